This design comes from an exercise in tuning for small area and a short achievable clock period on the open sky130 flow, not from production work. Where RTL was checked, it was by simulation tests only, not by an equivalence proof against the original. Order is by start time. A run may have started before the one above it ended, and the first run may already hold edits. The series may have gaps, and a smaller design here may also do less where the tests do not look. Only the layout flow was run in runs 2 to 7; the RTL was not checked for function there. Power figures rest on the tool's default switching activity, not on a simulated workload.

<file path="design.v">
package qspi_mem_pkg;
    typedef logic [7:0] data_byte_t;    
    typedef logic [3:0] nibble_t;       
    typedef logic [23:0] bus_addr_t;    
    typedef enum logic [1:0] {
        PHASE_CMD,
        PHASE_RECEIVE,
        PHASE_DUMMY,
        PHASE_SEND
    } phy_phase_e;
    typedef enum logic [1:0] {
        CTRL_IDLE,     
        CTRL_ADDR,     
        CTRL_WRITE,
        CTRL_READ
    } ctrl_state_e;
    typedef struct packed {
        data_byte_t data;
        logic       is_cmd;       
        logic       read_req;     
    } rx_byte_t;
endpackage
module byte_ram #(
    parameter int mem_depth = 256,
    localparam int addr_w = $clog2(mem_depth)
) (
    input  logic              clk,
    input  logic              we,
    input  logic              re,
    input  logic [addr_w-1:0] addr,
    input  qspi_mem_pkg::data_byte_t        wdata,
    output qspi_mem_pkg::data_byte_t        rdata
);
    qspi_mem_pkg::data_byte_t mem [mem_depth];
    always_ff @(posedge clk) begin
        if (we) begin
            mem[addr] <= wdata;
        end
        if (re) begin
            rdata <= mem[addr];     
        end
    end
endmodule
module qspi_phy (
    input  logic       clk,
    input  logic       qspi_reset,
    input  logic       qspi_clk,
    input  logic       qspi_ncs,
    input  qspi_mem_pkg::nibble_t    io_in,
    output qspi_mem_pkg::nibble_t    io_out,
    output logic       io_oe,
    input  qspi_mem_pkg::data_byte_t tx_byte,
    output qspi_mem_pkg::rx_byte_t   rx_byte,
    output logic       rx_strobe,
    output logic       start,
    output logic       tx_req
);
    qspi_mem_pkg::phy_phase_e phase;
    logic       phase_rst;
    logic [2:0] cnt;
    logic       read_cmd;
    qspi_mem_pkg::nibble_t    upper_nibble;
    logic       rx_done;
    logic       rx_toggle;
    logic       tx_load;
    logic       tx_sw;
    logic       tx_toggle;
    qspi_mem_pkg::data_byte_t tx_data;
    logic [2:0] ncs_sync;
    logic [2:0] rx_sync;
    logic [2:0] tx_sync;
    logic [2:0] sck_sync;
    logic [1:0] cs_sync;
    qspi_mem_pkg::nibble_t    io_sync0;
    qspi_mem_pkg::nibble_t    io_sync1;
    logic       sck_rise;
    logic       sck_fall;
    qspi_mem_pkg::nibble_t    io_s;
    always_ff @(posedge clk or posedge qspi_reset) begin
        if (qspi_reset) begin
            sck_sync <= 3'b000;
            cs_sync  <= 2'b11;
        end else begin
            sck_sync <= {sck_sync[1:0], qspi_clk};
            cs_sync  <= {cs_sync[0], qspi_ncs};
        end
    end
    always_ff @(posedge clk) begin
        io_sync0 <= io_in;
        io_sync1 <= io_sync0;
    end
    assign sck_rise  = sck_sync[1] && !sck_sync[2];
    assign sck_fall  = !sck_sync[1] && sck_sync[2];
    assign io_s      = io_sync1;
    assign phase_rst = cs_sync[1];     
    assign rx_done = cnt[0] && (phase == qspi_mem_pkg::PHASE_CMD || phase == qspi_mem_pkg::PHASE_RECEIVE);
    assign tx_load = (phase == qspi_mem_pkg::PHASE_SEND) && !tx_sw;
    always_ff @(posedge clk or posedge qspi_reset) begin
        if (qspi_reset) begin
            phase    <= qspi_mem_pkg::PHASE_CMD;
            cnt      <= 3'd0;
            read_cmd <= 1'b0;
        end else if (phase_rst) begin
            phase    <= qspi_mem_pkg::PHASE_CMD;
            cnt      <= 3'd0;
            read_cmd <= 1'b0;
        end else if (sck_rise) begin
            cnt <= cnt + 3'd1;
            case (phase)
                qspi_mem_pkg::PHASE_CMD: begin
                    if (cnt == 3'd1) begin
                        read_cmd <= !io_s[0];     
                        phase    <= qspi_mem_pkg::PHASE_RECEIVE;
                    end
                end
                qspi_mem_pkg::PHASE_RECEIVE: begin
                    if (read_cmd && cnt == 3'd7) begin
                        phase <= qspi_mem_pkg::PHASE_DUMMY;
                    end
                end
                qspi_mem_pkg::PHASE_DUMMY: begin
                    if (cnt == 3'd3) begin
                        phase <= qspi_mem_pkg::PHASE_SEND;
                    end
                end
                default: ;
            endcase
        end
    end
    always_ff @(posedge clk) begin
        if (sck_rise) begin
            if (!cnt[0]) begin
                upper_nibble <= io_s;     
            end
            if (rx_done) begin
                rx_byte.data     <= {upper_nibble, io_s};
                rx_byte.is_cmd   <= (phase == qspi_mem_pkg::PHASE_CMD);
                rx_byte.read_req <= !io_s[0];
            end
        end
    end
    always_ff @(posedge clk or posedge qspi_reset) begin
        if (qspi_reset) begin
            rx_toggle <= 1'b0;
        end else if (sck_rise && rx_done && !phase_rst) begin
            rx_toggle <= !rx_toggle;
        end
    end
    always_ff @(posedge clk or posedge qspi_reset) begin
        if (qspi_reset) begin
            tx_sw <= 1'b0;
        end else if (phase_rst) begin
            tx_sw <= 1'b0;
        end else if (sck_fall) begin
            tx_sw <= tx_load;     
        end
    end
    always_ff @(posedge clk) begin
        if (sck_fall && tx_load && !phase_rst) begin
            tx_data <= tx_byte;
        end
    end
    always_ff @(posedge clk or posedge qspi_reset) begin
        if (qspi_reset) begin
            tx_toggle <= 1'b0;
        end else if (sck_fall && tx_load && !phase_rst) begin
            tx_toggle <= !tx_toggle;
        end
    end
    assign io_oe = (phase == qspi_mem_pkg::PHASE_SEND);
    assign io_out = tx_sw ? tx_data[7:4] : tx_data[3:0];
    always_ff @(posedge clk or posedge qspi_reset) begin
        if (qspi_reset) begin
            ncs_sync  <= 3'b111;
            rx_sync   <= 3'b000;
            tx_sync   <= 3'b000;
            start     <= 1'b0;
            rx_strobe <= 1'b0;
            tx_req    <= 1'b0;
        end else begin
            ncs_sync  <= {ncs_sync[1:0], qspi_ncs};
            rx_sync   <= {rx_sync[1:0], rx_toggle};
            tx_sync   <= {tx_sync[1:0], tx_toggle};
            start     <= ncs_sync[2] && !ncs_sync[1];     
            rx_strobe <= rx_sync[2] ^ rx_sync[1];
            tx_req    <= tx_sync[2] ^ tx_sync[1];
        end
    end
endmodule
module qspi_mem_ctrl #(
    parameter int mem_depth = 256,
    localparam int addr_w = $clog2(mem_depth)
) (
    input  logic              clk,
    input  logic              qspi_reset,
    input  qspi_mem_pkg::rx_byte_t          rx_byte,
    input  logic              rx_strobe,
    input  logic              start,
    input  logic              tx_req,
    output qspi_mem_pkg::data_byte_t        tx_byte,
    output logic              mem_we,
    output logic              mem_re,
    output logic [addr_w-1:0] mem_addr,
    output qspi_mem_pkg::data_byte_t        mem_wdata,
    input  qspi_mem_pkg::data_byte_t        mem_rdata
);
    qspi_mem_pkg::ctrl_state_e state;
    logic [1:0]  addr_bytes;     
    logic [15:0] addr_hi;
    qspi_mem_pkg::bus_addr_t   next_addr;
    logic        read_cmd;
    logic        fetch_q;        
    assign next_addr = {addr_hi, rx_byte.data};
    always_ff @(posedge clk or posedge qspi_reset) begin
        if (qspi_reset) begin
            state      <= qspi_mem_pkg::CTRL_IDLE;
            addr_bytes <= 2'd0;
            read_cmd   <= 1'b0;
            mem_addr   <= '0;
            mem_we     <= 1'b0;
            mem_re     <= 1'b0;
            fetch_q    <= 1'b0;
        end else begin
            mem_we  <= 1'b0;
            mem_re  <= 1'b0;
            fetch_q <= mem_re;
            if (mem_we) begin
                mem_addr <= mem_addr + 1'b1;     
            end
            if (start) begin
                state <= qspi_mem_pkg::CTRL_IDLE;
            end else begin
                case (state)
                    qspi_mem_pkg::CTRL_IDLE: begin
                        if (rx_strobe && rx_byte.is_cmd) begin
                            read_cmd   <= rx_byte.read_req;
                            addr_bytes <= 2'd0;
                            state      <= qspi_mem_pkg::CTRL_ADDR;
                        end
                    end
                    qspi_mem_pkg::CTRL_ADDR: begin
                        if (rx_strobe) begin
                            addr_bytes <= addr_bytes + 2'd1;
                            if (addr_bytes == 2'd2) begin
                                mem_addr <= next_addr[addr_w-1:0];
                                if (read_cmd) begin
                                    mem_re <= 1'b1;     
                                    state  <= qspi_mem_pkg::CTRL_READ;
                                end else begin
                                    state <= qspi_mem_pkg::CTRL_WRITE;
                                end
                            end
                        end
                    end
                    qspi_mem_pkg::CTRL_WRITE: begin
                        if (rx_strobe) begin
                            mem_we <= 1'b1;
                        end
                    end
                    qspi_mem_pkg::CTRL_READ: begin
                        if (tx_req) begin
                            mem_addr <= mem_addr + 1'b1;
                            mem_re   <= 1'b1;
                        end
                    end
                    default: state <= qspi_mem_pkg::CTRL_IDLE;
                endcase
            end
        end
    end
    always_ff @(posedge clk) begin
        if (state == qspi_mem_pkg::CTRL_ADDR && rx_strobe) begin
            addr_hi <= next_addr[15:0];
        end
        if (state == qspi_mem_pkg::CTRL_WRITE && rx_strobe) begin
            mem_wdata <= rx_byte.data;
        end
        if (fetch_q) begin
            tx_byte <= mem_rdata;
        end
    end
endmodule
module qspi_mem_top #(
    parameter int mem_depth = 256
) (
    input  logic    clk,
    input  logic    qspi_reset,
    input  logic    qspi_clk,
    input  logic    qspi_ncs,
    input  qspi_mem_pkg::nibble_t io_in,
    output qspi_mem_pkg::nibble_t io_out,
    output logic    io_oe
);
    localparam int addr_w = $clog2(mem_depth);
    qspi_mem_pkg::rx_byte_t          rx_byte;
    logic              rx_strobe;
    logic              start;
    logic              tx_req;
    qspi_mem_pkg::data_byte_t        tx_byte;
    logic              mem_we;
    logic              mem_re;
    logic [addr_w-1:0] mem_addr;
    qspi_mem_pkg::data_byte_t        mem_wdata;
    qspi_mem_pkg::data_byte_t        mem_rdata;
    qspi_phy phy_i (
        .clk        (clk),
        .qspi_reset (qspi_reset),
        .qspi_clk   (qspi_clk),
        .qspi_ncs   (qspi_ncs),
        .io_in      (io_in),
        .io_out     (io_out),
        .io_oe      (io_oe),
        .tx_byte    (tx_byte),
        .rx_byte    (rx_byte),
        .rx_strobe  (rx_strobe),
        .start      (start),
        .tx_req     (tx_req)
    );
    qspi_mem_ctrl #(
        .mem_depth (mem_depth)
    ) ctrl_i (
        .clk        (clk),
        .qspi_reset (qspi_reset),
        .rx_byte    (rx_byte),
        .rx_strobe  (rx_strobe),
        .start      (start),
        .tx_req     (tx_req),
        .tx_byte    (tx_byte),
        .mem_we     (mem_we),
        .mem_re     (mem_re),
        .mem_addr   (mem_addr),
        .mem_wdata  (mem_wdata),
        .mem_rdata  (mem_rdata)
    );
    byte_ram #(
        .mem_depth (mem_depth)
    ) ram_i (
        .clk   (clk),
        .we    (mem_we),
        .re    (mem_re),
        .addr  (mem_addr),
        .wdata (mem_wdata),
        .rdata (mem_rdata)
    );
endmodule
</file>
<file path="run.sh">
#!/bin/bash
# synth_recipe.tcl (not shown) runs the flow's synth.tcl, then flattens the netlist and writes it again
# the make line also repeats each setting of config.mk as NAME=value (left out here)
make -C /OpenROAD-flow-scripts/flow DESIGN_CONFIG=/design/flow/config.mk WORK_HOME=/design/flow/orfs CLKGATE_MAP_FILE= SYNTH_SCRIPT=/design/flow/synth_recipe.tcl finish
</file>
<file path="config.mk">
export PLATFORM = sky130hd
export DESIGN_NAME = qspi_mem_top
export DESIGN_NICKNAME = qspi_mem_top
export VERILOG_FILES = /design/flow/design.v
export SDC_FILE = /design/flow/constraint.sdc
export NUM_CORES = 4
export LEC_CHECK = 0
export CAP_MARGIN = 20
export CORE_MARGIN = 2
export CORE_UTILIZATION = 40
export SLEW_MARGIN = 20
</file>
<file path="constraint.sdc">
create_clock -name core_clock -period 4.0 [get_ports {clk}]
set_input_delay 0.8000 -clock core_clock [delete_from_list [all_inputs] [get_ports {clk}]]
set_output_delay 0.8000 -clock core_clock [all_outputs]
set_load 0.01 [all_outputs]
</file>
==> run notes, run 1 <==
- Netlist Area Pre-Place: 81800 sq um
- Cells along the critical path: buf_12 > buf_12 > buf_12 > mux4_2 > a22oi_1 > a21oi_1 > o41ai_1 > buf_4 > nand4_1
- Reg-to-reg slack, setup: 0.29 ns
- Count of buffers added by post-CTS timing repair for setup: 0
- Share of the synthesized area in the top cell type: 0.769
- Nets@finish: 4097
- Most used cells in the layout excluding fill and tap cells: 2094 x sky130_fd_sc_hd__edfxtp_1, 508 x sky130_fd_sc_hd__mux4_2, 294 x sky130_fd_sc_hd__buf_4
- Portion of the post-synthesis area used by sequential elements: 0.783
- Critical hold path startpoint: phy_i.io_sync0[0]
- Largest cells by area after synthesis: sky130_fd_sc_hd__edfxtp_1 77%, sky130_fd_sc_hd__mux4_2 14%, sky130_fd_sc_hd__a22oi_1 2.4%
- Startpoint kind of the worst setup timing path: register
- Largest driver fanout on the critical path: 31
- Die height: 456 microns
- Final count of negative-setup-slack endpoints: 0
- First-pass GRT wire length: 287000 microns
- Rows: 165
- Nets in the synthesized netlist: 3780
- Crit path arrival time: 4.27 ns
- Horizontal die dimension: 456 microns
- Transition time at the pin with the least slew margin: 1.26 ns
- Number of buffers between clock root and the deepest sink: 3
- Unrepaired setup endpoints after global routing: false
- Total via count in the routed design: 39600
- Placed cell count: 6537
- Final period utilization: 0.929
- Highest cell delay on the worst timing path: 0.69 ns
- Pwr Density: 615 nW/um^2
- Warning count from the yosys run: 3
- Detailed-route wire length: 199000 microns
- Count of maximum capacitance violations: 0
- Number of top-level pins: 13
- Number of hold-repair buffers added at the cts stage: 0
- Vias in the first global route: 40000
- Placed wire-length estimate: 118000 microns
- Routability cong.: 0.804
- Total routing usage reported by global routing: 0.189
- Slew Limit Fails: 0
- Synth unique cells: 40
- Util after Layout: 0.463
- Static leakage power: 28.8 nW
- Synthesized-area fraction occupied by adder cells: 0.00214
- Post-route ant nets: 0
- Crit-path slowest cell: sky130_fd_sc_hd__o41ai_1
- Clock tree sinks: 2142
- Required time of the critical path: 4.56 ns
- Synth area leader: sky130_fd_sc_hd__edfxtp_1
- Die Outline Area: 208000 sq um
- Buffer cell driving the clock tree root: sky130_fd_sc_hd__clkbuf_16
- H-Tree Depth: 4
- Synthesized-area fraction occupied by ao, oa, aoi and oai cells: 0.0373
- Worst R2R End: ram_i.rdata[7]
- Dominant combinational cell family by area after synthesis: multiplexers
- Wire length per cell: 28.8 microns
- Flip-flop and latch count after synthesis: 2142
- Clock network latency to the later pin of the worst-skew pair: 0.84 ns
- Fraction of registers with async set or reset after synthesis: 0.0187
- Area share of and/or/nand/nor cells after synthesis: 0.0191
- Min-delay worst type: reg -> reg
- Overflow left after global routing: 0
- Number of I/O port buffers: 12
- Cell repeated most along the worst path: sky130_fd_sc_hd__buf_12
- Area growth from synthesis to final layout: 14.8%
- Setup slack after layout: 0.286 ns
- Logic depth of the worst register-to-register path: 9
- EDFF count, synth: 2094
- FMAX: 0.269 GHz
- Total core area: 203000 sq um
- Number of detailed-routing iterations run before antenna repair: 5
- Final non-filler cell total: 6918
- Resize count post-CTS: 0
- Gate count of the mapped netlist: 3758
- Worst setup slack before clock tree synthesis: 0.0489 ns
- Initial Util: 0.403
- Peak supply drop: 0.501 mV
- Max-slew headroom at the worst pin: 0.163
- Final Critical Period: 3.71 ns
- Count of unresolved DRC violations after routing: 0
- Multiplexer fraction of the synthesized cell area: 0.142
- Diode count: 0
- Iteration-0 DRC count of the detailed router: 4917
- Initial antenna violation count: 4
- Prevailing post-synth register cell: sky130_fd_sc_hd__edfxtp_1
- Instance count along the most critical hold path: 0
- RR Startpoint: ctrl_i.mem_addr[0]
- Most common cell after layout, fill and taps aside: sky130_fd_sc_hd__edfxtp_1
- Kind of end point of the critical path: register
- Setup Total Neg Slack: 0 ns
- Mean instance size in the synthesized netlist: 21.8 sq um
- Largest net degree at the start of global routing: 189
- Worst Hold Slack: 0.330 ns
- Status: timing/DRC/antenna clean
- CTS tree: done
- Avg Vias per Cell: 5.73
- Critical path class: reg -> reg
- Clock transition at the registers of the reported paths: 0.07 ns
- Worst Hold Path EP: phy_i.io_sync1[0]
- Final hold violation count: 0
- Xor and xnor fraction of the mapped netlist area: 0.00182
- Clock buffers created by TritonCTS: 207
- Proportion of layout cells with a drive suffix above 1: 0.275
- Worst Clk Skew: 0.0309 ns
-- worst max-delay path, delay by kind of cell (launching register included) --
kind / cells / cell delay, ns
compound gates: 3 / 1.25
buf+inv: 4 / 0.98
mux: 1 / 0.54
flops: 1 / 0.51
simple gates: 1 / 0.10
-- registers in the layout (all words and copies together), names as in the netlist, 4 cells and up --
register and cells:
ctrl_i.mem_addr 8, ctrl_i.mem_wdata 8, ctrl_i.tx_byte 8, phy_i.io_sync0 4
phy_i.io_sync1 4, phy_i.rx_byte 10, phy_i.tx_data 8, phy_i.upper_nibble 4
ram_i.mem 2048, ram_i.rdata 8
-- worst max-delay path by stage --
| stage | from | end | slack (ns) | depth (start not counted) |
|---|---|---|---|---|
| after floorplan | ctrl_i.mem_wdata[0] | ram_i.mem[0][0] | -0.05 | 0 |
| after global placement | ctrl_i.mem_addr[0] | ram_i.rdata[5] | -0.009 | 10 |
| after detailed placement | ctrl_i.mem_addr[0] | ram_i.rdata[5] | 0.05 | 10 |
| after CTS | ctrl_i.mem_addr[0] | ram_i.rdata[5] | 0.04 | 10 |
| after global routing | ctrl_i.mem_addr[0] | ram_i.rdata[7] | 0.12 | 9 |
| final | ctrl_i.mem_addr[0] | ram_i.rdata[7] | 0.29 | 9 |
-- layout make-up --
type | instances | area (sq um)
clock buffers | 261 | 5490
well taps | 2672 | 3340
multi-input cells | 1365 | 16700
repair buffers | 348 | 3180
flip-flops and latches | 2142 | 64100
clock inverters | 119 | 1030
inverters | 11 | 41.3
fillers | 16700 | 109000
-- power breakdown --
part	leakage (nW)	internal [mW]	total [mW]	switching [mW]
logic	6.21	6.04	13.8	7.75
clock network	3.20	10.7	18.9	8.29
registers	19.4	24.8	25.0	0.223
total	28.8	41.5	57.7	16.3
-- routing by layer --
metal  wire [microns]  track usage  up-vias  share of wire
met2            96600        0.302     1629           0.49
met1            81900        0.265    21200           0.41
met5                0            0        -              0
met3            15200       0.0356      272          0.076
li1                 -            -    16500              -
met4             5190       0.0551        0          0.026
-- per-stage QoR --
stage / instance area (sq um) / power, mW
floorplan: 81800 / 34.5
global placement: 87300 / 39.4
detailed placement: 87300 / 39.4
CTS: 93800 / 58.2
global route: 93800 / 59.8
finish: 93800 / 57.7
-- synth_stat cells (2+ instances only) --
library cell and count:
sky130_fd_sc_hd__a211oi_1 3, sky130_fd_sc_hd__a21oi_1 134, sky130_fd_sc_hd__a22oi_1 263, sky130_fd_sc_hd__and2_1 3, sky130_fd_sc_hd__and3_1 19, sky130_fd_sc_hd__and4_1 2
sky130_fd_sc_hd__buf_1 28, sky130_fd_sc_hd__buf_2 48, sky130_fd_sc_hd__buf_4 8, sky130_fd_sc_hd__buf_6 15, sky130_fd_sc_hd__clkbuf_1 141, sky130_fd_sc_hd__dfrtp_1 37
sky130_fd_sc_hd__dfstp_2 3, sky130_fd_sc_hd__dfxtp_1 8, sky130_fd_sc_hd__edfxtp_1 2094, sky130_fd_sc_hd__ha_1 14, sky130_fd_sc_hd__inv_1 11, sky130_fd_sc_hd__mux2_2 6
sky130_fd_sc_hd__mux2i_1 2, sky130_fd_sc_hd__mux4_1 4, sky130_fd_sc_hd__mux4_2 508, sky130_fd_sc_hd__nand2_1 29, sky130_fd_sc_hd__nand2b_1 6, sky130_fd_sc_hd__nand3_1 21
sky130_fd_sc_hd__nand3b_1 4, sky130_fd_sc_hd__nand4_1 11, sky130_fd_sc_hd__nor2_1 254, sky130_fd_sc_hd__nor2b_1 9, sky130_fd_sc_hd__nor3_1 3, sky130_fd_sc_hd__nor3b_1 2
sky130_fd_sc_hd__o21ai_0 6, sky130_fd_sc_hd__o22ai_1 8, sky130_fd_sc_hd__o41ai_1 32, sky130_fd_sc_hd__xnor2_1 6, sky130_fd_sc_hd__xor2_1 11
-- logic make-up after synthesis --
family / count (synthesis)
compound gates: 449
flops: 2142
buf+inv: 251
mux: 520
xor+xnor: 17
simple gates: 365
fa+ha+maj: 14
==> run 2, diff against run 1 <==
==> design.v (replaced) <==
package qspi_mem_pkg;
    typedef logic [7:0] data_byte_t;    
    typedef logic [3:0] nibble_t;       
endpackage
module byte_ram (
    input  logic                     clk,
    input  logic                     we,        
    input  logic [3:0]               ring,
    input  qspi_mem_pkg::data_byte_t wdata,
    output qspi_mem_pkg::data_byte_t rdata      
);
    logic [127:0] rings [16];
    qspi_mem_pkg::data_byte_t tails [16];
    for (genvar r = 0; r < 16; r++) begin : g_ring
        assign tails[r] = rings[r][127:120];
        always_ff @(posedge clk) begin
            rings[r] <= {rings[r][119:0],
                         (we && ring == 4'(r)) ? wdata : rings[r][127:120]};
        end
    end
    assign rdata = tails[ring];
endmodule
module qspi_phy (
    input  logic                  clk,
    input  logic                  qspi_reset,
    input  logic                  qspi_clk,
    input  logic                  qspi_ncs,
    input  qspi_mem_pkg::nibble_t io_in,
    output logic                  rise,      
    output logic                  desel,     
    output qspi_mem_pkg::nibble_t io_s
);
    logic [2:0] sck_sync;
    logic [1:0] cs_sync;
    qspi_mem_pkg::nibble_t io_sync0;
    always_ff @(posedge clk or posedge qspi_reset) begin
        if (qspi_reset) begin
            sck_sync <= 3'b000;
            cs_sync  <= 2'b11;
        end else begin
            sck_sync <= {sck_sync[1:0], qspi_clk};
            cs_sync  <= {cs_sync[0], qspi_ncs};
        end
    end
    always_ff @(posedge clk) begin
        io_sync0 <= io_in;
        io_s     <= io_sync0;
    end
    assign desel = cs_sync[1];
    assign rise  = sck_sync[1] && !sck_sync[2] && !desel;
endmodule
module qspi_mem_ctrl (
    input  logic                     clk,
    input  logic                     qspi_reset,
    input  logic                     rise,
    input  logic                     desel,
    input  qspi_mem_pkg::nibble_t    io_s,
    output qspi_mem_pkg::nibble_t    io_out,
    output logic                     io_oe,
    output logic                     mem_we,
    output logic [3:0]               mem_ring,
    output qspi_mem_pkg::data_byte_t mem_wdata,
    input  qspi_mem_pkg::data_byte_t mem_rdata
);
    logic [3:0] cnt;
    logic       wr;           
    logic       pend;         
    logic [3:0] phase;        
    logic [7:0] addr;
    qspi_mem_pkg::data_byte_t dbuf;
    qspi_mem_pkg::nibble_t    nib;
    qspi_mem_pkg::nibble_t    oq;
    logic       hit;
    logic even, c7, c_odd_rd, c12, c_odd_wr;
    assign even     = !cnt[0];
    assign c7       = cnt == 4'd7;
    assign c_odd_rd = cnt == 4'd11 || cnt == 4'd13;
    assign c12      = cnt == 4'd12;
    assign c_odd_wr = cnt[3] && cnt[0];
    assign hit       = pend && phase == addr[3:0];
    assign mem_we    = hit && wr;
    assign mem_ring  = addr[7:4];
    assign mem_wdata = dbuf;
    assign io_out    = oq;
    always_ff @(posedge clk or posedge qspi_reset) begin
        if (qspi_reset) begin
            cnt   <= 4'd0;
            io_oe <= 1'b0;
        end else if (desel) begin
            cnt   <= 4'd0;
            io_oe <= 1'b0;
        end else if (rise) begin
            cnt <= (cnt == 4'd13) ? 4'd12 : cnt + 4'd1;
            if (!wr && c_odd_rd) io_oe <= 1'b1;
        end
    end
    always_ff @(posedge clk) begin
        phase <= phase + 4'd1;
        if (rise && cnt == 4'd1) wr <= io_s[0];
        if (rise && c7) begin
            addr <= {nib, io_s};
        end else if (hit) begin
            addr <= addr + 8'd1;
        end
        if (rise && ((c7 && !wr) || (c_odd_rd && !wr) || (c_odd_wr && wr))) begin
            pend <= 1'b1;
        end else if (hit) begin
            pend <= 1'b0;
        end
        if (rise && wr && c_odd_wr) begin
            dbuf <= {nib, io_s};
        end else if (hit && !wr) begin
            dbuf <= mem_rdata;
        end
        if (rise && even && (wr || !cnt[3])) begin
            nib <= io_s;
        end else if (rise && !wr && c_odd_rd) begin
            nib <= dbuf[3:0];
        end
        if (rise && !wr && c_odd_rd) begin
            oq <= dbuf[7:4];
        end else if (rise && !wr && c12) begin
            oq <= nib;
        end
    end
endmodule
module qspi_mem_top #(
    parameter int mem_depth = 256
) (
    input  logic    clk,
    input  logic    qspi_reset,
    input  logic    qspi_clk,
    input  logic    qspi_ncs,
    input  qspi_mem_pkg::nibble_t io_in,
    output qspi_mem_pkg::nibble_t io_out,
    output logic    io_oe
);
    logic                     rise;
    logic                     desel;
    qspi_mem_pkg::nibble_t    io_s;
    logic                     mem_we;
    logic [3:0]               mem_ring;
    qspi_mem_pkg::data_byte_t mem_wdata;
    qspi_mem_pkg::data_byte_t mem_rdata;
    qspi_phy phy_i (
        .clk        (clk),
        .qspi_reset (qspi_reset),
        .qspi_clk   (qspi_clk),
        .qspi_ncs   (qspi_ncs),
        .io_in      (io_in),
        .rise       (rise),
        .desel      (desel),
        .io_s       (io_s)
    );
    qspi_mem_ctrl ctrl_i (
        .clk        (clk),
        .qspi_reset (qspi_reset),
        .rise       (rise),
        .desel      (desel),
        .io_s       (io_s),
        .io_out     (io_out),
        .io_oe      (io_oe),
        .mem_we     (mem_we),
        .mem_ring   (mem_ring),
        .mem_wdata  (mem_wdata),
        .mem_rdata  (mem_rdata)
    );
    byte_ram ram_i (
        .clk   (clk),
        .we    (mem_we),
        .ring  (mem_ring),
        .wdata (mem_wdata),
        .rdata (mem_rdata)
    );
endmodule
==> run 2 against run 1 <==
Against the previous run: critical endpoint is now ram_i.rings[3][2]; utilization up 1.2 points; cell area down 42%; worst setup slack better by 0.84 ns; clock-buffer cell count up 3; non-clock buffer count down 323; synthesized cell count down 32%; via count down 56%; final cell count down 36%.
==> run notes, run 2 <==
- Clock network latency to the later pin of the worst-skew pair: 0.76 ns
- Clock buffers created by TritonCTS: 182
- Final count of negative-setup-slack endpoints: 0
- Critical hold path startpoint: ram_i.rings[14][43]
- Clock tree sinks: 2096
- Avg Vias per Cell: 3.99
- Max-slew headroom at the worst pin: 0.241
- Clock transition at the registers of the reported paths: 0.06 ns
- Fraction of registers with async set or reset after synthesis: 0.00477
- Number of buffers between clock root and the deepest sink: 3
- Number of hold-repair buffers added at the cts stage: 0
- Most common cell after layout, fill and taps aside: sky130_fd_sc_hd__dfxtp_1
- Iteration-0 DRC count of the detailed router: 1022
- Area growth from synthesis to final layout: 18.2%
- Share of the synthesized area in the top cell type: 0.898
- Warning count from the yosys run: 5
- Final period utilization: 0.718
- Final Critical Period: 2.87 ns
- Status: timing/DRC/antenna clean
- CTS tree: done
- Die Outline Area: 118000 sq um
- Nets in the synthesized netlist: 2562
- Count of maximum capacitance violations: 0
- Most used cells in the layout excluding fill and tap cells: 2061 x sky130_fd_sc_hd__dfxtp_1, 185 x sky130_fd_sc_hd__clkbuf_16, 131 x sky130_fd_sc_hd__mux2_2
- Nets@finish: 2733
- Portion of the post-synthesis area used by sequential elements: 0.920
- Biggest regs: ram_i.rings (2048), ctrl_i.addr (8), ctrl_i.dbuf (8)
- Die height: 343 microns
- Horizontal die dimension: 343 microns
- FMAX: 0.348 GHz
- Total via count in the routed design: 17500
- RR Startpoint: ctrl_i.addr[4]
- Min-delay worst type: reg -> reg
- Largest cells by area after synthesis: sky130_fd_sc_hd__dfxtp_1 90%, sky130_fd_sc_hd__mux2_2 3.2%, sky130_fd_sc_hd__edfxtp_1 1.6%
- Overflow left after global routing: 0
- Worst Clk Skew: 0.0317 ns
- Final hold violation count: 0
- Count of unresolved DRC violations after routing: 0
- Netlist Area Pre-Place: 45900 sq um
- Synth unique cells: 52
- Crit path arrival time: 3.50 ns
- Fill cell total of the finished layout: 9495
- First-pass GRT wire length: 106000 microns
- Mean instance size in the synthesized netlist: 18.0 sq um
- EDFF count, synth: 25
- Total routing usage reported by global routing: 0.120
- Total core area: 114000 sq um
- Proportion of layout cells with a drive suffix above 1: 0.165
- Register with the most flip-flops: ram_i.rings
- H-Tree Depth: 4
- Gate count of the mapped netlist: 2552
- Resize count post-CTS: 0
- Critical path class: reg -> reg
- Wire length per cell: 15.8 microns
- Flip-flop and latch count after synthesis: 2096
- Post-route ant nets: 0
- Setup Total Neg Slack: 0 ns
- Synth area leader: sky130_fd_sc_hd__dfxtp_1
- Largest driver fanout on the critical path: 27
- Area after detailed placement: 47900 sq um
- Transition time at the pin with the least slew margin: 1.14 ns
- Routability cong.: 0.848
- Slew Limit Fails: 0
- Number of I/O port buffers: 12
- Unrepaired setup endpoints after global routing: false
- Cell area after layout: 54300 sq um
- Required time of the critical path: 4.63 ns
- Flip-flop count of the largest register, all copies and words added: 2048
- Startpoint kind of the worst setup timing path: register
- Largest net degree at the start of global routing: 28
- Beginning of the critical path: ctrl_i.addr[4]
- Initial antenna violation count: 4
- Prevailing post-synth register cell: sky130_fd_sc_hd__dfxtp_1
- Vias in the first global route: 17800
- Worst Hold Slack: 0.305 ns
- Number of detailed-routing iterations run before antenna repair: 6
- Count of buffers added by post-CTS timing repair for setup: 0
- Placed wire-length estimate: 42000 microns
- Cell types with the highest counts after synthesis: 2061 x sky130_fd_sc_hd__dfxtp_1, 131 x sky130_fd_sc_hd__mux2_2, 36 x sky130_fd_sc_hd__mux2i_1
- Final non-filler cell total: 4396
- Kind of end point of the critical path: register
- Buffer cell driving the clock tree root: sky130_fd_sc_hd__clkbuf_16
- Rows: 124
- Detailed-route wire length: 69500 microns
- Number of top-level pins: 13
- Initial Util: 0.402
- Most common cell in the netlist: sky130_fd_sc_hd__dfxtp_1
- Placed cell count: 4051
## run 2: path summary, 6_finish.rpt
check,depth (start not counted),slack [ns],endpoint
worst max-delay path,4,1.13,ram_i.rings[3][2]
worst min-delay path,0,0.30,ram_i.rings[14][51]
worst max register to register,4,1.13,ram_i.rings[3][2]
worst min register to register,0,0.30,ram_i.rings[14][51]
max in group asynchronous,2,3.30,phy_i.cs_sync[1]
min in group asynchronous,2,0.36,phy_i.sck_sync[0]
## run 2: cell type report
cell class | instances | area [sq um] | area share
Sequential cell | 2096 | 42300 | 0.779
Timing Repair Buffer | 25 | 284 | 0.00523
Tap cell | 1512 | 1890 | 0.0349
Inverter | 7 | 26.3 | 0.000484
Clock buffer | 264 | 5370 | 0.0989
Clock inverter | 77 | 1020 | 0.0188
Multi-Input combinational cell | 411 | 3420 | 0.0629
Antenna cell | 4 | 10.0 | 0.000184
## run 2: worst max-delay path, cell delays in order, from the launching register on
cell	delay, ns
sky130_fd_sc_hd__edfxtp_1	0.99
sky130_fd_sc_hd__nand2_1	0.32
sky130_fd_sc_hd__nor2_1	0.40
sky130_fd_sc_hd__and3_1	0.62
sky130_fd_sc_hd__mux2_2	0.41
## run 2: cell families (layout without fill, tap and decap cells)
group                    after synthesis  in the layout  synth area share
AND/OR/NAND/NOR                      145            145            0.0181
other                                  0              4                 0
adder cells (fa/ha/maj)                2              2          0.000545
AO/OA/AOI/OAI                         73             73            0.0101
multiplexers                         175            175            0.0426
buffers and inverters                 45            373           0.00550
XOR/XNOR                              16             16           0.00305
flip-flops                          2096           2096             0.920
## run 2: layer usage
layer | GRT usage | share of wire | vias to the layer above
li1 | - | - | 8596
met1 | 0.171 | 0.50 | 8412
met2 | 0.174 | 0.42 | 370
met4 | 0.0492 | 0.029 | 2
met3 | 0.0313 | 0.046 | 144
met5 | 0 | 0.00017 | -
## run 2: metrics by stage
stage / setup slack, ns / utilization
floorplan: 1.89 / -
global placement: 1.22 / 0.418
detailed placement: 1.14 / 0.419
CTS: 1.09 / 0.475
global route: 0.919 / 0.475
finish: 1.13 / 0.475
Power of run 2 is not shown: the default activity estimate is doubtful for this run.
==> run 3, diff against run 2 <==
--- a/design.v
+++ b/design.v
@@ -71,5 +71,5 @@
     qspi_mem_pkg::nibble_t    nib;
     qspi_mem_pkg::nibble_t    oq;
-    logic       hit;
+    logic       hit;          
     logic even, c7, c_odd_rd, c12, c_odd_wr;
     assign even     = !cnt[0];
@@ -78,5 +78,4 @@
     assign c12      = cnt == 4'd12;
     assign c_odd_wr = cnt[3] && cnt[0];
-    assign hit       = pend && phase == addr[3:0];
     assign mem_we    = hit && wr;
     assign mem_ring  = addr[7:4];
@@ -97,4 +96,5 @@
     always_ff @(posedge clk) begin
         phase <= phase + 4'd1;
+        hit   <= pend && !hit && phase == addr[3:0];
         if (rise && cnt == 4'd1) wr <= io_s[0];
         if (rise && c7) begin
--- a/config.mk
+++ b/config.mk
@@ -9,3 +9,4 @@
 export CORE_MARGIN = 2
 export CORE_UTILIZATION = 40
+export SETUP_SLACK_MARGIN = 2.0
 export SLEW_MARGIN = 20
==> run 3 against run 2 <==
Against the previous run: still clean on timing, DRC and antenna; sequential cell count up 1; routed wire length up 2.8%; first-iteration DRC count up 12%; critical endpoint is now io_out[3].
==> run notes, run 3 <==
- Most common cell after layout, fill and taps aside: sky130_fd_sc_hd__dfxtp_1
- Critical path class: reg -> out
- Worst Clk Skew: 0.0458 ns
- CTS tree: done
- Prevailing post-synth register cell: sky130_fd_sc_hd__dfxtp_1
- Min-delay worst type: reg -> reg
- Share of the synthesized area in the top cell type: 0.901
- Util after Layout: 0.482
- Total core area: 114000 sq um
- Most common cell in the netlist: sky130_fd_sc_hd__dfxtp_1
- Worst Path Buf+Inv: 1
- Unrepaired setup endpoints after global routing: true
- Post-route ant nets: 0
- Kind of end point of the critical path: output port
- Highest cell delay on the worst timing path: 0.44 ns
- Gate count of the mapped netlist: 2552
- Count of unresolved DRC violations after routing: 0
- Detailed-route wire length: 71400 microns
- Status: timing/DRC/antenna clean
- Top delay family on crit path: flip-flops
- Total via count in the routed design: 18100
- Die height: 343 microns
- Final count of negative-setup-slack endpoints: 0
- Crit-path slowest cell: sky130_fd_sc_hd__edfxtp_1
- Die Outline Area: 117000 sq um
- Clock network latency to the later pin of the worst-skew pair: 0.76 ns
- Proportion of layout cells with a drive suffix above 1: 0.187
- Cell types with the highest counts after synthesis: 2062 x sky130_fd_sc_hd__dfxtp_1, 135 x sky130_fd_sc_hd__mux2_2, 25 x sky130_fd_sc_hd__edfxtp_1, 25 x sky130_fd_sc_hd__mux2i_1
- Total stage count of the critical path: 1
- Largest cells by area after synthesis: sky130_fd_sc_hd__dfxtp_1 90%, sky130_fd_sc_hd__mux2_2 3.3%, sky130_fd_sc_hd__edfxtp_1 1.6%
- Logic depth of the worst register-to-register path: 8
- Clock tree sinks: 2097
- Slew Limit Fails: 0
- Mean instance size in the synthesized netlist: 18.0 sq um
- Nets@finish: 2785
- Netlist Area Pre-Place: 45800 sq um
- Final Critical Period: 2.18 ns
- Clock buffers created by TritonCTS: 181
- Max-slew headroom at the worst pin: 0.359
- Number of top-level pins: 13
- Final hold violation count: 0
- Cells along the critical path: buf_2
- Initial Util: 0.402
- Instance count along the most critical hold path: 0
- Overflow left after global routing: 0
- Area growth from synthesis to final layout: 19.9%
- Clock transition at the registers of the reported paths: 0.06 ns
- FMAX: 0.459 GHz
- Routability cong.: 0.961
- Largest driver fanout on the critical path: 1
- Setup slack after layout: 1.82 ns
- Count of maximum capacitance violations: 0
- Flip-flop count of the largest register, all copies and words added: 2048
- Final period utilization: 0.544
- Synth unique cells: 55
- Number of detailed-routing iterations run before antenna repair: 7
- Portion of the post-synthesis area used by sequential elements: 0.923
- Synth area leader: sky130_fd_sc_hd__dfxtp_1
- Warning count from the yosys run: 5
- Avg Vias per Cell: 4.07
- Initial antenna violation count: 7
- Buffer cell driving the clock tree root: sky130_fd_sc_hd__clkbuf_16
- H-Tree Depth: 4
- Transition time at the pin with the least slew margin: 0.961 ns
- Wire length per cell: 16.1 microns
- Horizontal die dimension: 343 microns
- EDFF count, synth: 25
- Flip-flop and latch count after synthesis: 2097
- Setup Total Neg Slack: 0 ns
- First-pass GRT wire length: 106000 microns
- Rows: 124
- Number of buffers between clock root and the deepest sink: 3
- Most used cells in the layout excluding fill and tap cells: 2062 x sky130_fd_sc_hd__dfxtp_1, 186 x sky130_fd_sc_hd__clkbuf_16, 123 x sky130_fd_sc_hd__mux2_2
- Largest net degree at the start of global routing: 28
- Vias in the first global route: 18000
- Total routing usage reported by global routing: 0.121
- Register with the most flip-flops: ram_i.rings
- Worst setup slack before clock tree synthesis: 1.31 ns
- Startpoint kind of the worst setup timing path: register
- Iteration-0 DRC count of the detailed router: 1143
- Fraction of registers with async set or reset after synthesis: 0.00477
- Nets in the synthesized netlist: 2562
- Biggest regs: ram_i.rings (2048), ctrl_i.addr (8), ctrl_i.dbuf (8)
- Number of I/O port buffers: 12
- Placed wire-length estimate: 43000 microns
- Number of hold-repair buffers added at the cts stage: 0
- Required time of the critical path: 3.20 ns
- Crit path arrival time: 1.38 ns
-- run 3: final cells by class --
class	instances	area, sq um
antenna	10	25.0
fill	9358	59100
multi-input combinational	412	3760
inverter	7	26.3
clock inverter	63	918
sequential	2097	42300
clock buffer	262	5250
timing repair buffer	76	795
tap	1512	1890
-- run 3: layer usage --
layer,wire (microns),vias up,global-route usage,part of all wire
met5,13,-,0,0.00018
met3,4100,265,0.0316,0.057
li1,-,8712,-,-
met4,3390,2,0.0595,0.047
met1,33900,8493,0.166,0.47
met2,30000,580,0.177,0.42
-- run 3: what timing repair did --
| action | in CTS | in global routing |
|---|---|---|
| cloned | 0 | 2 |
| setup buffers | 27 | 25 |
| pin swaps | 8 | 17 |
| resized for setup | 55 | 70 |
| setup endpoints to repair | 172 | 114 |
-- run 3: final timing paths --
path                               startpoint                 end  slack, ns
min                        ram_i.rings[7][58]  ram_i.rings[7][66]       0.30
max                              ctrl_i.oq[3]           io_out[3]       1.82
min reg2reg                ram_i.rings[7][58]  ram_i.rings[7][66]       0.30
max reg2reg                    ctrl_i.addr[7]  ram_i.rings[14][4]       1.85
min in group asynchronous          qspi_reset       ctrl_i.cnt[3]       0.36
max in group asynchronous          qspi_reset        ctrl_i.io_oe       3.29
-- run 3: logic make-up after synthesis --
kind of cell	Yosys count	share of synthesized area
simple gates	147	0.0179
buf+inv	44	0.00434
xor+xnor	14	0.00268
flops	2097	0.923
mux	164	0.0399
compound gates	84	0.0120
fa+ha+maj	2	0.000546
-- run 3: through the flow --
step	hold slack [ns]	instance area (sq um)	cells
2_1_floorplan	0.310	45800	2552
6_report	0.301	54900	4439
5_1_grt	0.301	54900	4429
4_1_cts	0.290	54300	4402
3_3_place_gp	0.310	47700	4047
3_5_place_dp	0.312	47800	4050
Power of run 3 is not shown: the default activity estimate is doubtful for this run.
==> run 4, diff against run 3 <==
--- a/config.mk
+++ b/config.mk
@@ -8,5 +8,6 @@
 export CAP_MARGIN = 20
 export CORE_MARGIN = 2
-export CORE_UTILIZATION = 40
+export CORE_UTILIZATION = 65
+export PLACE_DENSITY = 0.75
 export SETUP_SLACK_MARGIN = 2.0
 export SLEW_MARGIN = 20
==> run 4 against run 3 <==
Against the previous run: still clean; global-route usage rose by 12 points; cell area fell by 1.6%; clock-buffer cell count fell by 9; sequential share of layout area rose by 1.3 points; critical path depth did not move; clock skew rose by 0.014 ns; fmax fell by 0.69%; first-iteration DRC count fell by 4.9%; worst setup slack got worse by 0.015 ns; hold slack got worse by 0.013 ns; die area fell by 38%; utilization rose by 29 points.
==> run notes, run 4 <==
- Status: timing/DRC/antenna clean
- Synth area leader: sky130_fd_sc_hd__dfxtp_1
- Flip-flop and latch count after synthesis: 2097
- Number of hold-repair buffers added at the cts stage: 0
- Final Critical Period: 2.19 ns
- Startpoint kind of the worst setup timing path: register
- Synthesized-area fraction occupied by adder cells: 0.000546
- Unrepaired setup endpoints after global routing: true
- Synthesized-area fraction occupied by ao, oa, aoi and oai cells: 0.0120
- Xor and xnor fraction of the mapped netlist area: 0.00268
- Nets in the synthesized netlist: 2562
- Fraction of registers with async set or reset after synthesis: 0.00477
- Overflow left after global routing: 0
- Number of top-level pins: 13
- FMAX: 0.456 GHz
- Cell area after layout: 54100 sq um
- Detailed-route wire length: 90400 microns
- Biggest regs: ram_i.rings (2048), ctrl_i.addr (8), ctrl_i.dbuf (8)
- Critical path capture point: io_out[0]
- Vias in the first global route: 20300
- EDFF count, synth: 25
- Prevailing post-synth register cell: sky130_fd_sc_hd__dfxtp_1
- Count of maximum capacitance violations: 0
- Final count of negative-setup-slack endpoints: 0
- Portion of the post-synthesis area used by sequential elements: 0.923
- Total routing usage reported by global routing: 0.244
- Beginning of the critical path: ctrl_i.oq[0]
- Die Outline Area: 72700 sq um
- CTS tree: done
- Fill cell total of the finished layout: 3503
- Clock buffers created by TritonCTS: 173
- Multi-input combinational cell area: 3670 sq um
- Final period utilization: 0.548
- Area used by sequential logic in the layout: 42300 sq um
- Clock network latency to the later pin of the worst-skew pair: 0.79 ns
- Min-delay worst type: reg -> reg
- Largest driver fanout on the critical path: 1
- Highest cell delay on the worst timing path: 0.48 ns
- Die height: 270 microns
- Register with the most flip-flops: ram_i.rings
- Number of I/O port buffers: 12
- Horizontal die dimension: 270 microns
- Final hold violation count: 0
- Gate count of the mapped netlist: 2552
- Initial Util: 0.656
- Dominant combinational cell family by area after synthesis: multiplexers
- Nets@finish: 2784
- Share of the synthesized area in the top cell type: 0.901
- Initial antenna violation count: 5
- Most common cell after layout, fill and taps aside: sky130_fd_sc_hd__dfxtp_1
- Wire length per cell: 23.4 microns
- Most used cells in the layout excluding fill and tap cells: 2062 x sky130_fd_sc_hd__dfxtp_1, 178 x sky130_fd_sc_hd__clkbuf_16, 134 x sky130_fd_sc_hd__mux2_2
- Required time of the critical path: 3.20 ns
- Area share of and/or/nand/nor cells after synthesis: 0.0179
- Synth unique cells: 55
- Total stage count of the critical path: 1
- Cell types with the highest counts after synthesis: 2062 x sky130_fd_sc_hd__dfxtp_1, 135 x sky130_fd_sc_hd__mux2_2, 25 x sky130_fd_sc_hd__edfxtp_1, 25 x sky130_fd_sc_hd__mux2i_1
- Cells along the critical path: buf_6
- Crit path arrival time: 1.39 ns
- Transition time at the pin with the least slew margin: 1.16 ns
- Most common cell in the netlist: sky130_fd_sc_hd__dfxtp_1
- Rows: 97
- Buffer cell driving the clock tree root: sky130_fd_sc_hd__clkbuf_16
- Netlist Area Pre-Place: 45800 sq um
- Worst Clk Skew: 0.0594 ns
- Largest net degree at the start of global routing: 37
- Clock tree sinks: 2097
- H-Tree Depth: 4
- Slew Limit Fails: 0
- Setup Total Neg Slack: 0 ns
- Area after detailed placement: 47000 sq um
- Worst R2R End: ctrl_i.oq[2]
- Warning count from the yosys run: 5
- Routability cong.: 0.826
- Placed wire-length estimate: 45600 microns
- Mean instance size in the synthesized netlist: 18.0 sq um
- Worst Path Buf+Inv: 1
- Max-slew headroom at the worst pin: 0.224
- Count of unresolved DRC violations after routing: 0
- Multiplexer fraction of the synthesized cell area: 0.0399
- Critical path class: reg -> out
- Total core area: 69900 sq um
- Total via count in the routed design: 18500
- Proportion of layout cells with a drive suffix above 1: 0.191
- Top delay family on crit path: flip-flops
- Flip-flop count of the largest register, all copies and words added: 2048
- Kind of end point of the critical path: output port
- Iteration-0 DRC count of the detailed router: 1087
- Logic depth of the worst register-to-register path: 3
- Largest cells by area after synthesis: sky130_fd_sc_hd__dfxtp_1 90%, sky130_fd_sc_hd__mux2_2 3.3%, sky130_fd_sc_hd__edfxtp_1 1.6%
- Crit-path slowest cell: sky130_fd_sc_hd__edfxtp_1
- Number of detailed-routing iterations run before antenna repair: 5
- Avg Vias per Cell: 4.80
- Post-route ant nets: 0
- Clock transition at the registers of the reported paths: 0.09 ns
- Area growth from synthesis to final layout: 18.0%
- RR Startpoint: phy_i.sck_sync[2]
- Reg-to-reg slack, setup: 1.96 ns
- Number of buffers between clock root and the deepest sink: 3
- First-pass GRT wire length: 129000 microns
-- run 4: cell counts after synthesis --
Identical to the previous run, type by type.
-- run 4: worst min path at each step --
stage / from / end / depth (start not counted)
floorplan: phy_i.io_sync0[0] / phy_i.io_s[0] / 0
global placement: ram_i.rings[6][69] / ram_i.rings[6][77] / 0
detailed placement: ram_i.rings[13][12] / ram_i.rings[13][20] / 0
CTS: ram_i.rings[1][15] / ram_i.rings[1][23] / 0
global route: ram_i.rings[2][54] / ram_i.rings[2][62] / 0
finish: ram_i.rings[2][54] / ram_i.rings[2][62] / 0
-- run 4: timing repair --
action,in CTS,in global routing
setup buffers,31,25
hold endpoints to repair,0,0
pin swaps,11,20
gates resized for setup,70,43
gates cloned,2,2
endpoints found under the setup margin,182,90
-- run 4: layout make-up --
| cell class | count | area share |
|---|---|---|
| timing repair buffer | 84 | 0.0163 |
| clock inverter | 63 | 0.0168 |
| clock buffer | 253 | 0.0946 |
| antenna | 2 | 0.0000926 |
| tap | 940 | 0.0218 |
| multi-input combinational | 411 | 0.0679 |
| sequential | 2097 | 0.782 |
| inverter | 7 | 0.000486 |
-- run 4: cells by family (layout without fill, tap and decap cells) --
| family | Yosys count | in the layout |
|---|---|---|
| flops | 2097 | 2097 |
| buf+inv | 44 | 407 |
| fa+ha+maj | 2 | 2 |
| simple gates | 147 | 147 |
| other cells | 0 | 2 |
| xor+xnor | 14 | 14 |
| mux | 164 | 164 |
| compound gates | 84 | 84 |
-- run 4: per-layer routing --
| metal | routed length (microns) | global-route usage | share of wire | vias to the layer above |
|---|---|---|---|---|
| li1 | - | - | - | 8695 |
| met1 | 38700 | 0.311 | 0.43 | 9185 |
| met2 | 45500 | 0.416 | 0.50 | 455 |
| met3 | 3200 | 0.0444 | 0.035 | 177 |
| met4 | 2830 | 0.0911 | 0.031 | 6 |
| met5 | 45 | 0 | 0.00050 | - |
-- run 4: per-stage QoR --
step	setup WS, ns	util	std cells	hold WS [ns]
after floorplan	2.16	-	2552	0.310
final	1.81	0.773	3857	0.288
after CTS	1.80	0.767	3828	0.288
after global placement	1.53	0.673	3479	0.310
after global routing	1.78	0.773	3855	0.302
after detailed placement	1.47	0.673	3479	0.312
Power of run 4 is not shown: the default activity estimate is doubtful for this run.
==> run 5, diff against run 4 <==
--- a/design.v
+++ b/design.v
@@ -70,27 +70,26 @@
     qspi_mem_pkg::data_byte_t dbuf;
     qspi_mem_pkg::nibble_t    nib;
-    qspi_mem_pkg::nibble_t    oq;
+    qspi_mem_pkg::nibble_t    hi;           
     logic       hit;          
-    logic even, c7, c_odd_rd, c12, c_odd_wr;
+    logic even, c7, c_odd_rd, c_odd_wr;
     assign even     = !cnt[0];
     assign c7       = cnt == 4'd7;
     assign c_odd_rd = cnt == 4'd11 || cnt == 4'd13;
-    assign c12      = cnt == 4'd12;
     assign c_odd_wr = cnt[3] && cnt[0];
     assign mem_we    = hit && wr;
     assign mem_ring  = addr[7:4];
     assign mem_wdata = dbuf;
-    assign io_out    = oq;
     always_ff @(posedge clk or posedge qspi_reset) begin
         if (qspi_reset) begin
-            cnt   <= 4'd0;
-            io_oe <= 1'b0;
+            cnt <= 4'd0;
         end else if (desel) begin
-            cnt   <= 4'd0;
-            io_oe <= 1'b0;
+            cnt <= 4'd0;
         end else if (rise) begin
             cnt <= (cnt == 4'd13) ? 4'd12 : cnt + 4'd1;
-            if (!wr && c_odd_rd) io_oe <= 1'b1;
         end
+    end
+    always_ff @(posedge clk) begin
+        io_oe  <= !wr && cnt[3] && cnt[2];
+        io_out <= cnt[0] ? nib : hi;
     end
     always_ff @(posedge clk) begin
@@ -119,7 +118,5 @@
         end
         if (rise && !wr && c_odd_rd) begin
-            oq <= dbuf[7:4];
-        end else if (rise && !wr && c12) begin
-            oq <= nib;
+            hi <= dbuf[7:4];
         end
     end
==> run 5 against run 4 <==
Against the previous run: sequential share of layout area rose by 0.092 points; register-to-register slack got worse by 0.02 ns; still clean on timing, DRC and antenna; clock-buffer cell count rose by 17; synthesized cell count up 0.43%; critical path depth grew 5; die area increased by 0.67%; final cell count is 0.13% lower; critical path type is now reg -> reg; worst setup slack gained 0.13 ns.
==> run notes, run 5 <==
- Unrepaired setup endpoints after global routing: true
- Placed wire-length estimate: 43500 microns
- Clock tree sinks: 2101
- Reg-to-reg slack, setup: 1.94 ns
- CTS tree: done
- Setup Total Neg Slack: 0 ns
- Final count of negative-setup-slack endpoints: 0
- Largest cells by area after synthesis: sky130_fd_sc_hd__dfxtp_1 90%, sky130_fd_sc_hd__mux2_2 3.2%, sky130_fd_sc_hd__edfxtp_1 1.6%
- Largest net degree at the start of global routing: 22
- FMAX: 0.486 GHz
- Count of maximum capacitance violations: 0
- Startpoint kind of the worst setup timing path: register
- Worst Clk Skew: 0.0531 ns
- Most common cell after layout, fill and taps aside: sky130_fd_sc_hd__dfxtp_1
- Setup slack after layout: 1.94 ns
- Number of detailed-routing iterations run before antenna repair: 7
- Final hold violation count: 0
- Overflow left after global routing: 0
- Most common cell in the netlist: sky130_fd_sc_hd__dfxtp_1
- Fraction of registers with async set or reset after synthesis: 0.00428
- Post-route ant nets: 0
- Warning count from the yosys run: 5
- Worst setup slack before clock tree synthesis: 1.28 ns
- Mean instance size in the synthesized netlist: 18.0 sq um
- Status: timing/DRC/antenna clean
- Detailed-route wire length: 85700 microns
- Rows: 97
- Number of top-level pins: 13
- Nets in the synthesized netlist: 2575
- Synth unique cells: 69
- Area growth from synthesis to final layout: 17.3%
- Initial antenna violation count: 7
- Slew Limit Fails: 0
- Multiplexer fraction of the synthesized cell area: 0.0399
- Gate count of the mapped netlist: 2563
- Clock transition at the registers of the reported paths: 0.07 ns
- Kind of end point of the critical path: register
- Final Critical Period: 2.06 ns
- Vias in the first global route: 20100
- Synthesized-area fraction occupied by adder cells: 0.00108
- H-Tree Depth: 4
- Flip-flop and latch count after synthesis: 2101
- Xor and xnor fraction of the mapped netlist area: 0.00228
- Biggest regs: ram_i.rings (2048), ctrl_i.addr (8), ctrl_i.dbuf (8)
- Iteration-0 DRC count of the detailed router: 1095
- Wire length per cell: 22.3 microns
- Number of hold-repair buffers added at the cts stage: 0
- Count of unresolved DRC violations after routing: 0
- Nets@finish: 2779
- Most used cells in the layout excluding fill and tap cells: 2062 x sky130_fd_sc_hd__dfxtp_1, 181 x sky130_fd_sc_hd__clkbuf_16, 131 x sky130_fd_sc_hd__mux2_2
- Share of the synthesized area in the top cell type: 0.897
- Total via count in the routed design: 18400
- Max-slew headroom at the worst pin: 0.228
- Synthesized-area fraction occupied by ao, oa, aoi and oai cells: 0.0139
- Clock network latency to the later pin of the worst-skew pair: 0.76 ns
- First-pass GRT wire length: 126000 microns
- Netlist Area Pre-Place: 46100 sq um
- EDFF count, synth: 25
- Total core area: 70100 sq um
- Buffer cell driving the clock tree root: sky130_fd_sc_hd__clkbuf_16
- Synth area leader: sky130_fd_sc_hd__dfxtp_1
- Routability cong.: 0.844
- Avg Vias per Cell: 4.78
- Fill cell total of the finished layout: 3582
- Dominant combinational cell family by area after synthesis: multiplexers
- Crit path arrival time: 2.55 ns
- Min-delay worst type: reg -> reg
- Required time of the critical path: 4.49 ns
- Horizontal die dimension: 270 microns
- Clock buffers created by TritonCTS: 175
- Initial Util: 0.658
- Flip-flop count of the largest register, all copies and words added: 2048
- Number of I/O port buffers: 12
- Proportion of layout cells with a drive suffix above 1: 0.185
- Area share of and/or/nand/nor cells after synthesis: 0.0184
- Cell types with the highest counts after synthesis: 2067 x sky130_fd_sc_hd__dfxtp_1, 131 x sky130_fd_sc_hd__mux2_2, 33 x sky130_fd_sc_hd__mux2i_1
- Transition time at the pin with the least slew margin: 1.16 ns
- Final period utilization: 0.514
- Register with the most flip-flops: ram_i.rings
- Critical path class: reg -> reg
- Die height: 270 microns
- Die Outline Area: 73100 sq um
- Largest driver fanout on the critical path: 11
- Number of buffers between clock root and the deepest sink: 3
- Total routing usage reported by global routing: 0.238
- Prevailing post-synth register cell: sky130_fd_sc_hd__dfxtp_1
- Util after Layout: 0.771
- Portion of the post-synthesis area used by sequential elements: 0.918
-- run 5: cell count changes after synthesis, moves of 8 or more --
cell,change
sky130_fd_sc_hd__o22ai_1,+12
sky130_fd_sc_hd__a211oi_1,-10
sky130_fd_sc_hd__nand3_1,-10
sky130_fd_sc_hd__clkbuf_1,-8
sky130_fd_sc_hd__inv_1,+8
sky130_fd_sc_hd__mux2i_1,+8
sky130_fd_sc_hd__nand2_1,-8
sky130_fd_sc_hd__nor2_4,+8
-- run 5: cells by family after synthesis --
group,count (synthesis)
flops,2101
mux,167
simple gates,130
compound gates,94
buf+inv,55
xor+xnor,12
fa+ha+maj,4
-- run 5: per-stage QoR --
step / hold slack, ns / instances / cell area [sq um]
2_1_floorplan: 0.310 / 2563 / 46100
3_3_place_gp: 0.310 / 3482 / 47300
3_5_place_dp: 0.312 / 3483 / 47300
4_1_cts: 0.270 / 3839 / 53800
5_1_grt: 0.280 / 3851 / 54100
6_report: 0.276 / 3852 / 54100
-- run 5: area by class of cell --
class	instances	area, sq um	share of cell area
sequential	2101	42400	0.783
clock buffer	270	5340	0.0988
multi-input combinational	407	3710	0.0685
tap	940	1180	0.0217
timing repair buffer	67	826	0.0153
clock inverter	49	628	0.0116
inverter	15	56.3	0.00104
antenna	3	7.51	0.000139
-- run 5: worst max-delay path, cell delays in order, from the launching register on --
cell	delay, ns
sky130_fd_sc_hd__edfxtp_1	0.37
sky130_fd_sc_hd__buf_4	0.14
sky130_fd_sc_hd__buf_12	0.17
sky130_fd_sc_hd__mux2i_4	0.27
sky130_fd_sc_hd__o22ai_1	0.09
sky130_fd_sc_hd__or4_1	0.53
sky130_fd_sc_hd__o221a_1	0.22
-- run 5: what timing repair did --
action | CTS | global route
resized for setup | 67 | 30
setup endpoints to repair | 174 | 108
cloned | 3 | 0
setup buffers | 34 | 9
pin swaps | 15 | 10
-- run 5: per-layer routing --
metal  vias to the layer above  routed length [microns]  global-route usage
met5                         -                        0                   0
met2                       425                    42700               0.402
met3                       169                     3310              0.0493
li1                       8710                        -                   -
met4                         0                     2860               0.101
met1                      9102                    36800               0.299
-- run 5: final timing paths --
path,cells past startpoint,end,from
worst max-delay path,6,ctrl_i.dbuf[4],ctrl_i.addr[5]
worst min-delay path,0,ram_i.rings[4][47],ram_i.rings[4][39]
worst max register to register,6,ctrl_i.dbuf[4],ctrl_i.addr[5]
worst min register to register,0,ram_i.rings[4][47],ram_i.rings[4][39]
max in group asynchronous,2,phy_i.cs_sync[0],qspi_reset
min in group asynchronous,2,ctrl_i.cnt[3],qspi_reset
Power of run 5 is not shown: the default activity estimate is doubtful for this run.
==> run 6, diff against run 5 <==
--- a/design.v
+++ b/design.v
@@ -6,5 +6,5 @@
     input  logic                     clk,
     input  logic                     we,        
-    input  logic [3:0]               ring,
+    input  logic [15:0]              sel,       
     input  qspi_mem_pkg::data_byte_t wdata,
     output qspi_mem_pkg::data_byte_t rdata      
@@ -15,9 +15,13 @@
         assign tails[r] = rings[r][127:120];
         always_ff @(posedge clk) begin
-            rings[r] <= {rings[r][119:0],
-                         (we && ring == 4'(r)) ? wdata : rings[r][127:120]};
+            rings[r] <= {rings[r][119:0], (we && sel[r]) ? wdata : tails[r]};
         end
     end
-    assign rdata = tails[ring];
+    always_comb begin
+        rdata = '0;
+        for (int r = 0; r < 16; r++) begin
+            rdata = rdata | (tails[r] & {8{sel[r]}});
+        end
+    end
 endmodule
 module qspi_phy (
@@ -59,5 +63,5 @@
     output logic                     io_oe,
     output logic                     mem_we,
-    output logic [3:0]               mem_ring,
+    output logic [15:0]              mem_sel,
     output qspi_mem_pkg::data_byte_t mem_wdata,
     input  qspi_mem_pkg::data_byte_t mem_rdata
@@ -71,5 +75,7 @@
     qspi_mem_pkg::nibble_t    nib;
     qspi_mem_pkg::nibble_t    hi;           
-    logic       hit;          
+    logic       hit_w;        
+    logic       hit_r;        
+    logic       hit;
     logic even, c7, c_odd_rd, c_odd_wr;
     assign even     = !cnt[0];
@@ -77,6 +83,6 @@
     assign c_odd_rd = cnt == 4'd11 || cnt == 4'd13;
     assign c_odd_wr = cnt[3] && cnt[0];
-    assign mem_we    = hit && wr;
-    assign mem_ring  = addr[7:4];
+    assign hit       = hit_w || hit_r;
+    assign mem_we    = hit_w;
     assign mem_wdata = dbuf;
     always_ff @(posedge clk or posedge qspi_reset) begin
@@ -95,5 +101,7 @@
     always_ff @(posedge clk) begin
         phase <= phase + 4'd1;
-        hit   <= pend && !hit && phase == addr[3:0];
+        hit_w   <= pend && wr && phase == addr[3:0];
+        hit_r   <= pend && !wr && phase == addr[3:0];
+        mem_sel <= 16'd1 << addr[7:4];     
         if (rise && cnt == 4'd1) wr <= io_s[0];
         if (rise && c7) begin
@@ -109,5 +117,5 @@
         if (rise && wr && c_odd_wr) begin
             dbuf <= {nib, io_s};
-        end else if (hit && !wr) begin
+        end else if (hit_r) begin
             dbuf <= mem_rdata;
         end
@@ -137,5 +145,5 @@
     qspi_mem_pkg::nibble_t    io_s;
     logic                     mem_we;
-    logic [3:0]               mem_ring;
+    logic [15:0]              mem_sel;
     qspi_mem_pkg::data_byte_t mem_wdata;
     qspi_mem_pkg::data_byte_t mem_rdata;
@@ -159,5 +167,5 @@
         .io_oe      (io_oe),
         .mem_we     (mem_we),
-        .mem_ring   (mem_ring),
+        .mem_sel    (mem_sel),
         .mem_wdata  (mem_wdata),
         .mem_rdata  (mem_rdata)
@@ -166,5 +174,5 @@
         .clk   (clk),
         .we    (mem_we),
-        .ring  (mem_ring),
+        .sel   (mem_sel),
         .wdata (mem_wdata),
         .rdata (mem_rdata)
--- a/config.mk
+++ b/config.mk
@@ -9,5 +9,7 @@
 export CORE_MARGIN = 2
 export CORE_UTILIZATION = 65
+export CTS_CLUSTER_DIAMETER = 120
+export CTS_CLUSTER_SIZE = 30
 export PLACE_DENSITY = 0.75
-export SETUP_SLACK_MARGIN = 2.0
+export SETUP_SLACK_MARGIN = 2.3
 export SLEW_MARGIN = 20
==> run 6 against run 5 <==
Against the previous run: die area shrank 0.86%; register-to-register slack better by 0.30 ns; synthesized area shrank 0.88%; non-clock buffer count is 43 lower; clock skew down 0.015 ns; critical endpoint is now io_oe; final cell count fell by 8.5%; still clean on timing, DRC and antenna; fmax increased by 7.8%; critical path type is now reg -> out; hold slack improved by 0.035 ns; worst setup slack gained 0.15 ns; sequential share of layout area up 8.4 points; utilization shrank 6.7 points.
==> run notes, run 6 <==
- Horizontal die dimension: 269 microns
- RR Startpoint: phy_i.sck_sync[2]
- Warning count from the yosys run: 5
- Largest cells by area after synthesis: sky130_fd_sc_hd__dfxtp_1 91%, sky130_fd_sc_hd__mux2_2 3.4%, sky130_fd_sc_hd__edfxtp_1 1.6%
- Logic depth of the worst register-to-register path: 3
- Worst Hold Path EP: ram_i.rings[6][12]
- Highest cell delay on the worst timing path: 0.34 ns
- First-pass GRT wire length: 102000 microns
- H-Tree Depth: 3
- Reg-to-reg slack, setup: 2.24 ns
- CTS tree: done
- Portion of the post-synthesis area used by sequential elements: 0.933
- Clock buffers created by TritonCTS: 80
- Worst Path Buf+Inv: 1
- Prevailing post-synth register cell: sky130_fd_sc_hd__dfxtp_1
- Die height: 269 microns
- Slew Limit Fails: 0
- Biggest regs: ram_i.rings (2048), ctrl_i.mem_sel (16)
- Number of detailed-routing iterations run before antenna repair: 7
- Largest driver fanout on the critical path: 1
- Critical hold path startpoint: ram_i.rings[6][4]
- Transition time at the pin with the least slew margin: 1.17 ns
- Final Critical Period: 1.91 ns
- Number of buffers between clock root and the deepest sink: 3
- Most common cell in the netlist: sky130_fd_sc_hd__dfxtp_1
- Most used cells in the layout excluding fill and tap cells: 2075 x sky130_fd_sc_hd__dfxtp_1, 133 x sky130_fd_sc_hd__mux2_2, 83 x sky130_fd_sc_hd__clkbuf_16
- Synth area leader: sky130_fd_sc_hd__dfxtp_1
- Instance count along the most critical hold path: 0
- Flip-flop count of the largest register, all copies and words added: 2048
- Wire length per cell: 19.8 microns
- Total stage count of the critical path: 1
- Netlist Area Pre-Place: 45700 sq um
- Fraction of registers with async set or reset after synthesis: 0.00425
- Count of unresolved DRC violations after routing: 0
- Initial Util: 0.654
- Mean instance size in the synthesized netlist: 18.3 sq um
- Top delay family on crit path: flip-flops
- Final period utilization: 0.477
- Vias in the first global route: 17000
- Overflow left after global routing: 0
- Crit-path slowest cell: sky130_fd_sc_hd__dfxtp_2
- Total routing usage reported by global routing: 0.192
- Initial antenna violation count: 5
- EDFF count, synth: 25
- Unrepaired setup endpoints after global routing: true
- Min-delay worst type: reg -> reg
- Clock network latency to the later pin of the worst-skew pair: 0.68 ns
- Area growth from synthesis to final layout: 7.71%
- Status: timing/DRC/antenna clean
- Buffer cell driving the clock tree root: sky130_fd_sc_hd__clkbuf_16
- Post-route ant nets: 0
- Detailed-route wire length: 69700 microns
- Max-slew headroom at the worst pin: 0.222
- Number of I/O port buffers: 12
- Nets in the synthesized netlist: 2510
- Critical path class: reg -> out
- Startpoint kind of the worst setup timing path: register
- Synth unique cells: 37
- Final hold violation count: 0
- Fill cell total of the finished layout: 4219
- Number of top-level pins: 13
- Register with the most flip-flops: ram_i.rings
- Required time of the critical path: 3.20 ns
- Setup Total Neg Slack: 0 ns
- Cells along the critical path: buf_6
- Flip-flop and latch count after synthesis: 2118
- Total core area: 69900 sq um
- Clock tree sinks: 2118
- Largest net degree at the start of global routing: 32
- Placed wire-length estimate: 43000 microns
- Most common cell after layout, fill and taps aside: sky130_fd_sc_hd__dfxtp_1
- Proportion of layout cells with a drive suffix above 1: 0.105
- Rows: 97
- Clock transition at the registers of the reported paths: 0.11 ns
- Die Outline Area: 72500 sq um
- Worst R2R End: ctrl_i.addr[1]
- Iteration-0 DRC count of the detailed router: 1137
- Final count of negative-setup-slack endpoints: 0
- Share of the synthesized area in the top cell type: 0.912
- Gate count of the mapped netlist: 2498
- Crit path arrival time: 1.11 ns
- Worst Clk Skew: 0.0376 ns
- Avg Vias per Cell: 4.71
- Nets@finish: 2580
- Kind of end point of the critical path: output port
- FMAX: 0.524 GHz
- Count of maximum capacitance violations: 0
- Total via count in the routed design: 16600
- Cell types with the highest counts after synthesis: 2084 x sky130_fd_sc_hd__dfxtp_1, 137 x sky130_fd_sc_hd__mux2_2, 33 x sky130_fd_sc_hd__clkbuf_1
- Routability cong.: 0.865
## run 6: area by class of cell
cell class                 instances  area [sq um]  share of cell area
clock buffer                      92          2110              0.0428
antenna                            3          7.51            0.000152
tap                              940          1180              0.0239
sequential                      2118         42700               0.867
multi-input combinational        339          3000              0.0608
clock inverter                     4          42.5            0.000863
inverter                           5          18.8            0.000381
timing repair buffer              24           206             0.00419
## run 6: timing repair
item	in CTS	in global routing
hold buffers	0	0
setup endpoints to repair	70	37
setup buffers	6	1
resized for setup	39	20
pin swaps	2	4
cloned	0	2
## run 6: worst max path at each step
stage | startpoint | endpoint | slack, ns
3_3_place_gp | ctrl_i.cnt[0] | ctrl_i.addr[5] | 1.64
2_1_floorplan | phy_i.cs_sync[1] | ctrl_i.addr[1] | 2.24
3_5_place_dp | ctrl_i.cnt[0] | ctrl_i.addr[2] | 1.61
4_1_cts | ctrl_i.io_out[2] | io_out[2] | 1.85
5_1_grt | ctrl_i.io_oe | io_oe | 2.04
6_report | ctrl_i.io_oe | io_oe | 2.09
## run 6: per-layer routing
metal | vias up | GRT usage | part of all wire
met1 | 8090 | 0.271 | 0.48
met4 | 2 | 0.0686 | 0.034
met2 | 304 | 0.305 | 0.45
met3 | 134 | 0.0317 | 0.035
met5 | - | 0 | 0.00024
li1 | 8076 | - | -
## run 6: kinds of logic after synthesis
group,synth area share
and+or+nand+nor,0.0105
DFF,0.933
xor gates and xnor gates,0.00230
adders and majority gates,0.00109
muxes,0.0343
AOI/OAI and AO/OA,0.0149
buffers and inverters,0.00345
## run 6: worst reg2reg max path, stage by stage, from the launching register on
cell and delay (ns):
sky130_fd_sc_hd__dfrtp_1 0.40, sky130_fd_sc_hd__or3b_4 0.42, sky130_fd_sc_hd__or3_4 0.40, sky130_fd_sc_hd__mux2_4 0.31
## run 6: metrics by stage
| step | instances | util | setup WS [ns] | area, sq um | hold WS, ns |
|---|---|---|---|---|---|
| after floorplan | 2498 | - | 2.24 | 45700 | 0.310 |
| after global placement | 3417 | 0.671 | 1.64 | 46900 | 0.309 |
| after detailed placement | 3417 | 0.671 | 1.61 | 46900 | 0.312 |
| after CTS | 3519 | 0.704 | 1.85 | 49200 | 0.309 |
| after global routing | 3522 | 0.705 | 2.04 | 49300 | 0.314 |
| final | 3525 | 0.705 | 2.09 | 49300 | 0.311 |
Power of run 6 is not shown: the default activity estimate is doubtful for this run.
==> run 7, diff against run 6 <==
--- a/config.mk
+++ b/config.mk
@@ -6,4 +6,5 @@
 export NUM_CORES = 4
 export LEC_CHECK = 0
+export ABC_AREA = 1
 export CAP_MARGIN = 20
 export CORE_MARGIN = 2
@@ -12,4 +13,4 @@
 export CTS_CLUSTER_SIZE = 30
 export PLACE_DENSITY = 0.75
-export SETUP_SLACK_MARGIN = 2.3
+export SETUP_SLACK_MARGIN = 2.0
 export SLEW_MARGIN = 20
==> run 7 against run 6 <==
Against the previous run: non-clock buffer count decreased by 12; utilization decreased by 0.25 points; final cell count increased by 9.7%; global-route usage increased by 0.61 points; largest cell class unchanged; clock skew decreased by 0.014 ns.
==> run notes, run 7 <==
- Startpoint kind of the worst setup timing path: register
- Clock network latency to the later pin of the worst-skew pair: 0.67 ns
- Number of top-level pins: 13
- Number of detailed-routing iterations run before antenna repair: 7
- Final period utilization: 0.483
- First-pass GRT wire length: 109000 microns
- Most common cell after layout, fill and taps aside: sky130_fd_sc_hd__dfxtp_1
- Biggest regs: ram_i.rings (2048), ctrl_i.mem_sel (16)
- Clock buffers created by TritonCTS: 80
- Initial Util: 0.658
- Reg-to-reg slack, setup: 2.07 ns
- Synth area leader: sky130_fd_sc_hd__dfxtp_1
- Total routing usage reported by global routing: 0.198
- Most used cells in the layout excluding fill and tap cells: 2083 x sky130_fd_sc_hd__dfxtp_1, 368 x sky130_fd_sc_hd__nand2_1, 80 x sky130_fd_sc_hd__clkbuf_16
- Die Outline Area: 73200 sq um
- Count of unresolved DRC violations after routing: 0
- Share of the synthesized area in the top cell type: 0.904
- Flip-flop count of the largest register, all copies and words added: 2048
- Clock transition at the registers of the reported paths: 0.11 ns
- Total core area: 70100 sq um
- Transition time at the pin with the least slew margin: 1.10 ns
- Worst R2R End: ctrl_i.addr[0]
- Mean instance size in the synthesized netlist: 16.1 sq um
- Kind of end point of the critical path: register
- Final count of negative-setup-slack endpoints: 0
- Critical path class: reg -> reg
- Register with the most flip-flops: ram_i.rings
- Proportion of layout cells with a drive suffix above 1: 0.0455
- Iteration-0 DRC count of the detailed router: 1424
- Avg Vias per Cell: 4.70
- Prevailing post-synth register cell: sky130_fd_sc_hd__dfxtp_1
- Most common cell in the netlist: sky130_fd_sc_hd__dfxtp_1
- Die height: 270 microns
- Overflow left after global routing: 0
- Crit path arrival time: 2.26 ns
- Unrepaired setup endpoints after global routing: false
- Number of buffers between clock root and the deepest sink: 3
- Wire length per cell: 18.5 microns
- Flip-flop and latch count after synthesis: 2118
- Critical hold path startpoint: ram_i.rings[3][32]
- Number of I/O port buffers: 12
- Largest driver fanout on the critical path: 10
- Largest net degree at the start of global routing: 32
- Instance count along the most critical hold path: 0
- Count of buffers added by post-CTS timing repair for setup: 0
- Final hold violation count: 0
- Netlist Area Pre-Place: 46200 sq um
- Nets in the synthesized netlist: 2873
- H-Tree Depth: 3
- Vias in the first global route: 18600
- Count of maximum capacitance violations: 0
- Largest cells by area after synthesis: sky130_fd_sc_hd__dfxtp_1 90%, sky130_fd_sc_hd__nand2_1 3.0%, sky130_fd_sc_hd__edfxtp_1 1.6%
- Total via count in the routed design: 18200
- Initial antenna violation count: 0
- CTS tree: done
- Worst Clk Skew: 0.0235 ns
- Logic depth of the worst register-to-register path: 5
- Worst Hold Path EP: ram_i.rings[3][40]
- Post-route ant nets: 0
- Required time of the critical path: 4.33 ns
- Status: timing/DRC/antenna clean
- Clock tree sinks: 2118
- Min-delay worst type: reg -> reg
- Area growth from synthesis to final layout: 6.73%
- Routability cong.: 0.853
- Nets@finish: 2922
- Slew Limit Fails: 0
- Max-slew headroom at the worst pin: 0.263
- Buffer cell driving the clock tree root: sky130_fd_sc_hd__clkbuf_16
- Gate count of the mapped netlist: 2861
- RR Startpoint: ctrl_i.cnt[0]
- Horizontal die dimension: 270 microns
- Portion of the post-synthesis area used by sequential elements: 0.925
- Fraction of registers with async set or reset after synthesis: 0.00425
- Placed wire-length estimate: 41400 microns
- EDFF count, synth: 25
- Final Critical Period: 1.93 ns
- Cell types with the highest counts after synthesis: 2084 x sky130_fd_sc_hd__dfxtp_1, 368 x sky130_fd_sc_hd__nand2_1, 75 x sky130_fd_sc_hd__o21ai_1
- Synth unique cells: 35
- Detailed-route wire length: 71600 microns
- Setup Total Neg Slack: 0 ns
- Warning count from the yosys run: 5
- Rows: 97
- FMAX: 0.518 GHz
-- run 7: changes by cell type after synthesis, sizes merged, moves of 15 or more --
cell	previous run	this run
a22oi	16	1
nand2	29	380
buf	3	37
a22o	24	0
clkbuf	33	8
a221oi	24	0
nand3	5	33
inv	5	36
mux2	138	0
nor2	25	84
o21ai	6	140
-- run 7: layer usage --
metal	share of wire	GRT usage	routed length, microns
met1	0.46	0.274	33000
met2	0.47	0.322	33300
met3	0.041	0.0305	2940
met4	0.033	0.0692	2380
met5	0	0	0
-- run 7: repair_timing --
action / CTS / global route
gates resized for setup: 20 / 0
hold buffers: 0 / 0
endpoints found under the setup margin: 5 / 0
-- run 7: how the worst max path moves through the flow --
stage / from / endpoint / slack [ns] / depth (start not counted)
finish: ctrl_i.cnt[0] / ctrl_i.addr[0] / 2.07 / 5
global route: ctrl_i.cnt[0] / ctrl_i.addr[0] / 2.02 / 5
CTS: ctrl_i.io_out[1] / io_out[1] / 2.06 / 1
detailed placement: ctrl_i.cnt[0] / ctrl_i.addr[6] / 2.13 / 5
global placement: ctrl_i.cnt[0] / ctrl_i.addr[5] / 2.30 / 5
floorplan: ctrl_i.cnt[0] / ctrl_i.addr[0] / 2.38 / 5
-- run 7: final cells by class --
cell class | instances | area (sq um)
clock buffer | 88 | 2030
clock inverter | 8 | 100
tap | 940 | 1180
sequential | 2118 | 42700
multi-input combinational | 661 | 3010
timing repair buffer | 12 | 95.1
fill | 4290 | 20900
inverter | 37 | 141
antenna | 2 | 5.00
-- run 7: stage by stage --
| step | area (sq um) | std cells | setup WS [ns] | utilization | hold WS (ns) |
|---|---|---|---|---|---|
| after floorplan | 46200 | 2861 | 2.38 | - | 0.310 |
| after global placement | 47200 | 3768 | 2.30 | 0.672 | 0.310 |
| after detailed placement | 47200 | 3768 | 2.13 | 0.672 | 0.312 |
| after CTS | 49300 | 3864 | 2.06 | 0.702 | 0.328 |
| after global routing | 49300 | 3864 | 2.02 | 0.702 | 0.328 |
| final | 49300 | 3866 | 2.07 | 0.702 | 0.316 |
-- run 7: worst max-delay path: stages, from the launching register on --
cell,delay [ns]
sky130_fd_sc_hd__dfrtp_1,0.54
sky130_fd_sc_hd__ha_1,0.27
sky130_fd_sc_hd__nand3_2,0.15
sky130_fd_sc_hd__nor2_8,0.22
sky130_fd_sc_hd__inv_4,0.09
sky130_fd_sc_hd__nand3_1,0.31
-- run 7: cell families (layout without fill, tap and decap cells) --
family | count (synthesis) | after routing | share of synthesized area
fa+ha+maj | 4 | 4 | 0.00108
compound gates | 147 | 147 | 0.0163
simple gates | 502 | 502 | 0.0464
buf+inv | 82 | 145 | 0.00965
flops | 2118 | 2118 | 0.925
xor+xnor | 8 | 8 | 0.00152
other cells | 0 | 2 | 0
Power of run 7 is not shown: the default activity estimate is doubtful for this run.

## port drivers added, routing unchanged
In the flow no input, the clock included, has a driving cell. The finished layouts below were timed again as built, in two steps. Step 1: set_driving_cell puts a clkbuf_16 on clk and a buf_2 on each other input, an assumption about the parent block. Step 2 moves the port delays by t, midway between the first and last clock arrival at a register: inputs arrive t later, outputs are due t later. That takes back most of the time a late clock gives input paths. Three values: ideal, step 1, step 2; two values: the first two.
run | t (ns) | setup slack, ns | hold slack, ns | latest minus earliest clock arrival (ns)
run 1 | 0.911 | 0.286 / 0.286 / 0.286 | 0.330 / 0.321 / 0.330 | 0.041 / 0.042
run 2 | 0.812 | 1.128 / 1.128 / 1.128 | 0.305 / 0.305 / 0.305 | 0.036 / 0.035
run 3 | 0.802 | 1.823 / 1.757 / 1.851 | 0.301 / 0.301 / 0.301 | 0.056 / 0.055
run 4 | 0.823 | 1.808 / 1.742 / 1.960 | 0.288 / 0.288 / 0.288 | 0.070 / 0.070
run 5 | 0.795 | 1.942 / 1.933 / 1.942 | 0.276 / 0.276 / 0.276 | 0.056 / 0.057
run 6 | 0.722 | 2.091 / 2.029 / 2.239 | 0.311 / 0.311 / 0.311 | 0.042 / 0.043
run 7 | 0.724 | 2.069 / 2.040 / 2.069 | 0.316 / 0.316 / 0.316 | 0.031 / 0.031
After both steps setup and hold are still met in every run listed.
